Background: an optimization exercise with open tools, aiming at small area, a short achievable clock period and few clock cycles per item. Do not read the settings as production practice. Function was checked by simulation only, so behaviour that the tests miss may differ from the original. Runs are listed by start time; runs that overlapped did not see each other's results, and the first one shown may already differ from the original design. Some runs may be left out. An edit can pass the tests and still lose a function that they never use. No activity file was given, so power comes from the tool's default toggle rates.

## design/flow/config.mk

```make
export PLATFORM = sky130hd
export DESIGN_NAME = zprize_mul_col_acc
export DESIGN_NICKNAME = zprize_mul_col_acc
export VERILOG_FILES = /design/flow/design.v
export SDC_FILE = /design/flow/constraint.sdc
export NUM_CORES = 4
export LEC_CHECK = 0
export CAP_MARGIN = 20
export CORE_MARGIN = 2
export CORE_UTILIZATION = 40
export SLEW_MARGIN = 20
```

## design/flow/constraint.sdc

```tcl
create_clock -name core_clock -period 8.0 [get_ports {clk}]
set_input_delay 1.6000 -clock core_clock [delete_from_list [all_inputs] [get_ports {clk}]]
set_output_delay 1.6000 -clock core_clock [all_outputs]
set_load 0.01 [all_outputs]
```

## design/flow/design.v

```verilog
package zprize_mul_pkg;
    localparam int unsigned OP_W    = 384;   
    localparam int unsigned LIMB_W  = 26;    
    localparam int unsigned N_LIMBS = 15;    
    localparam int unsigned COL_W   = 32;    
    localparam int unsigned META_W  = 32;    
    typedef enum logic [1:0] {
        IDLE,
        ACC,
        NORM,
        WAIT
    } state_t;
    function automatic integer clog2(input integer v);
        clog2 = $clog2(v);
    endfunction
endpackage
module zprize_col_norm
#(
    parameter int unsigned LW = zprize_mul_pkg::LIMB_W,
    parameter int unsigned CW = zprize_mul_pkg::COL_W
) (
    input  logic [CW-1:0]  col,
    input  logic [CW-LW:0] carry_in,
    output logic [LW-1:0]  digit,
    output logic [CW-LW:0] carry_out
);
    logic [CW:0] sum;
    always_comb begin
        sum       = {1'b0, col} + (CW+1)'(carry_in);
        digit     = sum[LW-1:0];
        carry_out = sum[CW:LW];
    end
endmodule
module zprize_mul_col_acc
#(
    parameter int unsigned W  = zprize_mul_pkg::OP_W,
    parameter int unsigned LW = zprize_mul_pkg::LIMB_W,
    parameter int unsigned NL = zprize_mul_pkg::N_LIMBS,
    parameter int unsigned CW = zprize_mul_pkg::COL_W,
    parameter int unsigned M  = zprize_mul_pkg::META_W,
    parameter int unsigned CI = zprize_mul_pkg::clog2(2 * NL)
) (
    input  logic                  clk,
    input  logic                  rst,
    input  logic                  in_valid,
    input  logic [2*LW-1:0]       in_prod,
    input  logic [CI-1:0]         in_col,
    input  logic                  in_first,
    input  logic                  in_last,
    input  logic [M-1:0]          in_m,
    output logic                  in_ready,
    output logic                  out_valid,
    input  logic                  out_ready,
    output logic [2*W-1:0]        out_prod,
    output logic [M-1:0]          out_m,
    output logic                  err
);
    localparam int unsigned NC = 2 * NL;
    localparam int unsigned HW = CW - LW;                 
    localparam int unsigned TW = 2 * W - (NC - 1) * LW;   
    logic [CW-1:0]   col_q [NC-1];
    logic [TW-1:0]   top_q;
    logic [NC-2:0]   oh_q;        
    logic [2*LW-1:0] prod_q;
    logic            first_q;     
    logic            last_q;      
    logic            acc_q;       
    logic            norm_q;      
    logic            in_ready_q, out_valid_q, err_q;
    logic [M-1:0]    m_q;
    logic            take, col_ok, beat, any_h, step;
    logic [LW-1:0]   lo, hi;
    always_comb begin
        take   = in_valid && in_ready_q;
        col_ok = in_col <= CI'(NC - 2);
        beat   = take && col_ok;
        lo     = prod_q[LW-1:0];
        hi     = prod_q[2*LW-1:LW];
        any_h  = 1'b0;
        for (int unsigned c = 0; c < NC - 1; c++) any_h = any_h | (|col_q[c][CW-1:LW]);
        step   = norm_q && any_h;
    end
    always_ff @(posedge clk) begin
        if (!rst) begin
            oh_q        <= '0;
            first_q     <= 1'b0;
            last_q      <= 1'b0;
            acc_q       <= 1'b0;
            norm_q      <= 1'b0;
            in_ready_q  <= 1'b1;
            out_valid_q <= 1'b0;
            err_q       <= 1'b0;
        end else begin
            for (int unsigned c = 0; c < NC - 1; c++) oh_q[c] <= beat && in_col == CI'(c);
            first_q <= beat && in_first;
            last_q  <= beat && in_last;
            if ((in_valid && !in_ready_q) || (take && !col_ok) || (beat && !in_first && !acc_q))
                err_q <= 1'b1;
            if (beat) acc_q <= !in_last;
            if (beat && in_last) in_ready_q <= 1'b0;
            if (last_q) norm_q <= 1'b1;
            if (norm_q && !any_h) begin
                norm_q      <= 1'b0;
                out_valid_q <= 1'b1;
            end
            if (out_valid_q && out_ready) begin
                out_valid_q <= 1'b0;
                in_ready_q  <= 1'b1;
            end
        end
    end
    always_ff @(posedge clk) begin
        prod_q <= in_prod;
        if (beat && in_last) m_q <= in_m;
    end
    logic [CW-1:0] base [NC-1];
    logic [LW-1:0] add  [NC-1];
    logic [CW-1:0] col_d [NC-1];
    logic [TW-1:0] top_b, top_a;
    always_comb begin
        for (int unsigned c = 0; c < NC - 1; c++) begin
            base[c] = col_q[c];
            if (first_q) base[c] = '0;
            if (norm_q) base[c][CW-1:LW] = '0;
            add[c] = oh_q[c] ? lo : '0;
            if (c > 0) begin
                if (oh_q[c-1]) add[c] = add[c] | hi;
                if (step) add[c] = add[c] | LW'(col_q[c-1][CW-1:LW]);
            end
            col_d[c] = base[c] + CW'(add[c]);
        end
        top_b = first_q ? '0 : top_q;
        top_a = oh_q[NC-2] ? hi[TW-1:0] : '0;
        if (step) top_a = top_a | TW'(col_q[NC-2][CW-1:LW]);
    end
    always_ff @(posedge clk) begin
        for (int unsigned c = 0; c < NC - 1; c++) col_q[c] <= col_d[c];
        top_q <= top_b + top_a;
    end
    always_comb begin
        for (int unsigned c = 0; c < NC - 1; c++) out_prod[c*LW +: LW] = col_q[c][LW-1:0];
        out_prod[(NC-1)*LW +: TW] = top_q;
    end
    assign in_ready  = in_ready_q;
    assign out_valid = out_valid_q;
    assign out_m     = m_q;
    assign err       = err_q;
endmodule
```

## design/flow/run.sh

```bash
#!/bin/bash
# synth_recipe.tcl (not shown) runs the flow's synth.tcl, then flattens the netlist and writes it again
# the make line also repeats each setting of config.mk as NAME=value (left out here)
make -C /OpenROAD-flow-scripts/flow DESIGN_CONFIG=/design/flow/config.mk WORK_HOME=/design/flow/orfs CLKGATE_MAP_FILE= SYNTH_SCRIPT=/design/flow/synth_recipe.tcl finish
```

==> flow_summary.toml, run 1 <==
[global_route]
grt_max_degree = 119
overflow = 0
grt_pass1_wl_um = 502000
track_usage_pct = 33.0
grt_pass1_vias = 71000
antenna_found_initial = 21

[critical_path]
reg2reg_slack_ps = 1170
end_kind = "flop"
path_max_fanout = 98
required_ps = 8650
cp.arrival_ps = 7480
reg2reg_from = "col_q[0][30]$_DFF_P_"
worstSetupPathType = "flop to flop"
cp-startpoint = "col_q[0][30]$_DFF_P_"
worstSetupStartpointType = "flop"

[power_and_ir_drop]
irDropWorstVdd_v = 0.000198
pwr_density_cell_nw_per_um2 = 171
leakagePower_nw = 43.4
fin_total_pwr_mw = 15.8

[synth]
ys_top_cells_by_count = "dfxtp_1, nor2b_1, ha_1"
yosysSeqAreaShare_pct = 26.5
yosysTopAreaCellShare_pct = 25.3
synth-seq-cells = 1062
syn-num-nets = 10500
syn-cell-area_um2 = 81400
yosys_warnings = 5
syn_area_per_cell_um2 = 8.44
synth_most_common_cell = "dfxtp_1"
synthCells = 9646
synthDistinctLibCells = 91
ys_top_cells_by_area = "dfxtp_1, ha_1, buf_4"
synth_async_sr_flop_share_pct = 0
synth_edf_count = 32
synth_area_leader_cell = "dfxtp_1"
synthFlopType = "dfxtp_1"

[routing]
wl_met3_um = 31800
vias = 74700
wl_per_cell_um = 29.0
drt-total-wl_um = 358000
drt.antenna.violating_nets = 0
dr_wl_met2_um = 156000
drc = 0
first_pass_iters = 12
via_per_inst = 6.05
drtIter0Drc = 8039
wirelength_met1_um = 140000
dr.max_layer_used = "met5"

[sta]
finalCritPeriodShare_pct = 85.4
setup_tns_ps = 0
slew_violations = 0
tightest_slew_ps = 1200
max_slew_margin_pct = 19.9
period_minus_slack_ps = 6830
clock.fmax_mhz = 146
rsz0062_at_grt = "no"
finalClockSkew_ps = 39.7
setup_violations = 0
hold_viol_final = 0

[placement]
numPortBuffers = 897
gp_congestion = 0.966
dp_hpwl_um = 254000

[worst_hold_path]
min-delay-start = "norm_q$_SDFFE_PP0P_"
min_path_type = "flop to flop"

[die]
pin_count = 898
rows = 165
die_y_um = 455
core_um2 = 202000
start_util_pct = 40.2
dieArea_um2 = 207000
dieWidth_um = 455

[job]
max_cap_violations = 0

[cells_and_area]
final_nets = 10400
layout-drive-gt1-share_pct = 5.00
syn_to_final_growth_pct = 13.0

[cts]
cts_buffers = 141
cts_setup_buffers = 0
clkTransAtPathRegs_ps = 60
ctsHoldBuffers = 0
cts.htree.levels = 4
clk_path_buf_depth = 3
cts_sinks = 1062
ctsResizeCount = 0
insertion_delay_ps = 820
cts_tree = "built"
clock-root-buffer = "clkbuf_16"

[outcome]
outcome = "finished clean"
-- cells in the final DEF, fill, tap and decap left out, types with 107 or more instances in the layout --
| master | n |
|---|---|
| a211oi_1 | 111 |
| a21o_1 | 365 |
| a21oi_1 | 650 |
| a222oi_1 | 168 |
| a22o_1 | 567 |
| clkbuf_16 | 146 |
| clkdlybuf4s50_1 | 897 |
| dfxtp_1 | 950 |
| ha_1 | 767 |
| inv_1 | 346 |
| nand2_1 | 377 |
| nand3_1 | 127 |
| nor2_1 | 500 |
| nor2b_1 | 840 |
| nor3_1 | 118 |
| o21a_1 | 107 |
| o21ai_0 | 361 |
| xnor2_1 | 495 |
| xor2_1 | 255 |
-- per-layer routing --
metal  track usage, %  vias up
met2             51.4     3786
met4             23.3        4
li1                 -    33900
met1             40.6    36100
met5                0        -
met3             6.90      947
-- sequential cells by signal, indices dropped and copies added, names as in the netlist, 14 cells and up --
signal	flops
m_q	32
col_q	928
oh_q	29
prod_q	52
top_q	14
-- where the power goes --
part / leakage, nW / switching (mW) / internal (mW)
clock: 2.27 / 2.69 / 3.85
combinational: 32.4 / 1.60 / 1.32
sequential: 8.71 / 0.601 / 5.72
-- worst max-delay path: stages, from the launching register on --
cell       delay, ps
dfxtp_1          390
nor4_1           940
nand4_1          220
nor4_1           500
nand3_1          170
and2_4           370
buf_12           330
a222oi_1         380
inv_1             80
ha_1             220
fa_1             460
a21o_1           210
a21oi_2          170
o21bai_1          90
a2111oi_0        820
o31a_1           290
o31ai_1           80
o21a_1           180
a211oi_2         440
or3_1            180
a21oi_1           60
-- path summary, 6_finish.rpt --
| path | to | cells past startpoint |
|---|---|---|
| setup / recovery | col_q[1][28]$_DFF_P_ | 20 |
| hold / removal | norm_q$_SDFFE_PP0P_ | 1 |
| setup reg to reg | col_q[1][28]$_DFF_P_ | 20 |
| hold reg to reg | norm_q$_SDFFE_PP0P_ | 1 |
-- metrics by stage --
| stage | area, µm² | util [%] | hold WS, ps | std cells | setup WS [ps] |
|---|---|---|---|---|---|
| 6_report | 92000 | 45.5 | 503 | 12300 | 1170 |
| 5_1_grt | 92000 | 45.5 | 527 | 12300 | 743 |
| 4_1_cts | 92000 | 45.5 | 493 | 12300 | 1240 |
| 3_5_place_dp | 87400 | 43.2 | 484 | 12100 | 1250 |
| 3_3_place_gp | 87400 | 43.2 | 458 | 12100 | 1250 |
| 2_1_floorplan | 81400 | - | 455 | 9646 | 3190 |
-- kinds of logic (layout without fill, tap and decap cells) --
logic type      after synthesis  in the layout  synth area share [%]
mux                           9              9                 0.111
buf+inv                    1593           1605                  10.8
compound gates             2847           2847                  24.8
fa+ha+maj                   797            797                  12.5
simple gates               2588           2588                  17.1
other cells                   0             11                     0
xor+xnor                    750            750                  8.07
flops                      1062           1062                  26.5
-- layout make-up --
cell class / count / area [µm²]
sequential: 1062 / 21800
antenna: 11 / 27.5
fill: 19700 / 110000
inverter: 346 / 1300
clock inverter: 43 / 454
clock buffer: 210 / 4170
timing repair buffer: 1006 / 9920
tap: 2672 / 3340
multi-input combinational: 6991 / 51000
Testbench counts, summed over its fixed seeds: cycles 22,234, items 96.
==> inputs of run 2 (changes only) <==
--- a/design/flow/design.v
+++ b/design/flow/design.v
@@ -4,6 +4,7 @@
     localparam int unsigned N_LIMBS = 15;    
     localparam int unsigned COL_W   = 32;    
     localparam int unsigned META_W  = 32;    
+    localparam int unsigned CHUNK_W = 3;     
     typedef enum logic [1:0] {
         IDLE,
         ACC,
@@ -56,19 +57,26 @@
     output logic                  err
 );
     localparam int unsigned NC = 2 * NL;
-    localparam int unsigned HW = CW - LW;                 
-    localparam int unsigned TW = 2 * W - (NC - 1) * LW;   
-    logic [CW-1:0]   col_q [NC-1];
-    logic [TW-1:0]   top_q;
-    logic [NC-2:0]   oh_q;        
+    localparam int unsigned HW = CW - LW;                  
+    localparam int unsigned TW = 2 * W - (NC - 1) * LW;    
+    localparam int unsigned K  = zprize_mul_pkg::CHUNK_W;  
+    function automatic logic cut(input int unsigned i);
+        cut = (i == LW) || (i < LW && (i % K) == 0);
+    endfunction
+    function automatic int unsigned cwid(input int unsigned c);
+        cwid = (c == NC - 1) ? TW : CW;
+    endfunction
+    logic [CW-1:0]   col_q [NC];
+    logic [CW-1:0]   kq    [NC];      
+    logic [NC-2:0]   oh_q;            
+    logic [NC-1:0]   clr_q;           
     logic [2*LW-1:0] prod_q;
-    logic            first_q;     
-    logic            last_q;      
-    logic            acc_q;       
-    logic            norm_q;      
+    logic            last_q;          
+    logic            acc_q;           
+    logic            flush_q, norm_q;
     logic            in_ready_q, out_valid_q, err_q;
     logic [M-1:0]    m_q;
-    logic            take, col_ok, beat, any_h, step;
+    logic            take, col_ok, beat, busy, anyk;
     logic [LW-1:0]   lo, hi;
     always_comb begin
         take   = in_valid && in_ready_q;
@@ -76,30 +84,36 @@
         beat   = take && col_ok;
         lo     = prod_q[LW-1:0];
         hi     = prod_q[2*LW-1:LW];
-        any_h  = 1'b0;
-        for (int unsigned c = 0; c < NC - 1; c++) any_h = any_h | (|col_q[c][CW-1:LW]);
-        step   = norm_q && any_h;
+        busy   = 1'b0;
+        anyk   = 1'b0;
+        for (int unsigned c = 0; c < NC; c++) begin
+            busy = busy | (|kq[c]);
+            anyk = anyk | (|kq[c]);
+            if (c < NC - 1) busy = busy | (|col_q[c][CW-1:LW]);
+        end
     end
     always_ff @(posedge clk) begin
         if (!rst) begin
             oh_q        <= '0;
-            first_q     <= 1'b0;
+            clr_q       <= '0;
             last_q      <= 1'b0;
             acc_q       <= 1'b0;
+            flush_q     <= 1'b0;
             norm_q      <= 1'b0;
             in_ready_q  <= 1'b1;
             out_valid_q <= 1'b0;
             err_q       <= 1'b0;
         end else begin
             for (int unsigned c = 0; c < NC - 1; c++) oh_q[c] <= beat && in_col == CI'(c);
-            first_q <= beat && in_first;
+            clr_q   <= {NC{beat && in_first}};
             last_q  <= beat && in_last;
             if ((in_valid && !in_ready_q) || (take && !col_ok) || (beat && !in_first && !acc_q))
                 err_q <= 1'b1;
             if (beat) acc_q <= !in_last;
             if (beat && in_last) in_ready_q <= 1'b0;
-            if (last_q) norm_q <= 1'b1;
-            if (norm_q && !any_h) begin
+            flush_q <= last_q || (flush_q && anyk);
+            if (flush_q && !anyk) norm_q <= 1'b1;
+            if (norm_q && !busy) begin
                 norm_q      <= 1'b0;
                 out_valid_q <= 1'b1;
             end
@@ -113,33 +127,58 @@
         prod_q <= in_prod;
         if (beat && in_last) m_q <= in_m;
     end
-    logic [CW-1:0] base [NC-1];
-    logic [LW-1:0] add  [NC-1];
-    logic [CW-1:0] col_d [NC-1];
-    logic [TW-1:0] top_b, top_a;
+    logic [CW-1:0] base  [NC];
+    logic [CW-1:0] add   [NC];
+    logic [CW-1:0] col_d [NC];
+    logic [CW-1:0] kd    [NC];
+    logic [NC-1:0] jump;          
     always_comb begin
-        for (int unsigned c = 0; c < NC - 1; c++) begin
+        for (int unsigned c = 0; c < NC; c++) begin
+            logic          cy, ci;
+            logic [HW-1:0] hin;
+            logic [CW-1:0] low;
+            hin  = (c > 0 && norm_q) ? col_q[c-1][CW-1:LW] : '0;
+            low  = '0;
+            for (int unsigned i = 0; i < cwid(c) && i < LW; i++) low[i] = 1'b1;
+            jump[c] = hin[0] && !(|hin[HW-1:1]) && ((col_q[c] & low) == low)
+                      && !(|(kq[c] & low));
             base[c] = col_q[c];
-            if (first_q) base[c] = '0;
-            if (norm_q) base[c][CW-1:LW] = '0;
-            add[c] = oh_q[c] ? lo : '0;
-            if (c > 0) begin
-                if (oh_q[c-1]) add[c] = add[c] | hi;
-                if (step) add[c] = add[c] | LW'(col_q[c-1][CW-1:LW]);
+            if (clr_q[c] || jump[c]) base[c] = base[c] & ~low;
+            if (clr_q[c]) base[c] = '0;
+            if (norm_q && c < NC - 1) base[c][CW-1:LW] = '0;
+            add[c] = '0;
+            if (c < NC - 1 && oh_q[c]) add[c][LW-1:0] = add[c][LW-1:0] | lo;
+            if (c > 0 && oh_q[c-1])    add[c][LW-1:0] = add[c][LW-1:0] | hi;
+            add[c][HW-1:1] = add[c][HW-1:1] | hin[HW-1:1];
+            if (c < NC - 1) add[c][LW] = kq[c][LW] && !clr_q[c];
+            kd[c] = '0;
+            cy    = 1'b0;
+            for (int unsigned i = 0; i < cwid(c); i++) begin
+                logic a, b;
+                if (i == 0)       ci = hin[0] && !jump[c];
+                else if (i == LW) ci = jump[c];
+                else if (cut(i)) begin
+                    ci       = kq[c][i] && !clr_q[c];
+                    kd[c][i] = cy;
+                end else          ci = cy;
+                if (i == LW) kd[c][i] = cy;
+                a = base[c][i];
+                b = (i <= LW) ? add[c][i] : 1'b0;
+                col_d[c][i] = a ^ b ^ ci;
+                cy          = (a & b) | (a & ci) | (b & ci);
             end
-            col_d[c] = base[c] + CW'(add[c]);
+            for (int unsigned i = cwid(c); i < CW; i++) col_d[c][i] = 1'b0;
         end
-        top_b = first_q ? '0 : top_q;
-        top_a = oh_q[NC-2] ? hi[TW-1:0] : '0;
-        if (step) top_a = top_a | TW'(col_q[NC-2][CW-1:LW]);
     end
     always_ff @(posedge clk) begin
-        for (int unsigned c = 0; c < NC - 1; c++) col_q[c] <= col_d[c];
-        top_q <= top_b + top_a;
+        for (int unsigned c = 0; c < NC; c++) begin
+            col_q[c] <= col_d[c];
+            kq[c]    <= kd[c];
+        end
     end
     always_comb begin
         for (int unsigned c = 0; c < NC - 1; c++) out_prod[c*LW +: LW] = col_q[c][LW-1:0];
-        out_prod[(NC-1)*LW +: TW] = top_q;
+        out_prod[(NC-1)*LW +: TW] = col_q[NC-1][TW-1:0];
     end
     assign in_ready  = in_ready_q;
     assign out_valid = out_valid_q;
--- a/design/flow/config.mk
+++ b/design/flow/config.mk
@@ -8,4 +8,5 @@
 export CAP_MARGIN = 20
 export CORE_MARGIN = 2
 export CORE_UTILIZATION = 40
+export SETUP_SLACK_MARGIN = 4.8
 export SLEW_MARGIN = 20
==> flow_summary.toml, run 2 <==
[outcome]
outcome = "finished clean"

[synth]
ys_top_cells_by_count = "dfxtp_1, inv_1, fa_1"
synth_async_sr_flop_share_pct = 0
synth_edf_count = 32
synth-seq-cells = 1328
synthCells = 6917
yosys_warnings = 9
synthFlopType = "dfxtp_1"
syn_area_per_cell_um2 = 10.3
yosysSeqAreaShare_pct = 37.8
synth_most_common_cell = "dfxtp_1"
synth_area_leader_cell = "dfxtp_1"
yosysTopAreaCellShare_pct = 36.4
syn-num-nets = 7924
ys_top_cells_by_area = "dfxtp_1, fa_1, buf_4"
synthDistinctLibCells = 43
syn-cell-area_um2 = 71200

[routing]
drtIter0Drc = 7268
drt.antenna.violating_nets = 0
drc = 0
drt-total-wl_um = 304000
vias = 54100
via_per_inst = 5.77
first_pass_iters = 13
wl_per_cell_um = 32.4

[global_route]
use_met3_pct = 7.83
grt_pass1_vias = 53700
track_usage_pct = 32.7
grt_max_degree = 111
met1_usage_pct = 40.5
grt.met2_usage_pct = 50.3
overflow = 0
grt-busiest-layer = "met2"
grt_pass1_wl_um = 416000
antenna_found_initial = 14

[die]
dieArea_um2 = 182000
rows = 154
core_um2 = 176000
dieWidth_um = 426
pin_count = 898
die_y_um = 426
start_util_pct = 40.4

[cells_and_area]
post-route-util_pct = 46.8
final_cell_mix = "dfxtp_1, inv_1, fa_1"
top_regs = "col_q x942, kq x265, prod_q x52"
final_nets = 7889
layout-drive-gt1-share_pct = 11.7
final_common_cell = "dfxtp_1"
largest_register = "col_q"
largest_reg_flops = 942
fin_cells = 9367
syn_to_final_growth_pct = 16.0
final_area_um2 = 82600

[critical_path]
worstSetupPathType = "flop to flop"
reg2reg_slack_ps = 4760
required_ps = 8740
cp.arrival_ps = 3980
worstSetupStartpointType = "flop"
end_kind = "flop"
path_max_fanout = 4

[placement]
gp_congestion = 0.880
place_inst = 9006
dp_slack_ps = 3870
dp_hpwl_um = 188000
dpl_cell_area_um2 = 76700
numPortBuffers = 897

[power_and_ir_drop]
irDropWorstVdd_v = 0.000216
switching_share_pct = 28.5
pwr_density_cell_nw_per_um2 = 202
leakagePower_nw = 38.7
cell_internal_pwr_mw = 11.9
fin_total_pwr_mw = 16.7
seqPwrFrac_pct = 46.6
pwr-share-comb_pct = 9.4
p_clk_share_pct = 44.0
p_sw_mw = 4.77

[cts]
clkTransAtPathRegs_ps = 60
cts_buffers = 155
clk_path_buf_depth = 3
cts_sinks = 1328
cts_tree = "built"
insertion_delay_ps = 820
clock-root-buffer = "clkbuf_16"
cts.htree.levels = 4

[sta]
hold_ws_ps = 491
tightest_slew_ps = 1270
finalCritPeriodShare_pct = 40.5
setup_tns_ps = 0
setup_ws_ps = 4760
setup_violations = 0
hold_viol_final = 0
period_minus_slack_ps = 3240
finalClockSkew_ps = 30.1
max_slew_margin_pct = 14.2
clock.fmax_mhz = 309
slew_violations = 0
rsz0062_at_grt = "yes"

[worst_hold_path]
min_path_type = "flop to flop"

[job]
max_cap_violations = 0
[run 2: logic make-up after synthesis]
group | after synthesis | synth area share, %
fa+ha+maj | 912 | 24.4
xor+xnor | 31 | 0.381
flops | 1328 | 37.8
buf+inv | 2047 | 14.8
compound gates | 747 | 8.71
simple gates | 1852 | 14.0
[run 2: timing repair]
| item | CTS | global route |
|---|---|---|
| pin swaps | 7 | 32 |
| endpoints found under the setup margin | 1736 | 452 |
| hold buffers | 0 | 0 |
| gates resized for setup | 1282 | 96 |
| setup buffers | 19 | 20 |
| gates cloned | 8 | 12 |
[run 2: worst paths after layout]
kind                    startpoint              endpoint  cells after the start
max          col_q[28][28]$_DFF_P_  col_q[29][8]$_DFF_P_                     10
max reg2reg  col_q[28][28]$_DFF_P_  col_q[29][8]$_DFF_P_                     10
min reg2reg   col_q[9][31]$_DFF_P_  col_q[9][31]$_DFF_P_                      2
min           col_q[9][31]$_DFF_P_  col_q[9][31]$_DFF_P_                      2
[run 2: worst max-delay path, cell delays in order, from the launching register on]
cell	delay, ps
dfxtp_2	320
or4_4	520
or3_4	430
nor3_4	240
a31oi_4	160
and2_4	250
fa_2	390
fa_2	340
inv_2	60
fa_1	400
inv_1	70
[run 2: cell type report]
type	count	area (µm²)
Fill cell	16600	93900
Multi-Input combinational cell	3550	34700
Sequential cell	1328	27400
Timing Repair Buffer	1019	9310
Clock buffer	238	4540
Inverter	828	3110
Tap cell	2340	2930
Clock inverter	47	631
Antenna cell	17	42.5
[run 2: power by group through the flow]
stage	clock network (mW)	logic [mW]	registers [mW]
6_report	7.35	1.57	7.79
3_5_place_dp	0	1.73	7.89
5_1_grt	7.69	1.70	7.78
3_3_place_gp	0	1.69	7.89
4_1_cts	7.42	1.55	7.75
2_1_floorplan	0	1.24	7.34
[run 2: metal layers]
| layer | share of wire [%] | vias up |
|---|---|---|
| li1 | - | 21800 |
| met1 | 36 | 27500 |
| met2 | 45 | 3849 |
| met3 | 11 | 937 |
| met4 | 8.3 | 0 |
| met5 | 0 | - |
Testbench counts for the RTL of run 2, summed over its fixed seeds: cycles 22,704, items 96.
==> inputs of run 3 (changes only) <==
--- a/design/flow/design.v
+++ b/design/flow/design.v
@@ -76,7 +76,7 @@
     logic            flush_q, norm_q;
     logic            in_ready_q, out_valid_q, err_q;
     logic [M-1:0]    m_q;
-    logic            take, col_ok, beat, busy, anyk;
+    logic            take, col_ok, beat, busy, anyk, big;
     logic [LW-1:0]   lo, hi;
     always_comb begin
         take   = in_valid && in_ready_q;
@@ -86,10 +86,14 @@
         hi     = prod_q[2*LW-1:LW];
         busy   = 1'b0;
         anyk   = 1'b0;
+        big    = 1'b0;
         for (int unsigned c = 0; c < NC; c++) begin
             busy = busy | (|kq[c]);
             anyk = anyk | (|kq[c]);
-            if (c < NC - 1) busy = busy | (|col_q[c][CW-1:LW]);
+            if (c < NC - 1) begin
+                busy = busy | (|col_q[c][CW-1:LW]);
+                big  = big | (&col_q[c][CW-1:CW-4]);
+            end
         end
     end
     always_ff @(posedge clk) begin
@@ -111,8 +115,8 @@
                 err_q <= 1'b1;
             if (beat) acc_q <= !in_last;
             if (beat && in_last) in_ready_q <= 1'b0;
-            flush_q <= last_q || (flush_q && anyk);
-            if (flush_q && !anyk) norm_q <= 1'b1;
+            flush_q <= (last_q && big) || (flush_q && anyk);
+            if ((last_q && !big) || (flush_q && !anyk)) norm_q <= 1'b1;
             if (norm_q && !busy) begin
                 norm_q      <= 1'b0;
                 out_valid_q <= 1'b1;
@@ -131,7 +135,9 @@
     logic [CW-1:0] add   [NC];
     logic [CW-1:0] col_d [NC];
     logic [CW-1:0] kd    [NC];
-    logic [NC-1:0] jump;          
+    logic [NC-1:0] thru;          
+    logic [NC-1:0] thru_q;        
+    logic [NC-1:0] thru_d;        
     always_comb begin
         for (int unsigned c = 0; c < NC; c++) begin
             logic          cy, ci;
@@ -140,11 +146,9 @@
             hin  = (c > 0 && norm_q) ? col_q[c-1][CW-1:LW] : '0;
             low  = '0;
             for (int unsigned i = 0; i < cwid(c) && i < LW; i++) low[i] = 1'b1;
-            jump[c] = hin[0] && !(|hin[HW-1:1]) && ((col_q[c] & low) == low)
-                      && !(|(kq[c] & low));
-            base[c] = col_q[c];
-            if (clr_q[c] || jump[c]) base[c] = base[c] & ~low;
-            if (clr_q[c]) base[c] = '0;
+            thru[c] = thru_q[c] && (c == 0 || !(|col_q[c-1][CW-1:LW+1]));
+            thru_d[c] = norm_q && ((col_q[c] & low) == low) && !(|(kq[c] & low)) && hin == '0;
+            base[c] = clr_q[c] ? '0 : col_q[c];
             if (norm_q && c < NC - 1) base[c][CW-1:LW] = '0;
             add[c] = '0;
             if (c < NC - 1 && oh_q[c]) add[c][LW-1:0] = add[c][LW-1:0] | lo;
@@ -155,17 +159,16 @@
             cy    = 1'b0;
             for (int unsigned i = 0; i < cwid(c); i++) begin
                 logic a, b;
-                if (i == 0)       ci = hin[0] && !jump[c];
-                else if (i == LW) ci = jump[c];
+                if (i == 0)       ci = hin[0];
+                else if (i == LW) ci = thru[c] && hin[0];
                 else if (cut(i)) begin
-                    ci       = kq[c][i] && !clr_q[c];
-                    kd[c][i] = cy;
+                    ci       = thru[c] ? hin[0] : (kq[c][i] && !clr_q[c]);
+                    kd[c][i] = cy && !thru[c];
                 end else          ci = cy;
-                if (i == LW) kd[c][i] = cy;
+                if (i == LW) kd[c][i] = cy && !thru[c];
                 a = base[c][i];
                 b = (i <= LW) ? add[c][i] : 1'b0;
-                col_d[c][i] = a ^ b ^ ci;
-                cy          = (a & b) | (a & ci) | (b & ci);
+                {cy, col_d[c][i]} = {1'b0, a} + {1'b0, b} + {1'b0, ci};
             end
             for (int unsigned i = cwid(c); i < CW; i++) col_d[c][i] = 1'b0;
         end
@@ -175,6 +178,7 @@
             col_q[c] <= col_d[c];
             kq[c]    <= kd[c];
         end
+        thru_q <= rst ? thru_d : '0;
     end
     always_comb begin
         for (int unsigned c = 0; c < NC - 1; c++) out_prod[c*LW +: LW] = col_q[c][LW-1:0];
==> design/flow/flow/run.sh (new file) <==
#!/bin/bash
# The standard layout (standard.sh, unchanged synthesis and steps),
# with plain sky130 buffers instead of delay cells as the port buffers.
# The make output goes to standard_flow.log; each ORFS step keeps its own
# log under orfs/logs.
set -euo pipefail
export BUFFER_PORTS_ARGS="-buffer_cell sky130_fd_sc_hd__buf_2"
bash standard.sh > standard_flow.log 2>&1
==> design/flow/standard.sh (new file) <==
#!/bin/bash
# synth_recipe.tcl (not shown) runs the flow's synth.tcl, then flattens the netlist and writes it again
# the make line also repeats each setting of config.mk as NAME=value (left out here)
make -C /OpenROAD-flow-scripts/flow DESIGN_CONFIG=/design/flow/config.mk WORK_HOME=/design/flow/orfs CLKGATE_MAP_FILE= SYNTH_SCRIPT=/design/flow/synth_recipe.tcl "${@:-finish}"
--- a/design/flow/config.mk
+++ b/design/flow/config.mk
@@ -7,6 +7,6 @@
 export LEC_CHECK = 0
 export CAP_MARGIN = 20
 export CORE_MARGIN = 2
-export CORE_UTILIZATION = 40
+export CORE_UTILIZATION = 55
 export SETUP_SLACK_MARGIN = 4.8
 export SLEW_MARGIN = 20
removed: design/flow/run.sh
==> flow_summary.toml, run 3 <==
[global_route]
grt.met2_usage_pct = 62.3
use_met3_pct = 13.0
antenna_found_initial = 22
track_usage_pct = 42.7
met1_usage_pct = 56.7
overflow = 0
grt_pass1_vias = 56000
grt-busiest-layer = "met2"
grt_max_degree = 192
grt_pass1_wl_um = 418000

[power_and_ir_drop]
cell_internal_pwr_mw = 12.1
switching_share_pct = 28.1
leakagePower_nw = 34.2
irDropWorstVdd_v = 0.000183
pwr-share-comb_pct = 10.5
p_sw_mw = 4.72
pwr_density_cell_nw_per_um2 = 206
seqPwrFrac_pct = 45.4
p_clk_share_pct = 44.1
fin_total_pwr_mw = 16.8

[cts]
clk_path_buf_depth = 3
ctsHoldBuffers = 0
insertion_delay_ps = 800
cts.htree.levels = 4
cts_sinks = 1358
cts_tree = "built"
clkTransAtPathRegs_ps = 60
clock-root-buffer = "clkbuf_16"
cts_buffers = 154

[sta]
finalClockSkew_ps = 27.2
tightest_slew_ps = 1240
finalCritPeriodShare_pct = 40.6
period_minus_slack_ps = 3250
hold_viol_final = 0
clock.fmax_mhz = 308
setup_violations = 0
setup_tns_ps = 0
slew_violations = 0
rsz0062_at_grt = "yes"
max_slew_margin_pct = 16.4
setup_ws_ps = 4750

[worst_hold_path]
hold_depth = 2
min_path_type = "flop to flop"

[critical_path]
crit_end = "col_q[22][17]$_DFF_P_"
crit_top_cell = "fa_1"
worstSetupStartpointType = "flop"
slowest_stage = "dfxtp_4"
end_kind = "flop"
required_ps = 8680
reg2reg_from = "clr_q[0]$_SDFF_PN0_"
r2r-end = "col_q[22][17]$_DFF_P_"
cp_cell_sequence = "buf_12, nor2_2, a21oi_1, fa_1, fa_1, fa_1, inv_1"
path_max_fanout = 181
slowest_delay_ps = 520
cp.arrival_ps = 3930
reg2reg_slack_ps = 4750
r2r_cells = 7
cp-startpoint = "clr_q[0]$_SDFF_PN0_"
worstSetupPathType = "flop to flop"

[cells_and_area]
n_fill_cell = 11700
ff_latch_area_um2 = 27600
multi_input_area_um2 = 37200
layout-drive-gt1-share_pct = 20.6
largest_reg_flops = 942
syn_to_final_growth_pct = 9.32
top_regs = "col_q x942, kq x265, prod_q x52"
largest_register = "col_q"
post-route-util_pct = 60.4
final_nets = 8436
final_cell_mix = "dfxtp_1, buf_2, inv_1"
final_common_cell = "dfxtp_1"
final_area_um2 = 81600

[routing]
first_pass_iters = 13
drc = 0
vias = 58100
drtIter0Drc = 8679
drt-total-wl_um = 301000
via_per_inst = 6.22
wl_per_cell_um = 32.2
drt.antenna.violating_nets = 0

[synth]
synth-seq-cells = 1358
synth_comb_area_leader = "adder cells"
ys_top_cells_by_count = "dfxtp_1, inv_1, nand2b_1"
synthDistinctLibCells = 44
yosysTopAreaCellShare_pct = 35.6
syn-cell-area_um2 = 74600
synth-xor-area-share_pct = 0.364
synth_async_sr_flop_share_pct = 0
synth_most_common_cell = "dfxtp_1"
synthCells = 7449
synth_edf_count = 32
ys_top_cells_by_area = "dfxtp_1, fa_1, buf_4"
synthFlopType = "dfxtp_1"
synth_area_leader_cell = "dfxtp_1"
syn_area_per_cell_um2 = 10.0
synth-compound-area-share_pct = 9.96
synth_fa_ha_area_share_pct = 23.3
syn-num-nets = 8456
yosys_warnings = 9
synth-simple-area-share_pct = 15.0
yosysSeqAreaShare_pct = 36.9
synth_mux_area_share_pct = 0

[die]
dieWidth_um = 372
pin_count = 898
start_util_pct = 55.2
rows = 135
die_y_um = 372
dieArea_um2 = 139000
core_um2 = 135000

[placement]
dp_slack_ps = 3520
dp_hpwl_um = 188000
numPortBuffers = 897
gp_congestion = 0.936
dpl_cell_area_um2 = 74700

[outcome]
outcome = "finished clean"

[job]
max_cap_violations = 0
-- run 3: cell types whose count changed in the layout (fill, tap and decap cells not counted), moves of 130 or more --
cell           before   now
dlygate4sd2_1     683     0
and2_1            422   121
nand2_1           595   173
dfxtp_1          1033  1245
nor2_1             47   328
nand2b_1          237   798
a21oi_1             1   231
buf_2              21   898
dfxtp_2           204    74
a22o_1            198     1
a22oi_1           395   592
-- run 3: cell type report --
cell class	count	area share, %
repair buffers	1084	7.47
well taps	1781	2.73
clock buffers	235	5.81
inverters	855	3.93
flip-flops and latches	1358	33.9
diodes	9	0.0276
multi-input cells	3976	45.6
clock inverters	43	0.572
-- run 3: layer usage --
layer / vias to the layer above / part of all wire [%]
met2: 4324 / 43
met5: - / 0.029
li1: 23600 / -
met4: 14 / 6.7
met1: 29200 / 37
met3: 931 / 13
-- run 3: timing repair --
item,4_1_cts,5_1_grt
setup endpoints to repair,817,400
setup buffers,32,53
pin swaps,11,20
resized for setup,151,63
gates cloned,13,9
-- run 3: power groups by stage --
| stage | clock (mW) | sequential, mW | combinational, mW |
|---|---|---|---|
| 2_1_floorplan | 0 | 7.49 | 1.31 |
| 3_3_place_gp | 0 | 7.74 | 1.66 |
| 3_5_place_dp | 0 | 7.73 | 1.69 |
| 4_1_cts | 7.41 | 7.59 | 1.71 |
| 5_1_grt | 7.68 | 7.62 | 1.89 |
| 6_report | 7.40 | 7.62 | 1.76 |
-- run 3: stage by stage --
stage	hold WS, ps	std cells
4_1_cts	484	9270
3_5_place_dp	480	8947
5_1_grt	523	9333
2_1_floorplan	444	7449
3_3_place_gp	471	8947
6_report	488	9341
-- run 3: how the worst min path moves through the flow --
stage | start | end | slack (ps)
2_1_floorplan | last_q$_SDFF_PN0_ | flush_q$_SDFF_PN0_ | 440
3_3_place_gp | flush_q$_SDFF_PN0_ | flush_q$_SDFF_PN0_ | 470
3_5_place_dp | flush_q$_SDFF_PN0_ | flush_q$_SDFF_PN0_ | 480
4_1_cts | flush_q$_SDFF_PN0_ | flush_q$_SDFF_PN0_ | 480
5_1_grt | col_q[0][13]$_DFF_P_ | thru_q[0]$_SDFF_PN0_ | 520
6_report | flush_q$_SDFF_PN0_ | flush_q$_SDFF_PN0_ | 490
-- run 3: cells by family (layout without fill, tap and decap cells) --
family | count (synthesis) | count (layout)
XOR/XNOR | 31 | 31
AND/OR/NAND/NOR | 1994 | 2014
adder cells (fa/ha/maj) | 912 | 912
AO/OA/AOI/OAI | 1019 | 1019
other | 0 | 9
flip-flops | 1358 | 1358
buffers and inverters | 2135 | 2217
-- run 3: worst max-delay path: cells and delay by family (launching register included) --
| family | cells | cell delay (ps) |
|---|---|---|
| AO/OA/AOI/OAI | 1 | 180 |
| adder cells (fa/ha/maj) | 3 | 1420 |
| buffers and inverters | 2 | 340 |
| flip-flops | 1 | 520 |
| AND/OR/NAND/NOR | 1 | 450 |
Testbench counts for the RTL of run 3, summed over its fixed seeds: cycles 22,705, items 96.
==> inputs of run 4 (changes only) <==
--- a/design/flow/design.v
+++ b/design/flow/design.v
@@ -68,22 +68,22 @@
     endfunction
     logic [CW-1:0]   col_q [NC];
     logic [CW-1:0]   kq    [NC];      
-    logic [NC-2:0]   oh_q;            
-    logic [NC-1:0]   clr_q;           
-    logic [2*LW-1:0] prod_q;
+    logic [NC-1:0]   sel_q;           
+    logic            keep_q;          
+    logic [2*LW-1:0] prod_q;          
     logic            last_q;          
     logic            acc_q;           
     logic            flush_q, norm_q;
     logic            in_ready_q, out_valid_q, err_q;
     logic [M-1:0]    m_q;
     logic            take, col_ok, beat, busy, anyk, big;
-    logic [LW-1:0]   lo, hi;
+    logic [LW-1:0]   ev, od;
     always_comb begin
         take   = in_valid && in_ready_q;
         col_ok = in_col <= CI'(NC - 2);
         beat   = take && col_ok;
-        lo     = prod_q[LW-1:0];
-        hi     = prod_q[2*LW-1:LW];
+        ev     = prod_q[LW-1:0];
+        od     = prod_q[2*LW-1:LW];
         busy   = 1'b0;
         anyk   = 1'b0;
         big    = 1'b0;
@@ -98,8 +98,8 @@
     end
     always_ff @(posedge clk) begin
         if (!rst) begin
-            oh_q        <= '0;
-            clr_q       <= '0;
+            sel_q       <= '0;
+            keep_q      <= 1'b1;
             last_q      <= 1'b0;
             acc_q       <= 1'b0;
             flush_q     <= 1'b0;
@@ -108,8 +108,9 @@
             out_valid_q <= 1'b0;
             err_q       <= 1'b0;
         end else begin
-            for (int unsigned c = 0; c < NC - 1; c++) oh_q[c] <= beat && in_col == CI'(c);
-            clr_q   <= {NC{beat && in_first}};
+            for (int unsigned c = 0; c < NC; c++)
+                sel_q[c] <= beat && (in_col == CI'(c) || (c > 0 && in_col == CI'(c - 1)));
+            keep_q  <= !(beat && in_first);
             last_q  <= beat && in_last;
             if ((in_valid && !in_ready_q) || (take && !col_ok) || (beat && !in_first && !acc_q))
                 err_q <= 1'b1;
@@ -128,7 +129,7 @@
         end
     end
     always_ff @(posedge clk) begin
-        prod_q <= in_prod;
+        prod_q <= in_col[0] ? {in_prod[LW-1:0], in_prod[2*LW-1:LW]} : in_prod;
         if (beat && in_last) m_q <= in_m;
     end
     logic [CW-1:0] base  [NC];
@@ -138,6 +139,7 @@
     logic [NC-1:0] thru;          
     logic [NC-1:0] thru_q;        
     logic [NC-1:0] thru_d;        
+    logic [NC-1:0] hin0;          
     always_comb begin
         for (int unsigned c = 0; c < NC; c++) begin
             logic          cy, ci;
@@ -146,15 +148,16 @@
             hin  = (c > 0 && norm_q) ? col_q[c-1][CW-1:LW] : '0;
             low  = '0;
             for (int unsigned i = 0; i < cwid(c) && i < LW; i++) low[i] = 1'b1;
-            thru[c] = thru_q[c] && (c == 0 || !(|col_q[c-1][CW-1:LW+1]));
-            thru_d[c] = norm_q && ((col_q[c] & low) == low) && !(|(kq[c] & low)) && hin == '0;
-            base[c] = clr_q[c] ? '0 : col_q[c];
+            hin0[c]   = hin[0];
+            thru[c]   = thru_q[c];
+            thru_d[c] = norm_q && ((col_q[c] & low) == low) && !(|(kq[c] & low)) && hin == '0
+                        && !(c > 0 && kq[c-1][LW] && thru[c-1] && hin0[c-1]);
+            base[c] = keep_q ? col_q[c] : '0;
             if (norm_q && c < NC - 1) base[c][CW-1:LW] = '0;
             add[c] = '0;
-            if (c < NC - 1 && oh_q[c]) add[c][LW-1:0] = add[c][LW-1:0] | lo;
-            if (c > 0 && oh_q[c-1])    add[c][LW-1:0] = add[c][LW-1:0] | hi;
+            if (sel_q[c]) add[c][LW-1:0] = (c % 2 == 0) ? ev : od;
             add[c][HW-1:1] = add[c][HW-1:1] | hin[HW-1:1];
-            if (c < NC - 1) add[c][LW] = kq[c][LW] && !clr_q[c];
+            if (c < NC - 1) add[c][LW] = kq[c][LW] && keep_q;
             kd[c] = '0;
             cy    = 1'b0;
             for (int unsigned i = 0; i < cwid(c); i++) begin
@@ -162,7 +165,7 @@
                 if (i == 0)       ci = hin[0];
                 else if (i == LW) ci = thru[c] && hin[0];
                 else if (cut(i)) begin
-                    ci       = thru[c] ? hin[0] : (kq[c][i] && !clr_q[c]);
+                    ci       = thru[c] ? hin[0] : (kq[c][i] && keep_q);
                     kd[c][i] = cy && !thru[c];
                 end else          ci = cy;
                 if (i == LW) kd[c][i] = cy && !thru[c];
--- a/design/flow/config.mk
+++ b/design/flow/config.mk
@@ -8,5 +8,5 @@
 export CAP_MARGIN = 20
 export CORE_MARGIN = 2
 export CORE_UTILIZATION = 55
-export SETUP_SLACK_MARGIN = 4.8
+export SETUP_SLACK_MARGIN = 5.0
 export SLEW_MARGIN = 20
==> flow_summary.toml, run 4 <==
[cells_and_area]
final_nets = 8354
top_regs = "col_q x942, kq x265, prod_q x52"
final_area_um2 = 76800
post-route-util_pct = 61.0
fin_cells = 9123
largest_register = "col_q"
layout-drive-gt1-share_pct = 21.8
final_cell_mix = "nand2_1, dfxtp_1, inv_1"
largest_reg_flops = 942
final_common_cell = "nand2_1"
syn_to_final_growth_pct = 9.66

[cts]
clock-root-buffer = "clkbuf_16"
cts.htree.levels = 4
clkTransAtPathRegs_ps = 60
cts_buffers = 150
cts_tree = "built"
ctsHoldBuffers = 0
clk_path_buf_depth = 3
insertion_delay_ps = 800
cts_sinks = 1359

[critical_path]
path_buf_inv = 2
cp.arrival_ps = 3690
path_delay_family = "adder cells"
cp-startpoint = "norm_q$_SDFFE_PP0P_"
r2r-end = "col_q[18][11]$_DFF_P_"
slowest_delay_ps = 530
reg2reg_from = "norm_q$_SDFFE_PP0P_"
cp_cell_sequence = "buf_16, and3_4, a21oi_1, fa_1, fa_1, fa_1, inv_1"
crit_end = "col_q[18][11]$_DFF_P_"
worstSetupPathType = "flop to flop"
cp_num_cells = 7
path_max_fanout = 58
r2r_cells = 7
crit_top_cell = "fa_1"
required_ps = 8680
end_kind = "flop"
reg2reg_slack_ps = 4990
slowest_stage = "fa_1"
worstSetupStartpointType = "flop"

[synth]
yosysSeqAreaShare_pct = 39.3
syn-cell-area_um2 = 70100
synth_async_sr_flop_share_pct = 0
ys_top_cells_by_count = "nand2_1, dfxtp_1, inv_1"
yosysTopAreaCellShare_pct = 37.9
syn-num-nets = 8340
synthFlopType = "dfxtp_1"
synthDistinctLibCells = 49
syn_area_per_cell_um2 = 9.56
synth_area_leader_cell = "dfxtp_1"
ys_top_cells_by_area = "dfxtp_1, fa_1, nand2_1"
synth_edf_count = 32
synth-seq-cells = 1359
synth_most_common_cell = "nand2_1"
synthCells = 7333
yosys_warnings = 9

[placement]
gp_congestion = 0.968
dp_hpwl_um = 182000
dpl_cell_area_um2 = 70100
numPortBuffers = 897
dp_slack_ps = 3560
place_inst = 8812

[sta]
tightest_slew_ps = 1260
rsz0062_at_grt = "yes"
period_minus_slack_ps = 3010
setup_tns_ps = 0
setup_ws_ps = 4990
finalCritPeriodShare_pct = 37.6
setup_violations = 0
max_slew_margin_pct = 16.1
hold_viol_final = 0
clock.fmax_mhz = 332
slew_violations = 0
hold_ws_ps = 497
finalClockSkew_ps = 29.9

[global_route]
use_met3_pct = 9.23
antenna_found_initial = 18
grt-busiest-layer = "met2"
overflow = 0
met1_usage_pct = 50.5
grt.met2_usage_pct = 60.4
grt_max_degree = 98
grt_pass1_wl_um = 364000
track_usage_pct = 38.7
grt_pass1_vias = 51700

[routing]
drc = 0
drt.antenna.violating_nets = 0
vias = 52100
via_per_inst = 5.71
drt-total-wl_um = 255000
drtIter0Drc = 5100
wl_per_cell_um = 28.0
first_pass_iters = 5

[outcome]
outcome = "finished clean"

[die]
pin_count = 898
rows = 130
start_util_pct = 55.6
core_um2 = 126000
die_y_um = 361
dieArea_um2 = 130000
dieWidth_um = 361

[worst_hold_path]
min_path_type = "flop to flop"

[job]
max_cap_violations = 0

[power_and_ir_drop]
leakagePower_nw = 34.2
irDropWorstVdd_v = 0.000214
fin_total_pwr_mw = 16.4
pwr_density_cell_nw_per_um2 = 214
run 4: cell types whose count changed in the layout (fill, tap and decap cells not counted), sizes merged, moves of 24 or more:
cell    before   now
nand2      174  1550
nand2b     798     5
a22oi      592   145
buf       1081   974
and3         2    41
mux2         0    53
or3         35     6
nor4       106   130
a211oi      44    11
a222oi     140     0
nor2       358   318
run 4: layer usage:
| layer | vias up | routed length [µm] |
|---|---|---|
| met5 | - | 50 |
| met4 | 8 | 15100 |
| met3 | 652 | 25200 |
| met2 | 2776 | 116000 |
| met1 | 26500 | 98900 |
| li1 | 22200 | - |
run 4: repair_timing:
action | 4_1_cts | 5_1_grt
gates cloned | 9 | 7
endpoints found under the setup margin | 1261 | 312
setup buffers | 13 | 4
gates resized for setup | 386 | 71
endpoints found under the hold margin | 0 | 0
pin swaps | 4 | 4
run 4: worst min path at each step:
stage | endpoint | cells after the start | start | slack (ps)
final | flush_q$_SDFF_PN0_ | 2 | flush_q$_SDFF_PN0_ | 500
after global routing | col_q[7][31]$_DFF_P_ | 2 | col_q[7][31]$_DFF_P_ | 520
after CTS | flush_q$_SDFF_PN0_ | 2 | last_q$_SDFF_PN0_ | 490
after detailed placement | flush_q$_SDFF_PN0_ | 2 | last_q$_SDFF_PN0_ | 480
after global placement | flush_q$_SDFF_PN0_ | 2 | last_q$_SDFF_PN0_ | 470
after floorplan | thru_q[15]$_SDFF_PN0_ | 1 | kq[14][26]$_DFF_P_ | 430
run 4: final cells by class:
cell class	count	area [µm²]
clock buffers	225	4460
fillers	11100	49200
multi-input cells	3990	32700
inverters	855	3210
well taps	1650	2060
repair inverters	1	7.51
diodes	9	22.5
repair buffers	990	5960
clock inverters	44	528
flip-flops and latches	1359	27900
run 4: worst register-to-register path, cell delays in order (launching register included):
cell	delay (ps)
dfxtp_4	480
buf_16	310
and3_4	530
a21oi_1	110
fa_1	450
fa_1	440
fa_1	530
inv_1	50
run 4: power breakdown:
| part | switching (mW) | total [mW] | internal (mW) | leakage, nW |
|---|---|---|---|---|
| clock network | 2.94 | 7.12 | 4.18 | 2.47 |
| logic | 1.02 | 1.57 | 0.550 | 20.5 |
| registers | 0.550 | 7.73 | 7.18 | 11.2 |
run 4: logic make-up (layout without fill, tap and decap cells):
family / Yosys count / in the layout / share of synthesized area, %
multiplexers: 53 / 53 / 0.852
other: 0 / 9 / 0
XOR/XNOR: 32 / 32 / 0.400
adder cells (fa/ha/maj): 912 / 912 / 24.8
AND/OR/NAND/NOR: 2561 / 2561 / 16.2
flip-flops: 1359 / 1359 / 39.3
AO/OA/AOI/OAI: 432 / 432 / 3.84
buffers and inverters: 1984 / 2115 / 14.7
Testbench counts for the RTL of run 4, summed over its fixed seeds: cycles 22,705, items 96.
==> inputs of run 5 (changes only) <==
--- a/design/flow/config.mk
+++ b/design/flow/config.mk
@@ -8,5 +8,7 @@
 export CAP_MARGIN = 20
 export CORE_MARGIN = 2
 export CORE_UTILIZATION = 55
+export CTS_CLUSTER_DIAMETER = 70
+export CTS_CLUSTER_SIZE = 25
 export SETUP_SLACK_MARGIN = 5.0
 export SLEW_MARGIN = 20
==> flow_summary.toml, run 5 <==
[outcome]
outcome = "finished clean"

[synth]
yosysSeqAreaShare_pct = 39.3
ys_top_cells_by_area = "dfxtp_1, fa_1, nand2_1"
yosys_warnings = 9
synth_most_common_cell = "nand2_1"
ys_top_cells_by_count = "nand2_1, dfxtp_1, inv_1"
synth_edf_count = 32
synth_async_sr_flop_share_pct = 0
yosysTopAreaCellShare_pct = 37.9
syn-cell-area_um2 = 70100
synthFlopType = "dfxtp_1"
synthCells = 7333
syn-num-nets = 8340
synth-seq-cells = 1359
syn_area_per_cell_um2 = 9.56
synth_area_leader_cell = "dfxtp_1"
synthDistinctLibCells = 49

[sta]
tightest_slew_ps = 1220
period_minus_slack_ps = 3060
finalClockSkew_ps = 25.9
setup_ws_ps = 4940
finalCritPeriodShare_pct = 38.3
slew_violations = 0
clock.fmax_mhz = 326
setup_tns_ps = 0
hold_ws_ps = 505
rsz0062_at_grt = "yes"
setup_violations = 0
hold_viol_final = 0
max_slew_margin_pct = 18.6

[power_and_ir_drop]
pwr-share-comb_pct = 10.6
cell_internal_pwr_mw = 10.1
seqPwrFrac_pct = 52.9
pwr_density_cell_nw_per_um2 = 195
fin_total_pwr_mw = 14.6
p_sw_mw = 4.45
p_clk_share_pct = 36.4
switching_share_pct = 30.6
leakagePower_nw = 33.2
irDropWorstVdd_v = 0.000190

[critical_path]
r2r-end = "norm_q$_SDFFE_PP0P_"
cp.arrival_ps = 3700
r2r_cells = 6
reg2reg_from = "kq[28][6]$_DFF_P_"
required_ps = 8630
worstSetupStartpointType = "flop"
reg2reg_slack_ps = 4940
path_max_fanout = 3
worstSetupPathType = "flop to flop"
end_kind = "flop"

[cells_and_area]
multi_input_area_um2 = 32700
largest_reg_flops = 942
final_area_um2 = 74700
final_common_cell = "nand2_1"
final_cell_mix = "nand2_1, dfxtp_1, buf_2"
top_regs = "col_q x942, kq x265, prod_q x52"
fin_cells = 9015
final_nets = 8295
ff_latch_area_um2 = 27700
syn_to_final_growth_pct = 6.54
layout-drive-gt1-share_pct = 19.0
n_fill_cell = 11300
post-route-util_pct = 59.2
largest_register = "col_q"

[worst_hold_path]
hold_depth = 2
min-delay-start = "out_valid_q$_SDFFE_PP0P_"
min_path_type = "flop to flop"
min_to = "in_ready_q$_SDFFE_PP1P_"

[routing]
wl_per_cell_um = 28.0
drtIter0Drc = 5210
drt.antenna.violating_nets = 0
drc = 0
first_pass_iters = 6
vias = 51600
via_per_inst = 5.72
drt-total-wl_um = 252000

[global_route]
overflow = 0
grt_max_degree = 98
grt_pass1_vias = 50700
track_usage_pct = 38.1
antenna_found_initial = 20
grt_pass1_wl_um = 360000

[placement]
gp_congestion = 0.968
place_inst = 8812
dpl_cell_area_um2 = 70100
dp_slack_ps = 3560
dp_hpwl_um = 182000
numPortBuffers = 897

[cts]
ctsHoldBuffers = 0
clock-root-buffer = "clkbuf_16"
cts_sinks = 1359
clkTransAtPathRegs_ps = 90
cts_buffers = 89
cts.htree.levels = 3
insertion_delay_ps = 740
cts_tree = "built"
clk_path_buf_depth = 3

[die]
die_y_um = 361
core_um2 = 126000
dieWidth_um = 361
pin_count = 898
rows = 130
start_util_pct = 55.6
dieArea_um2 = 130000

[job]
max_cap_violations = 0
==> run 5: logic make-up after synthesis <==
kind of cell	count (synthesis)	share of synthesized area [%]
compound gates	432	3.84
xor+xnor	32	0.400
fa+ha+maj	912	24.8
buf+inv	1984	14.7
flops	1359	39.3
mux	53	0.852
simple gates	2561	16.2
==> run 5: worst max-delay path by stage <==
stage | start | endpoint | cells past startpoint
5_1_grt | norm_q$_SDFFE_PP0P_ | col_q[22][8]$_DFF_P_ | 7
2_1_floorplan | keep_q$_SDFF_PN1_ | col_q[10][11]$_DFF_P_ | 10
6_report | kq[28][6]$_DFF_P_ | norm_q$_SDFFE_PP0P_ | 6
3_5_place_dp | keep_q$_SDFF_PN1_ | col_q[17][5]$_DFF_P_ | 8
4_1_cts | in_col[0] | m_q[14]$_DFFE_PP_ | 6
3_3_place_gp | keep_q$_SDFF_PN1_ | col_q[17][5]$_DFF_P_ | 8
==> run 5: layout make-up <==
class	count	share of cell area, %
timing repair buffer	992	7.79
timing repair inverter	1	0.0101
tap	1650	2.77
clock buffer	99	3.22
clock inverter	65	1.11
antenna	4	0.0134
sequential	1359	37.1
inverter	855	4.30
multi-input combinational	3990	43.7
==> run 5: repair_timing <==
action / CTS / global route
endpoints found under the setup margin: 1054 / 340
gates resized for setup: 159 / 69
cloned: 8 / 6
setup buffers: 11 / 10
pin swaps: 2 / 5
==> run 5: worst max-delay path, cell delays in order, from the launching register on <==
cell and delay (ps):
dfxtp_1 340, nor4_1 280, nand2_1 310, nor4_1 910
nand3_1 300, or4b_4 620, and3_4 190
==> run 5: metal layers <==
| layer | GRT usage, % | part of all wire (%) | vias to the layer above |
|---|---|---|---|
| met2 | 60.3 | 46 | 2646 |
| met1 | 50.5 | 39 | 26300 |
| met3 | 8.26 | 9.5 | 578 |
| li1 | - | - | 22000 |
| met4 | 17.0 | 5.4 | 20 |
| met5 | 0 | 0.052 | - |
==> run 5: power groups by stage <==
stage / clock [mW] / combinational, mW / sequential [mW]
after floorplan: 0 / 1.25 / 7.52
after global placement: 0 / 1.43 / 7.84
after detailed placement: 0 / 1.46 / 7.84
after CTS: 5.35 / 1.52 / 7.68
after global routing: 5.60 / 1.70 / 7.72
final: 5.30 / 1.55 / 7.71
==> inputs of run 6 (changes only) <==
--- a/design/flow/design.v
+++ b/design/flow/design.v
@@ -61,7 +61,7 @@
     localparam int unsigned TW = 2 * W - (NC - 1) * LW;    
     localparam int unsigned K  = zprize_mul_pkg::CHUNK_W;  
     function automatic logic cut(input int unsigned i);
-        cut = (i == LW) || (i < LW && (i % K) == 0);
+        cut = i < LW && (i % K) == 0;
     endfunction
     function automatic int unsigned cwid(input int unsigned c);
         cwid = (c == NC - 1) ? TW : CW;
@@ -74,9 +74,11 @@
     logic            last_q;          
     logic            acc_q;           
     logic            flush_q, norm_q;
+    logic [3:0]      fcnt_q;          
+    logic [NC-1:0]   bz_q;            
     logic            in_ready_q, out_valid_q, err_q;
     logic [M-1:0]    m_q;
-    logic            take, col_ok, beat, busy, anyk, big;
+    logic            take, col_ok, beat, busy, big;
     logic [LW-1:0]   ev, od;
     always_comb begin
         take   = in_valid && in_ready_q;
@@ -84,14 +86,10 @@
         beat   = take && col_ok;
         ev     = prod_q[LW-1:0];
         od     = prod_q[2*LW-1:LW];
-        busy   = 1'b0;
-        anyk   = 1'b0;
+        busy   = |bz_q;
         big    = 1'b0;
         for (int unsigned c = 0; c < NC; c++) begin
-            busy = busy | (|kq[c]);
-            anyk = anyk | (|kq[c]);
             if (c < NC - 1) begin
-                busy = busy | (|col_q[c][CW-1:LW]);
                 big  = big | (&col_q[c][CW-1:CW-4]);
             end
         end
@@ -103,6 +101,7 @@
             last_q      <= 1'b0;
             acc_q       <= 1'b0;
             flush_q     <= 1'b0;
+            fcnt_q      <= '0;
             norm_q      <= 1'b0;
             in_ready_q  <= 1'b1;
             out_valid_q <= 1'b0;
@@ -116,8 +115,14 @@
                 err_q <= 1'b1;
             if (beat) acc_q <= !in_last;
             if (beat && in_last) in_ready_q <= 1'b0;
-            flush_q <= (last_q && big) || (flush_q && anyk);
-            if ((last_q && !big) || (flush_q && !anyk)) norm_q <= 1'b1;
+            if (last_q && big) begin
+                flush_q <= 1'b1;
+                fcnt_q  <= 4'(LW / K);
+            end else if (flush_q) begin
+                fcnt_q <= fcnt_q - 1'b1;
+                if (fcnt_q == '0) flush_q <= 1'b0;
+            end
+            if ((last_q && !big) || (flush_q && fcnt_q == '0)) norm_q <= 1'b1;
             if (norm_q && !busy) begin
                 norm_q      <= 1'b0;
                 out_valid_q <= 1'b1;
@@ -150,28 +155,32 @@
             for (int unsigned i = 0; i < cwid(c) && i < LW; i++) low[i] = 1'b1;
             hin0[c]   = hin[0];
             thru[c]   = thru_q[c];
-            thru_d[c] = norm_q && ((col_q[c] & low) == low) && !(|(kq[c] & low)) && hin == '0
-                        && !(c > 0 && kq[c-1][LW] && thru[c-1] && hin0[c-1]);
+            thru_d[c] = norm_q && ((col_q[c] & low) == low) && !(|(kq[c] & low)) && hin == '0;
             base[c] = keep_q ? col_q[c] : '0;
             if (norm_q && c < NC - 1) base[c][CW-1:LW] = '0;
             add[c] = '0;
             if (sel_q[c]) add[c][LW-1:0] = (c % 2 == 0) ? ev : od;
             add[c][HW-1:1] = add[c][HW-1:1] | hin[HW-1:1];
-            if (c < NC - 1) add[c][LW] = kq[c][LW] && keep_q;
             kd[c] = '0;
             cy    = 1'b0;
-            for (int unsigned i = 0; i < cwid(c); i++) begin
+            for (int unsigned i = 0; i < cwid(c) && i < LW; i++) begin
                 logic a, b;
                 if (i == 0)       ci = hin[0];
-                else if (i == LW) ci = thru[c] && hin[0];
                 else if (cut(i)) begin
                     ci       = thru[c] ? hin[0] : (kq[c][i] && keep_q);
                     kd[c][i] = cy && !thru[c];
                 end else          ci = cy;
-                if (i == LW) kd[c][i] = cy && !thru[c];
                 a = base[c][i];
-                b = (i <= LW) ? add[c][i] : 1'b0;
+                b = add[c][i];
                 {cy, col_d[c][i]} = {1'b0, a} + {1'b0, b} + {1'b0, ci};
+            end
+            if (c < NC - 1) begin
+                logic ones;
+                ones = cy;
+                for (int unsigned i = LW; i < CW; i++) begin
+                    col_d[c][i] = base[c][i] ^ ones;
+                    ones        = ones & base[c][i];
+                end
             end
             for (int unsigned i = cwid(c); i < CW; i++) col_d[c][i] = 1'b0;
         end
@@ -182,6 +191,8 @@
             kq[c]    <= kd[c];
         end
         thru_q <= rst ? thru_d : '0;
+        for (int unsigned c = 0; c < NC; c++)
+            bz_q[c] <= (|kd[c]) || (c < NC - 1 && (|col_d[c][CW-1:LW]));
     end
     always_comb begin
         for (int unsigned c = 0; c < NC - 1; c++) out_prod[c*LW +: LW] = col_q[c][LW-1:0];
--- a/design/flow/config.mk
+++ b/design/flow/config.mk
@@ -7,7 +7,7 @@
 export LEC_CHECK = 0
 export CAP_MARGIN = 20
 export CORE_MARGIN = 2
-export CORE_UTILIZATION = 55
+export CORE_UTILIZATION = 50
 export CTS_CLUSTER_DIAMETER = 70
 export CTS_CLUSTER_SIZE = 25
 export SETUP_SLACK_MARGIN = 5.0
==> flow_summary.toml, run 6 <==
[cts]
clkTransAtPathRegs_ps = 90
clk_path_buf_depth = 3
cts_buffers = 104
clock-root-buffer = "clkbuf_16"
cts.htree.levels = 3
insertion_delay_ps = 770
cts_sinks = 1364
cts_tree = "built"

[critical_path]
worstSetupPathType = "flop to flop"
path_max_fanout = 8
reg2reg_slack_ps = 4180
reg2reg_from = "keep_q$_SDFF_PN1_"
crit_top_cell = "ha_4"
path_delay_family = "simple AND/OR/NAND/NOR gates"
slowest_stage = "or4_4"
path_buf_inv = 3
r2r_cells = 14
end_kind = "flop"
cp.arrival_ps = 4470
required_ps = 8650
slowest_delay_ps = 500
cp_cell_sequence = "buf_12, buf_16, nor2b_4, a21oi_2, fa_2, inv_2, fa_2, ha_4, ha_4, ha_4, ha_4, or4_4, or4_4, or4_4"
cp_num_cells = 14
worstSetupStartpointType = "flop"
r2r-end = "bz_q[14]$_DFF_P_"
crit_end = "bz_q[14]$_DFF_P_"
cp-startpoint = "keep_q$_SDFF_PN1_"

[worst_hold_path]
min_path_type = "flop to flop"
hold_depth = 2

[global_route]
grt_pass1_wl_um = 395000
grt_max_degree = 77
antenna_found_initial = 23
track_usage_pct = 38.1
grt_pass1_vias = 53000
overflow = 0

[synth]
synth_area_leader_cell = "dfxtp_1"
ys_top_cells_by_area = "dfxtp_1, fa_1, buf_4"
synthDistinctLibCells = 46
syn-cell-area_um2 = 71000
yosys_warnings = 7
synthCells = 7240
yosysTopAreaCellShare_pct = 37.6
syn_area_per_cell_um2 = 9.80
synth_edf_count = 32
synthFlopType = "dfxtp_1"
ys_top_cells_by_count = "nand2_1, dfxtp_1, inv_1"
synth-seq-cells = 1364
syn-num-nets = 8248
synth_most_common_cell = "nand2_1"
yosysSeqAreaShare_pct = 38.9
synth_async_sr_flop_share_pct = 0

[sta]
clock.fmax_mhz = 262
tightest_slew_ps = 1120
slew_violations = 0
finalClockSkew_ps = 34.7
hold_ws_ps = 484
hold_viol_final = 0
rsz0062_at_grt = "yes"
finalCritPeriodShare_pct = 47.8
period_minus_slack_ps = 3820
setup_ws_ps = 4180
setup_violations = 0
setup_tns_ps = 0
max_slew_margin_pct = 25.1

[die]
start_util_pct = 50.2
pin_count = 898
rows = 138
die_y_um = 381
dieArea_um2 = 145000
dieWidth_um = 381
core_um2 = 141000

[routing]
via_per_inst = 5.71
first_pass_iters = 6
vias = 53500
drc = 0
drt.antenna.violating_nets = 0
drtIter0Drc = 5158
wl_per_cell_um = 30.0
drt-total-wl_um = 281000

[placement]
dp_hpwl_um = 194000
dp_slack_ps = 3390
numPortBuffers = 897
gp_congestion = 0.940
dpl_cell_area_um2 = 73200
place_inst = 8984

[cells_and_area]
top_regs = "col_q x942, kq x236, prod_q x52"
layout-drive-gt1-share_pct = 26.9
final_area_um2 = 80800
final_nets = 8377
largest_reg_flops = 942
syn_to_final_growth_pct = 13.9
final_cell_mix = "nand2_1, dfxtp_1, buf_2"
largest_register = "col_q"
fin_cells = 9363
post-route-util_pct = 57.2
final_common_cell = "nand2_1"

[power_and_ir_drop]
leakagePower_nw = 34.9
cell_internal_pwr_mw = 10.8
irDropWorstVdd_v = 0.000195
p_clk_share_pct = 38.8
p_sw_mw = 4.89
pwr-share-comb_pct = 12.4
pwr_density_cell_nw_per_um2 = 194
switching_share_pct = 31.2
seqPwrFrac_pct = 48.8
fin_total_pwr_mw = 15.7

[outcome]
outcome = "finished clean"

[job]
max_cap_violations = 0
## run 6: worst reg2reg max path, cell delays in order, from the launching register on
cell	delay, ps
dfxtp_4	410
buf_12	160
buf_16	170
nor2b_4	140
a21oi_2	170
fa_2	230
inv_2	40
fa_2	380
ha_4	180
ha_4	150
ha_4	160
ha_4	210
or4_4	410
or4_4	430
or4_4	500
## run 6: timing repair
action                                  CTS  global route
setup buffers                           100            28
endpoints found under the setup margin  834            96
pin swaps                                83            53
gates resized for setup                 371           102
cloned                                   36             5
hold buffers                              0             0
## run 6: kinds of logic (layout without fill, tap and decap cells)
| kind of cell | count (synthesis) | after routing | synth area share, % |
|---|---|---|---|
| xor gates and xnor gates | 35 | 35 | 0.432 |
| and+or+nand+nor | 2562 | 2564 | 17.9 |
| DFF | 1364 | 1364 | 38.9 |
| other | 0 | 13 | 0 |
| AOI/OAI and AO/OA | 416 | 416 | 3.49 |
| adders and majority gates | 913 | 913 | 24.2 |
| muxes | 52 | 52 | 0.825 |
| buffers and inverters | 1898 | 2116 | 14.3 |
## run 6: per-layer routing
| metal | GRT usage [%] | vias to the layer above | share of wire [%] |
|---|---|---|---|
| met5 | 0 | - | 0.033 |
| met4 | 20.4 | 14 | 6.5 |
| met3 | 9.73 | 691 | 11 |
| met2 | 59.8 | 3049 | 45 |
| met1 | 48.4 | 27300 | 38 |
| li1 | - | 22400 | - |
## run 6: power groups by stage
stage	Combinational (mW)	Clock [mW]	Sequential [mW]
2_1_floorplan	1.30	0	7.55
3_5_place_dp	1.71	0	7.76
3_3_place_gp	1.67	0	7.76
4_1_cts	1.90	6.13	7.62
5_1_grt	2.08	6.37	7.66
6_report	1.94	6.08	7.64
## run 6: how the worst min path moves through the flow
stage,start,to,slack (ps)
2_1_floorplan,thru_q[2]$_SDFF_PN0_,kq[2][24]$_DFF_P_,400
3_3_place_gp,last_q$_SDFF_PN0_,norm_q$_SDFFE_PP0P_,470
3_5_place_dp,last_q$_SDFF_PN0_,norm_q$_SDFFE_PP0P_,460
4_1_cts,last_q$_SDFF_PN0_,norm_q$_SDFFE_PP0P_,480
5_1_grt,kq[9][9]$_DFF_P_,thru_q[9]$_SDFF_PN0_,520
6_report,last_q$_SDFF_PN0_,norm_q$_SDFFE_PP0P_,480
## run 6: layout make-up
| type | count | area, µm² |
|---|---|---|
| Inverter | 770 | 2890 |
| Clock inverter | 81 | 1210 |
| Clock buffer | 116 | 2730 |
| Timing Repair Buffer | 1149 | 7760 |
| Fill cell | 12400 | 60400 |
| Multi-Input combinational cell | 3980 | 36000 |
| Sequential cell | 1364 | 27800 |
| Antenna cell | 13 | 32.5 |
| Tap cell | 1890 | 2360 |
Testbench counts for the RTL of run 6, summed over its fixed seeds: cycles 22,681, items 96.
==> inputs of run 7 (changes only) <==
--- a/design/flow/config.mk
+++ b/design/flow/config.mk
@@ -8,7 +8,5 @@
 export CAP_MARGIN = 20
 export CORE_MARGIN = 2
 export CORE_UTILIZATION = 50
-export CTS_CLUSTER_DIAMETER = 70
-export CTS_CLUSTER_SIZE = 25
 export SETUP_SLACK_MARGIN = 5.0
 export SLEW_MARGIN = 20
==> flow_summary.toml, run 7 <==
[outcome]
outcome = "finished clean"

[synth]
synth-seq-cells = 1364
synth_most_common_cell = "nand2_1"
synth-compound-area-share_pct = 3.49
synthCells = 7240
yosysSeqAreaShare_pct = 38.9
syn-cell-area_um2 = 71000
synth_mux_area_share_pct = 0.825
synth-simple-area-share_pct = 17.9
synth-xor-area-share_pct = 0.432
syn_area_per_cell_um2 = 9.80
synth_fa_ha_area_share_pct = 24.2
yosysTopAreaCellShare_pct = 37.6
ys_top_cells_by_count = "nand2_1, dfxtp_1, inv_1"
synth_area_leader_cell = "dfxtp_1"
syn-num-nets = 8248
yosys_warnings = 7
synthFlopType = "dfxtp_1"
ys_top_cells_by_area = "dfxtp_1, fa_1, buf_4"
synth_edf_count = 32
synth_async_sr_flop_share_pct = 0
synthDistinctLibCells = 46
synth_comb_area_leader = "adder cells"

[routing]
vias = 53400
drtIter0Drc = 5094
drt-total-wl_um = 279000
first_pass_iters = 6
drc = 0
drt.antenna.violating_nets = 0
wl_per_cell_um = 29.7
via_per_inst = 5.69

[power_and_ir_drop]
irDropWorstVdd_v = 0.000166
switching_share_pct = 28.1
pwr-share-comb_pct = 11.4
seqPwrFrac_pct = 45.6
cell_internal_pwr_mw = 12.1
leakagePower_nw = 35.3
p_clk_share_pct = 42.9
pwr_density_cell_nw_per_um2 = 205
p_sw_mw = 4.72

[worst_hold_path]
min_path_type = "flop to flop"

[cts]
cts_tree = "built"
cts.htree.levels = 4
insertion_delay_ps = 800
cts_sinks = 1364
cts_buffers = 153
clkTransAtPathRegs_ps = 60
clk_path_buf_depth = 3
clock-root-buffer = "clkbuf_16"

[global_route]
grt_pass1_wl_um = 394000
track_usage_pct = 38.1
antenna_found_initial = 28
grt_pass1_vias = 53400
grt_max_degree = 77
overflow = 0

[sta]
tightest_slew_ps = 1110
setup_violations = 0
hold_viol_final = 0
setup_tns_ps = 0
max_slew_margin_pct = 25.9
hold_ws_ps = 478
clock.fmax_mhz = 266
finalCritPeriodShare_pct = 47.0
period_minus_slack_ps = 3760
rsz0062_at_grt = "yes"
finalClockSkew_ps = 25.4
slew_violations = 0

[critical_path]
cp.arrival_ps = 4430
required_ps = 8660
crit_top_cell = "ha_4"
cp_cell_sequence = "buf_12, buf_12, buf_16, and2b_4, a21oi_4, fa_2, inv_2, fa_2, ha_4, ha_4, ha_4, ha_4, or4_1, or4_1, or4_1"
slowest_stage = "or4_1"
path_buf_inv = 4
slowest_delay_ps = 400
path_delay_family = "simple AND/OR/NAND/NOR gates"
worstSetupStartpointType = "flop"
end_kind = "flop"
path_max_fanout = 8
worstSetupPathType = "flop to flop"

[cells_and_area]
largest_register = "col_q"
final_cell_mix = "nand2_1, dfxtp_1, buf_2"
final_common_cell = "nand2_1"
layout-drive-gt1-share_pct = 28.6
syn_to_final_growth_pct = 15.3
top_regs = "col_q x942, kq x236, prod_q x52"
final_nets = 8384
post-route-util_pct = 57.9
final_area_um2 = 81800
largest_reg_flops = 942

[die]
core_um2 = 141000
pin_count = 898
rows = 138
dieWidth_um = 381
dieArea_um2 = 145000
start_util_pct = 50.2
die_y_um = 381

[placement]
dp_hpwl_um = 194000
numPortBuffers = 897
gp_congestion = 0.940
dpl_cell_area_um2 = 73200

[job]
max_cap_violations = 0
run 7: final timing paths:
check                                            to  slack [ps]               from  cells after the start
worst min register to register  norm_q$_SDFFE_PP0P_         480  last_q$_SDFF_PN0_                      2
worst max register to register     bz_q[22]$_DFF_P_        4240  keep_q$_SDFF_PN1_                     15
worst min-delay path            norm_q$_SDFFE_PP0P_         480  last_q$_SDFF_PN0_                      2
worst max-delay path               bz_q[22]$_DFF_P_        4240  keep_q$_SDFF_PN1_                     15
run 7: routing by layer:
layer  routed length [µm]  GRT usage, %
met3                28300          9.49
met5                   79             0
met4                19000          21.5
met1               106000          48.3
met2               126000          59.4
run 7: cell families (layout without fill, tap and decap cells):
family,count (synthesis),after routing
compound gates,416,416
xor+xnor,35,35
fa+ha+maj,913,913
buf+inv,1898,2152
flops,1364,1364
mux,52,52
other cells,0,13
simple gates,2562,2564
run 7: through the flow:
step	total power [mW]	instances	setup WS, ps
6_report	16.8	9399	4240
3_3_place_gp	9.44	8984	3460
3_5_place_dp	9.47	8984	3390
2_1_floorplan	8.85	7240	4520
4_1_cts	16.8	9362	4230
5_1_grt	17.3	9391	4150
run 7: repair_timing:
| item | 4_1_cts | 5_1_grt |
|---|---|---|
| setup endpoints to repair | 974 | 129 |
| hold buffers | 0 | 0 |
| resized for setup | 559 | 116 |
| pin swaps | 67 | 47 |
| cloned | 29 | 3 |
| setup buffers | 74 | 21 |
run 7: power by group through the flow:
stage / logic [mW] / registers (mW) / clock network, mW
after floorplan: 1.30 / 7.55 / 0
after detailed placement: 1.71 / 7.76 / 0
final: 1.92 / 7.67 / 7.21
after global placement: 1.67 / 7.76 / 0
after CTS: 1.89 / 7.64 / 7.26
after global routing: 2.06 / 7.68 / 7.52
run 7: layout make-up:
cell class	instances	area, µm²
fillers	12300	59500
multi-input cells	3980	35900
flip-flops and latches	1364	28100
repair buffers	1107	7450
clock buffers	231	4620
inverters	770	2890
well taps	1890	2360
clock inverters	44	447
diodes	13	32.5
run 7: worst reg2reg max path: stages (launching register included):
cell and delay [ps]:
dfxtp_4 370, buf_12 160, buf_12 140, buf_16 140, and2b_4 200, a21oi_4 150
fa_2 210, inv_2 40, fa_2 380, ha_4 190, ha_4 160, ha_4 150
ha_4 210, or4_1 370, or4_1 390, or4_1 400
==> inputs of run 8 (changes only) <==
--- a/design/flow/design.v
+++ b/design/flow/design.v
@@ -61,7 +61,7 @@
     localparam int unsigned TW = 2 * W - (NC - 1) * LW;    
     localparam int unsigned K  = zprize_mul_pkg::CHUNK_W;  
     function automatic logic cut(input int unsigned i);
-        cut = i < LW && (i % K) == 0;
+        cut = (i == LW) || (i < LW && (i % K) == 0);
     endfunction
     function automatic int unsigned cwid(input int unsigned c);
         cwid = (c == NC - 1) ? TW : CW;
@@ -74,11 +74,9 @@
     logic            last_q;          
     logic            acc_q;           
     logic            flush_q, norm_q;
-    logic [3:0]      fcnt_q;          
-    logic [NC-1:0]   bz_q;            
     logic            in_ready_q, out_valid_q, err_q;
     logic [M-1:0]    m_q;
-    logic            take, col_ok, beat, busy, big;
+    logic            take, col_ok, beat, busy, anyk, big;
     logic [LW-1:0]   ev, od;
     always_comb begin
         take   = in_valid && in_ready_q;
@@ -86,10 +84,14 @@
         beat   = take && col_ok;
         ev     = prod_q[LW-1:0];
         od     = prod_q[2*LW-1:LW];
-        busy   = |bz_q;
+        busy   = 1'b0;
+        anyk   = 1'b0;
         big    = 1'b0;
         for (int unsigned c = 0; c < NC; c++) begin
+            busy = busy | (|kq[c]);
+            anyk = anyk | (|kq[c]);
             if (c < NC - 1) begin
+                busy = busy | (|col_q[c][CW-1:LW]);
                 big  = big | (&col_q[c][CW-1:CW-4]);
             end
         end
@@ -101,7 +103,6 @@
             last_q      <= 1'b0;
             acc_q       <= 1'b0;
             flush_q     <= 1'b0;
-            fcnt_q      <= '0;
             norm_q      <= 1'b0;
             in_ready_q  <= 1'b1;
             out_valid_q <= 1'b0;
@@ -115,14 +116,8 @@
                 err_q <= 1'b1;
             if (beat) acc_q <= !in_last;
             if (beat && in_last) in_ready_q <= 1'b0;
-            if (last_q && big) begin
-                flush_q <= 1'b1;
-                fcnt_q  <= 4'(LW / K);
-            end else if (flush_q) begin
-                fcnt_q <= fcnt_q - 1'b1;
-                if (fcnt_q == '0) flush_q <= 1'b0;
-            end
-            if ((last_q && !big) || (flush_q && fcnt_q == '0)) norm_q <= 1'b1;
+            flush_q <= (last_q && big) || (flush_q && anyk);
+            if ((last_q && !big) || (flush_q && !anyk)) norm_q <= 1'b1;
             if (norm_q && !busy) begin
                 norm_q      <= 1'b0;
                 out_valid_q <= 1'b1;
@@ -145,54 +140,56 @@
     logic [NC-1:0] thru_q;        
     logic [NC-1:0] thru_d;        
     logic [NC-1:0] hin0;          
+    logic [NC-1:0] mv_q;          
+    logic [NC-1:0] mv_d;          
+    logic          enter;         
     always_comb begin
         for (int unsigned c = 0; c < NC; c++) begin
             logic          cy, ci;
             logic [HW-1:0] hin;
             logic [CW-1:0] low;
-            hin  = (c > 0 && norm_q) ? col_q[c-1][CW-1:LW] : '0;
+            hin  = mv_q[c] ? col_q[c-1][CW-1:LW] : '0;
             low  = '0;
             for (int unsigned i = 0; i < cwid(c) && i < LW; i++) low[i] = 1'b1;
             hin0[c]   = hin[0];
             thru[c]   = thru_q[c];
-            thru_d[c] = norm_q && ((col_q[c] & low) == low) && !(|(kq[c] & low)) && hin == '0;
+            thru_d[c] = norm_q && ((col_q[c] & low) == low) && !(|(kq[c] & low)) && hin == '0
+                        && !(c > 0 && kq[c-1][LW] && thru[c-1] && hin0[c-1]);
             base[c] = keep_q ? col_q[c] : '0;
-            if (norm_q && c < NC - 1) base[c][CW-1:LW] = '0;
+            if (c < NC - 1 && mv_q[c+1]) base[c][CW-1:LW] = '0;
             add[c] = '0;
             if (sel_q[c]) add[c][LW-1:0] = (c % 2 == 0) ? ev : od;
             add[c][HW-1:1] = add[c][HW-1:1] | hin[HW-1:1];
+            if (c < NC - 1) add[c][LW] = kq[c][LW];
             kd[c] = '0;
             cy    = 1'b0;
-            for (int unsigned i = 0; i < cwid(c) && i < LW; i++) begin
+            for (int unsigned i = 0; i < cwid(c); i++) begin
                 logic a, b;
                 if (i == 0)       ci = hin[0];
+                else if (i == LW) ci = thru[c] && hin[0];
                 else if (cut(i)) begin
-                    ci       = thru[c] ? hin[0] : (kq[c][i] && keep_q);
+                    ci       = thru[c] ? hin[0] : kq[c][i];
                     kd[c][i] = cy && !thru[c];
                 end else          ci = cy;
+                if (i == LW) kd[c][i] = cy && !thru[c];
                 a = base[c][i];
-                b = add[c][i];
+                b = (i <= LW) ? add[c][i] : 1'b0;
                 {cy, col_d[c][i]} = {1'b0, a} + {1'b0, b} + {1'b0, ci};
             end
-            if (c < NC - 1) begin
-                logic ones;
-                ones = cy;
-                for (int unsigned i = LW; i < CW; i++) begin
-                    col_d[c][i] = base[c][i] ^ ones;
-                    ones        = ones & base[c][i];
-                end
-            end
             for (int unsigned i = cwid(c); i < CW; i++) col_d[c][i] = 1'b0;
         end
+        enter = (last_q && !big) || (flush_q && !anyk);
+        mv_d  = '0;
+        for (int unsigned c = 1; c < NC; c++)
+            mv_d[c] = enter || (norm_q && (kq[c-1][LW] || (thru[c-1] && hin0[c-1])));
     end
     always_ff @(posedge clk) begin
         for (int unsigned c = 0; c < NC; c++) begin
             col_q[c] <= col_d[c];
-            kq[c]    <= kd[c];
+            kq[c]    <= (rst && beat && in_first) ? '0 : kd[c];
         end
         thru_q <= rst ? thru_d : '0;
-        for (int unsigned c = 0; c < NC; c++)
-            bz_q[c] <= (|kd[c]) || (c < NC - 1 && (|col_d[c][CW-1:LW]));
+        mv_q   <= rst ? mv_d : '0;
     end
     always_comb begin
         for (int unsigned c = 0; c < NC - 1; c++) out_prod[c*LW +: LW] = col_q[c][LW-1:0];
--- a/design/flow/config.mk
+++ b/design/flow/config.mk
@@ -7,6 +7,8 @@
 export LEC_CHECK = 0
 export CAP_MARGIN = 20
 export CORE_MARGIN = 2
-export CORE_UTILIZATION = 50
+export CORE_UTILIZATION = 55
+export CTS_CLUSTER_DIAMETER = 70
+export CTS_CLUSTER_SIZE = 25
 export SETUP_SLACK_MARGIN = 5.0
 export SLEW_MARGIN = 20
==> flow_summary.toml, run 8 <==
[outcome]
outcome = "finished clean"

[sta]
hold_viol_final = 0
tightest_slew_ps = 1210
finalCritPeriodShare_pct = 37.9
clock.fmax_mhz = 330
setup_violations = 0
period_minus_slack_ps = 3030
slew_violations = 0
setup_tns_ps = 0
finalClockSkew_ps = 32.2
rsz0062_at_grt = "yes"
max_slew_margin_pct = 18.9

[cells_and_area]
top_regs = "col_q x942, kq x265, prod_q x52"
syn_to_final_growth_pct = 7.05
n_fill_cell = 11300
largest_reg_flops = 942
final_common_cell = "nand2_1"
final_cell_mix = "nand2_1, dfxtp_1, buf_2"
final_nets = 8386
largest_register = "col_q"
layout-drive-gt1-share_pct = 18.5
final_area_um2 = 75800

[synth]
synth_most_common_cell = "nand2_1"
syn-cell-area_um2 = 70800
synth_edf_count = 32
syn_area_per_cell_um2 = 9.63
synthCells = 7349
synthDistinctLibCells = 44
yosysSeqAreaShare_pct = 39.7
ys_top_cells_by_count = "nand2_1, dfxtp_1, inv_1"
syn-num-nets = 8356
yosys_warnings = 10
synth_area_leader_cell = "dfxtp_1"
yosysTopAreaCellShare_pct = 38.4
synth-seq-cells = 1388
synth_async_sr_flop_share_pct = 0
ys_top_cells_by_area = "dfxtp_1, fa_1, nand2_1"
synthFlopType = "dfxtp_1"

[routing]
wl_per_cell_um = 27.6
via_per_inst = 5.69
drc = 0
first_pass_iters = 6
drtIter0Drc = 5064
vias = 52000
drt-total-wl_um = 252000
drt.antenna.violating_nets = 0

[critical_path]
worstSetupPathType = "flop to flop"
end_kind = "flop"
path_max_fanout = 4
worstSetupStartpointType = "flop"
cp.arrival_ps = 3670
required_ps = 8640

[cts]
cts.htree.levels = 3
clock-root-buffer = "clkbuf_16"
cts_buffers = 101
clk_path_buf_depth = 3
cts_tree = "built"
insertion_delay_ps = 730
clkTransAtPathRegs_ps = 90
cts_sinks = 1388

[die]
start_util_pct = 55.4
dieWidth_um = 363
core_um2 = 128000
dieArea_um2 = 132000
rows = 131
die_y_um = 363
pin_count = 898

[global_route]
grt_max_degree = 181
overflow = 0
antenna_found_initial = 30
track_usage_pct = 38.2
grt_pass1_vias = 50700
grt_pass1_wl_um = 361000

[placement]
dp_hpwl_um = 182000
numPortBuffers = 897
gp_congestion = 0.911
dpl_cell_area_um2 = 71300

[worst_hold_path]
min_path_type = "flop to flop"

[power_and_ir_drop]
leakagePower_nw = 32.7
pwr_density_cell_nw_per_um2 = 202
irDropWorstVdd_v = 0.000165

[job]
max_cap_violations = 0
==> run 8: cell count changes after synthesis, sizes merged, moves of 59 or more <==
cell    previous run  this run
nand4b           175         0
nand4             70       226
or4              108         3
nand2           1446      1534
and2             207       136
nor2             261       327
inv              770       829
==> run 8: critical path, stage by stage (launching register included) <==
cell and delay (ps):
dfxtp_1 350, nor4_1 830, nand4_1 350, nor4_1 620
nand2_1 90, or4_1 530, o22ai_1 190
==> run 8: final cells by class <==
class	instances	area, µm²	area share, %
Sequential cell	1388	28200	37.3
Inverter	856	3220	4.25
Multi-Input combinational cell	4047	33000	43.6
Timing Repair Buffer	984	5430	7.17
Clock inverter	74	1020	1.35
Clock buffer	113	2720	3.59
Tap cell	1662	2080	2.74
Timing Repair inverter	1	7.51	0.00991
Antenna cell	9	22.5	0.0297
==> run 8: cell families after synthesis <==
| family | synth area share, % |
|---|---|
| AO/OA/AOI/OAI | 4.68 |
| multiplexers | 0.827 |
| flip-flops | 39.7 |
| buffers and inverters | 14.2 |
| XOR/XNOR | 0.396 |
| AND/OR/NAND/NOR | 15.7 |
| adder cells (fa/ha/maj) | 24.5 |
==> run 8: path summary, 6_finish.rpt <==
path                                            start                       end  slack (ps)  depth (start not counted)
worst min-delay path               flush_q$_SDFF_PN0_        flush_q$_SDFF_PN0_         490                          2
worst min register to register     flush_q$_SDFF_PN0_        flush_q$_SDFF_PN0_         490                          2
worst max-delay path            col_q[22][29]$_DFF_P_  out_valid_q$_SDFFE_PP0P_        4970                          6
worst max register to register  col_q[22][29]$_DFF_P_  out_valid_q$_SDFFE_PP0P_        4970                          6
==> run 8: what timing repair did <==
item                       CTS  global route
gates cloned                 3             1
setup endpoints to repair  733           335
gates resized for setup    103            42
hold buffers                 0             0
setup buffers                9             5
pin swaps                    0             1
==> run 8: where the power goes <==
part | switching [mW] | internal, mW | leakage [nW]
sequential | 0.667 | 7.31 | 11.3
combinational | 0.937 | 0.514 | 19.6
clock | 3.06 | 2.79 | 1.81
total | 4.66 | 10.6 | 32.7
==> run 8: stage by stage <==
stage	util, %	setup slack (ps)	instances	power, mW	hold WS (ps)
floorplan	-	4990	7349	8.94	444
global placement	55.8	3440	8920	9.48	467
detailed placement	55.8	3370	8920	9.51	468
CTS	59.1	5000	9119	15.3	495
global route	59.3	4960	9131	15.8	519
finish	59.3	4970	9134	15.3	493
==> run 8: layer usage <==
metal / wire length, µm / vias up / track usage, %
met5: 73 / - / 0
met4: 14200 / 12 / 19.1
met3: 25500 / 585 / 8.15
met2: 114000 / 2661 / 59.2
met1: 98100 / 26300 / 50.9
li1: - / 22300 / -
Testbench counts for the RTL of run 8, summed over its fixed seeds: cycles 22,705, items 96.
==> inputs of run 9 (changes only) <==
==> design/flow/design.v: back to that of run 4 <==
--- a/design/flow/config.mk
+++ b/design/flow/config.mk
@@ -7,8 +7,8 @@
 export LEC_CHECK = 0
 export CAP_MARGIN = 20
 export CORE_MARGIN = 2
-export CORE_UTILIZATION = 55
-export CTS_CLUSTER_DIAMETER = 70
-export CTS_CLUSTER_SIZE = 25
+export CORE_UTILIZATION = 60
+export CTS_CLUSTER_DIAMETER = 60
+export CTS_CLUSTER_SIZE = 20
 export SETUP_SLACK_MARGIN = 5.0
 export SLEW_MARGIN = 20
==> flow_summary.toml, run 9 <==
[global_route]
grt_pass1_vias = 51200
antenna_found_initial = 17
grt_pass1_wl_um = 355000
grt_max_degree = 77
overflow = 0
track_usage_pct = 40.7

[power_and_ir_drop]
pwr-share-comb_pct = 10.6
p_clk_share_pct = 40.8
p_sw_mw = 4.54
irDropWorstVdd_v = 0.000201
cell_internal_pwr_mw = 11.0
switching_share_pct = 29.2
pwr_density_cell_nw_per_um2 = 207
leakagePower_nw = 33.7
fin_total_pwr_mw = 15.6
seqPwrFrac_pct = 48.7

[placement]
dp_slack_ps = 4240
gp_congestion = 0.950
dp_hpwl_um = 179000
dpl_cell_area_um2 = 70100
numPortBuffers = 897

[cells_and_area]
final_nets = 8339
n_fill_cell = 9877
final_area_um2 = 75400
largest_reg_flops = 942
layout-drive-gt1-share_pct = 18.7
multi_input_area_um2 = 32700
ff_latch_area_um2 = 27600
top_regs = "col_q x942, kq x265, prod_q x52"
largest_register = "col_q"
final_common_cell = "nand2_1"
syn_to_final_growth_pct = 7.56
final_cell_mix = "nand2_1, dfxtp_1, buf_2"

[synth]
syn-num-nets = 8340
ys_top_cells_by_area = "dfxtp_1, fa_1, nand2_1"
synth_async_sr_flop_share_pct = 0
synth_most_common_cell = "nand2_1"
synthCells = 7333
yosys_warnings = 9
synth-seq-cells = 1359
synthFlopType = "dfxtp_1"
syn-cell-area_um2 = 70100
syn_area_per_cell_um2 = 9.56
synth_area_leader_cell = "dfxtp_1"
synthDistinctLibCells = 49
yosysTopAreaCellShare_pct = 37.9
ys_top_cells_by_count = "nand2_1, dfxtp_1, inv_1"
synth_edf_count = 32
yosysSeqAreaShare_pct = 39.3

[die]
rows = 125
pin_count = 898
core_um2 = 116000
start_util_pct = 60.4
die_y_um = 346
dieArea_um2 = 120000
dieWidth_um = 346

[critical_path]
worstSetupPathType = "flop to flop"
r2r-end = "norm_q$_SDFFE_PP0P_"
worstSetupStartpointType = "flop"
required_ps = 8640
reg2reg_from = "kq[9][18]$_DFF_P_"
cp.arrival_ps = 3710
r2r_cells = 6
end_kind = "flop"
path_max_fanout = 3
reg2reg_slack_ps = 4940

[worst_hold_path]
min_to = "flush_q$_SDFF_PN0_"
min_path_type = "flop to flop"
hold_depth = 2
min-delay-start = "flush_q$_SDFF_PN0_"

[routing]
first_pass_iters = 8
drt-total-wl_um = 246000
vias = 52200
drt.antenna.violating_nets = 0
via_per_inst = 5.83
drc = 0
wl_per_cell_um = 27.4
drtIter0Drc = 5396

[sta]
period_minus_slack_ps = 3060
finalClockSkew_ps = 30.9
setup_violations = 0
slew_violations = 0
setup_ws_ps = 4940
max_slew_margin_pct = 19.7
hold_viol_final = 0
setup_tns_ps = 0
clock.fmax_mhz = 327
finalCritPeriodShare_pct = 38.3
rsz0062_at_grt = "yes"
tightest_slew_ps = 1200

[cts]
cts_tree = "built"
clock-root-buffer = "clkbuf_16"
insertion_delay_ps = 740
cts_sinks = 1359
cts_buffers = 121
cts.htree.levels = 3
clkTransAtPathRegs_ps = 80
clk_path_buf_depth = 3

[outcome]
outcome = "finished clean"

[job]
max_cap_violations = 0
[run 9: changes by cell type after synthesis, moves of 24 or more]
cell | before | now
inv_1 | 828 | 854
o21a_1 | 57 | 0
nor3_1 | 22 | 48
and3_1 | 17 | 41
clkinv_1 | 27 | 1
clkbuf_1 | 281 | 363
dfxtp_1 | 1356 | 1327
[run 9: stage by stage]
stage                     utilization, %  hold WS [ps]  instances
after global routing                64.9           526       8958
final                               64.9           488       8960
after CTS                           64.6           487       8949
after global placement              60.4           471       8708
after floorplan                        -           433       7333
after detailed placement            60.4           477       8708
[run 9: cells by family (layout without fill, tap and decap cells)]
logic type | after synthesis | in the layout | synth area share, %
muxes | 53 | 53 | 0.852
AOI/OAI and AO/OA | 432 | 432 | 3.84
other | 0 | 2 | 0
buffers and inverters | 1984 | 2084 | 14.7
adders and majority gates | 912 | 912 | 24.8
and+or+nand+nor | 2561 | 2562 | 16.2
xor gates and xnor gates | 32 | 32 | 0.400
DFF | 1359 | 1359 | 39.3
[run 9: what timing repair did]
action | 4_1_cts | 5_1_grt
cloned | 6 | 3
setup endpoints to repair | 891 | 334
pin swaps | 5 | 1
hold buffers | 0 | 0
setup buffers | 10 | 4
gates resized for setup | 128 | 45
[run 9: how the worst max path moves through the flow]
stage	slack [ps]	end	start	depth (start not counted)
after floorplan	4910	col_q[10][11]$_DFF_P_	keep_q$_SDFF_PN1_	10
after global placement	4280	m_q[30]$_DFFE_PP_	in_col[1]	5
after detailed placement	4240	m_q[30]$_DFFE_PP_	in_col[1]	5
after CTS	5000	col_q[0][23]$_DFF_P_	keep_q$_SDFF_PN1_	8
after global routing	4860	m_q[19]$_DFFE_PP_	in_col[1]	5
final	4940	norm_q$_SDFFE_PP0P_	kq[9][18]$_DFF_P_	6
[run 9: area by class of cell]
type / count / area share, %
antenna: 2 / 0.00664
clock buffer: 132 / 4.18
clock inverter: 93 / 1.49
inverter: 855 / 4.26
multi-input combinational: 3991 / 43.4
sequential: 1359 / 36.6
tap: 1524 / 2.53
timing repair buffer: 1004 / 7.58
[run 9: worst max-delay path, cell delays in order, from the launching register on]
cell     delay, ps
dfxtp_1        320
nor4_1         990
nand4_1        210
nor4_1         350
nand4_1        250
or4b_4         650
and3_4         190
[run 9: power by group through the flow]
| stage | clock (mW) | sequential, mW | combinational [mW] |
|---|---|---|---|
| 4_1_cts | 6.38 | 7.57 | 1.61 |
| 2_1_floorplan | 0 | 7.52 | 1.25 |
| 6_report | 6.35 | 7.58 | 1.65 |
| 5_1_grt | 6.65 | 7.60 | 1.79 |
| 3_5_place_dp | 0 | 7.72 | 1.56 |
| 3_3_place_gp | 0 | 7.73 | 1.53 |
[run 9: metal layers]
layer	track usage (%)	up-vias	wire, µm
met3	8.64	600	25600
met1	53.6	26500	93100
met5	0	-	142
met4	19.2	22	13300
met2	64.5	2907	113000
li1	-	22100	-
Testbench counts for the RTL of run 9, summed over its fixed seeds: cycles 22,705, items 96.

[separate check: timing with driven ports]
In the flow no input, the clock included, has a driving cell. The finished layouts below were timed again as built, in two steps.
Step 1 assumes that a clkbuf_16 drives the clock port and a buf_2 every other input.
Step 2 adds t to the input delays and takes it off the output delays; t is the mean of the earliest and latest rising clock arrival at the registers after step 1. Input paths then give back, and output paths get back, about the clock's delay inside the block.
a / b / c = ideal ports / drivers / drivers and shift; a / b = the first two.
| run | shift t [ns] | slack for setup (ns) | hold WS [ns] | cell pins on the clock port's net |
|---|---|---|---|---|
| run 1 | 0.897 | 1.168 / 1.168 / 1.168 | 0.503 / 0.503 / 0.503 | 1 |
| run 2 | 0.889 | 4.764 / 4.746 / 4.166 | 0.491 / 0.491 / 0.491 | 1 |
| run 3 | 0.875 | 4.749 / 4.745 / 4.003 | 0.488 / 0.488 / 0.488 | 1 |
| run 4 | 0.867 | 4.992 / 4.940 / 4.119 | 0.497 / 0.497 / 0.497 | 1 |
| run 5 | 0.812 | 4.937 / 4.934 / 4.154 | 0.505 / 0.505 / 0.505 | 1 |
| run 6 | 0.835 | 4.177 / 4.177 / 4.177 | 0.484 / 0.484 / 0.484 | 1 |
| run 7 | 0.875 | 4.236 / 4.236 / 4.171 | 0.478 / 0.478 / 0.478 | 1 |
| run 8 | 0.792 | 4.966 / 4.933 / 4.194 | 0.493 / 0.493 / 0.493 | 1 |
| run 9 | 0.812 | 4.939 / 4.900 / 4.087 | 0.488 / 0.488 / 0.488 | 1 |
After both steps every run listed still meets setup and hold. For run 4, which loses most, drivers alone change the setup slack by -0.052 ns; drivers and shift together by -0.873 ns.
